This design comes from an exercise in tuning for small area on the open sky130 flow, not from production work. In this exercise RTL edits were held to simulation tests only and were not proved equivalent to the original. Order is by start time. A run may have started before the one above it ended, and the first run may already hold edits. Not every run is shown, and edits may drop behaviour that the tests do not exercise. No activity file was given, so power comes from the tool's default toggle rates. No driver is modelled on the clock port, so clocking that relies on it looks cheaper here than on a real chip.

$ cat design/flow/config.mk
export PLATFORM = sky130hd
export DESIGN_NAME = sd_sector_buffer
export DESIGN_NICKNAME = sd_sector_buffer
export VERILOG_FILES = /design/flow/design.v
export SDC_FILE = /design/flow/constraint.sdc
export NUM_CORES = 4
export LEC_CHECK = 0
export CAP_MARGIN = 20
export CORE_MARGIN = 2
export CORE_UTILIZATION = 50
export PLACE_DENSITY = 0.6
export SLEW_MARGIN = 20
$ cat design/flow/constraint.sdc
create_clock -name core_clock -period 5.0 [get_ports {i_clock}]
set_input_delay 1.0000 -clock core_clock [delete_from_list [all_inputs] [get_ports {i_clock}]]
set_output_delay 1.0000 -clock core_clock [all_outputs]
set_load 0.01 [all_outputs]
$ cat design/flow/design.v
package sd_pkg;
  typedef enum logic [1:0] {
    ST_IDLE      = 2'd0,
    ST_WAIT_INIT = 2'd1,
    ST_REQ       = 2'd2,
    ST_FILL      = 2'd3
  } sd_state_e;
  localparam int          SD_SECTOR_BYTES   = 512;
  localparam logic [31:0] SD_DEFAULT_SECTOR = 32'd16640;
  localparam int          SD_TIMEOUT_CYCLES = 1000000;
endpackage
module sd_word_ram #(
  parameter int DEPTH = 128,
  parameter int AW    = 7
) (
  input  logic          i_clock,
  input  logic          i_reset,
  input  logic          i_we,
  input  logic [AW-1:0] i_waddr,
  input  logic [31:0]   i_wdata,
  input  logic [8:0]    i_rindex,
  output logic [31:0]   o_rdata
);
  localparam logic [8:0] DEPTH_IDX = 9'(DEPTH);
  logic [31:0] r_mem [DEPTH];
  logic [31:0] r_rdata;
  always_ff @(posedge i_clock) begin
    if (i_we) begin
      r_mem[i_waddr] <= i_wdata;
    end
  end
  always_ff @(posedge i_clock) begin
    if (i_reset) begin
      r_rdata <= '0;
    end else if (i_rindex < DEPTH_IDX) begin
      r_rdata <= r_mem[i_rindex[AW-1:0]];
    end else begin
      r_rdata <= '0;
    end
  end
  assign o_rdata = r_rdata;
endmodule
module sd_sector_buffer
#(
  parameter int          SECTOR_BYTES   = sd_pkg::SD_SECTOR_BYTES,
  parameter logic [31:0] DEFAULT_SECTOR = sd_pkg::SD_DEFAULT_SECTOR,
  parameter int          TIMEOUT_CYCLES = sd_pkg::SD_TIMEOUT_CYCLES
) (
  input  logic        i_clock,
  input  logic        i_reset,
  input  logic        i_sd_initialized,
  input  logic        i_load_start,
  input  logic [31:0] i_load_sector,
  output logic        o_rd_req,
  output logic [31:0] o_rd_sector,
  input  logic        i_rd_byte_valid,
  input  logic [7:0]  i_rd_byte,
  input  logic        i_rd_complete,
  input  logic [31:0] i_cpu_addr,
  output logic [31:0] o_cpu_rdata,
  output logic        o_buf_valid,
  output logic        o_busy,
  output logic        o_err,
  output logic [9:0]  o_byte_count
);
  localparam int              WORDS      = SECTOR_BYTES / 4;
  localparam int              AW         = $clog2(WORDS);
  localparam int              TW         = $clog2(TIMEOUT_CYCLES + 1);
  localparam logic [9:0]      FULL_COUNT = 10'(SECTOR_BYTES);
  localparam logic [TW-1:0]   TMO_LAST   = TW'(TIMEOUT_CYCLES - 1);
  sd_pkg::sd_state_e r_state;
  logic          r_rd_req;
  logic [31:0]   r_rd_sector;
  logic          r_buf_valid;
  logic          r_busy;
  logic          r_err;
  logic [9:0]    r_byte_count;
  logic          r_ovf;
  logic          r_auto_done;
  logic [31:0]   r_word;
  logic [TW-1:0] r_tmo;
  logic          r_cmpl_d;
  logic          r_we;
  logic [AW-1:0] r_waddr;
  logic [31:0]   r_wdata;
  logic          w_auto;
  logic          w_start;
  logic [31:0]   w_start_sector;
  logic          w_byte_in;
  logic          w_byte_acc;
  logic [1:0]    w_lane;
  logic [9:0]    w_cnt_next;
  logic          w_ovf_next;
  logic [31:0]   w_word_next;
  logic          w_cmpl_rise;
  logic          w_unused_addr;
  assign w_auto         = !r_auto_done && i_sd_initialized;
  assign w_start        = (r_state == sd_pkg::ST_IDLE) && (i_load_start || w_auto);
  assign w_start_sector = i_load_start ? i_load_sector : DEFAULT_SECTOR;
  assign w_byte_in      = (r_state == sd_pkg::ST_FILL) && i_rd_byte_valid;
  assign w_byte_acc     = w_byte_in && (r_byte_count < FULL_COUNT);
  assign w_lane         = r_byte_count[1:0];
  assign w_cnt_next     = r_byte_count + 10'(w_byte_acc);
  assign w_ovf_next     = r_ovf || (w_byte_in && !w_byte_acc);
  assign w_cmpl_rise    = i_rd_complete && !r_cmpl_d;
  assign w_unused_addr  = ^{i_cpu_addr[31:11], i_cpu_addr[1:0]};
  always_comb begin
    w_word_next = r_word;
    if (w_byte_acc) begin
      if (w_lane == 2'd0) begin
        w_word_next = {24'h0, i_rd_byte};
      end else begin
        w_word_next[8*w_lane +: 8] = i_rd_byte;
      end
    end
  end
  always_ff @(posedge i_clock) begin
    if (i_reset) begin
      r_cmpl_d <= 1'b0;
    end else begin
      r_cmpl_d <= i_rd_complete;
    end
  end
  always_ff @(posedge i_clock) begin
    if (i_reset) begin
      r_state      <= sd_pkg::ST_IDLE;
      r_rd_req     <= 1'b0;
      r_rd_sector  <= '0;
      r_buf_valid  <= 1'b0;
      r_busy       <= 1'b0;
      r_err        <= 1'b0;
      r_byte_count <= '0;
      r_ovf        <= 1'b0;
      r_auto_done  <= 1'b0;
      r_word       <= '0;
      r_tmo        <= '0;
      r_we         <= 1'b0;
      r_waddr      <= '0;
      r_wdata      <= '0;
    end else begin
      r_rd_req <= 1'b0;
      r_we     <= 1'b0;
      case (r_state)
        sd_pkg::ST_IDLE: begin
          if (w_start) begin
            r_state      <= sd_pkg::ST_WAIT_INIT;
            r_busy       <= 1'b1;
            r_rd_sector  <= w_start_sector;
            r_buf_valid  <= 1'b0;
            r_err        <= 1'b0;
            r_byte_count <= '0;
            r_ovf        <= 1'b0;
            r_word       <= '0;
            if (!i_load_start) begin
              r_auto_done <= 1'b1;
            end
          end
        end
        sd_pkg::ST_WAIT_INIT: begin
          if (i_sd_initialized) begin
            r_state  <= sd_pkg::ST_REQ;
            r_rd_req <= 1'b1;
          end
        end
        sd_pkg::ST_REQ: begin
          r_state <= sd_pkg::ST_FILL;
          r_tmo   <= '0;
        end
        sd_pkg::ST_FILL: begin
          r_byte_count <= w_cnt_next;
          r_ovf        <= w_ovf_next;
          r_word       <= w_word_next;
          r_tmo        <= w_byte_in ? '0 : r_tmo + TW'(1);
          if (w_byte_acc && (w_lane == 2'd3)) begin
            r_we    <= 1'b1;
            r_waddr <= r_byte_count[AW+1:2];
            r_wdata <= w_word_next;
          end
          if (w_cmpl_rise) begin
            r_state <= sd_pkg::ST_IDLE;
            r_busy  <= 1'b0;
            if ((w_cnt_next == FULL_COUNT) && !w_ovf_next) begin
              r_buf_valid <= 1'b1;
            end else begin
              r_err <= 1'b1;
            end
            if (w_cnt_next[1:0] != 2'd0) begin
              r_we    <= 1'b1;
              r_waddr <= w_cnt_next[AW+1:2];
              r_wdata <= w_word_next;
            end
          end else if (!w_byte_in && (r_tmo == TMO_LAST)) begin
            r_state <= sd_pkg::ST_IDLE;
            r_busy  <= 1'b0;
            r_err   <= 1'b1;
          end
        end
        default: begin
          r_state <= sd_pkg::ST_IDLE;
          r_busy  <= 1'b0;
        end
      endcase
    end
  end
  sd_word_ram #(
    .DEPTH (WORDS),
    .AW    (AW)
  ) u_ram (
    .i_clock  (i_clock),
    .i_reset  (i_reset),
    .i_we     (r_we),
    .i_waddr  (r_waddr),
    .i_wdata  (r_wdata),
    .i_rindex (i_cpu_addr[10:2]),
    .o_rdata  (o_cpu_rdata)
  );
  assign o_rd_req     = r_rd_req;
  assign o_rd_sector  = r_rd_sector;
  assign o_buf_valid  = r_buf_valid;
  assign o_busy       = r_busy;
  assign o_err        = r_err;
  assign o_byte_count = r_byte_count;
endmodule
$ cat design/flow/run.sh
#!/bin/bash
# synth_recipe.tcl (not shown) runs the flow's synth.tcl, then flattens the netlist and writes it again
# the make line also repeats each setting of config.mk as NAME=value (left out here)
make -C /OpenROAD-flow-scripts/flow DESIGN_CONFIG=/design/flow/config.mk WORK_HOME=/design/flow/orfs CLKGATE_MAP_FILE= SYNTH_SCRIPT=/design/flow/synth_recipe.tcl finish
==> results.json, run 1 <==
{
  "crit_path_max_incr_delay_ps": 800,
  "die_y_microns": 576,
  "detail-route-antenna-nets": 0,
  "multi_input_area_sq_um": 35700,
  "p_per_area_nw_per_um2": 387,
  "cp_top_family": "simple AND/OR/NAND/NOR gates",
  "period_share": 0.703,
  "maxCapViolCount": 0,
  "hold_viol": 0,
  "fin_setup_tns_ps": 0,
  "ys_async_sr_fraction": 0,
  "ys_warn_count": 2,
  "htree_num_levels": 5,
  "hpwl_microns": 266000,
  "period_needed_ps": 3520,
  "vdd_drop_max_mv": 0.278,
  "groute.usage.overall": 0.269,
  "syn_nets": 8045,
  "synth-edff-count": 4096,
  "setup_viol": 0,
  "cp_num_buf_inv": 1,
  "yosys.area.top_type": "edfxtp_1",
  "pin_count": 156,
  "clk_pin_slew_worst_paths_ps": 60,
  "antenna_found_initial": 41,
  "ys_top_cells_by_area": "edfxtp_1 75%, mux4_2 11%, mux2i_1 3.4%",
  "hold_class": "in -> reg",
  "postLayoutCoreUtil": 0.572,
  "grt_max_degree": 107,
  "synth.most_common_cell": "edfxtp_1",
  "yosysTopAreaCellShare": 0.752,
  "dr.first_iter.drc_count": 12232,
  "synthesis.area_sq_um": 164000,
  "ys_seq_area_frac": 0.773,
  "synth_cell_types": 75,
  "synth_flop_cell": "edfxtp_1",
  "rsz0062_at_grt": "false",
  "layout-drive-gt1-share": 0.232,
  "max_freq_ghz": 0.284,
  "cts_sinks": 4271,
  "rows": 210,
  "end_kind": "flip-flop",
  "wl_per_cell_microns": 34.1,
  "cts_buffers": 417,
  "synthTopCellsByCount": "4,096 x edfxtp_1, 800 x mux4_2, 560 x mux2i_1, 324 x nor2_1, 312 x a22oi_1",
  "worstPathArrival_ps": 4080,
  "die-area_sq_um": 332000,
  "drtPass1Iterations": 6,
  "fin_nets": 8577,
  "overflow": 0,
  "post_cts_buffers": 0,
  "hold_ws_ps": 447,
  "cts_resized": 0,
  "register_area_sq_um": 127000,
  "critPathSlowestCell": "nand2_2",
  "clkLatencyLatePin_ps": 960,
  "ctsLongestPathBuffers": 4,
  "grt_pass1_vias": 82428,
  "ctsHoldBuffers": 0,
  "fp.dieW_microns": 576,
  "area_growth_syn_to_layout_pct": 14.0,
  "worst_pin_slew_ps": 1180,
  "power_uw": 72300,
  "place_congestion": 0.845,
  "skew_ps": 42.4,
  "relSlewSlack": 0.214,
  "core_area_sq_um": 326000,
  "cp.required_ps": 5560,
  "grt_pass1_wl_microns": 630000,
  "postSynthCellCount": 7954,
  "dpl_worst_slack_ps": 677,
  "vias": 84054,
  "start_util": 0.501,
  "status": "finished clean",
  "fin_ws_ps": 1480,
  "avgSynthCellArea_sq_um": 20.6,
  "viasPerCell": 6.37,
  "cts_root_buffer": "clkbuf_16",
  "drc": 0,
  "final.fill_count": 24130,
  "critPathKind": "reg -> reg",
  "cts_tree": "built",
  "finalMaxSlewViolations": 0,
  "path_max_fanout": 27,
  "path_cells": "nor2b_1 -> nand2_2 -> nor2_4 -> buf_4",
  "portBuffers": 132,
  "leakagePower_uw": 0.0608,
  "drt-total-wl_microns": 450000,
  "startpoint_type": "flip-flop",
  "synth-seq-cells": 4271
}
## flip-flops by register name (all words and copies together), names as in the netlist
name / cells
u_ram.r_mem: 4096
r_buf_valid: 1
r_ovf: 1
r_byte_count: 10
r_tmo: 20
r_word: 32
r_cmpl_d: 1
r_we: 1
r_busy: 1
r_auto_done: 1
r_rd_sector: 32
r_wdata: 32
r_waddr: 7
r_state: 2
r_rd_req: 1
u_ram.r_rdata: 32
r_err: 1
## per-stage QoR
step	instances	cell area, sq um
2_1_floorplan	7954	164000
3_3_place_gp	12409	173000
3_5_place_dp	12410	173000
4_1_cts	13186	186000
5_1_grt	13191	187000
6_report	13198	187000
## logic make-up after synthesis
kind of cell    share of synthesized area
flops                               0.773
mux                                 0.145
simple gates                       0.0254
compound gates                     0.0396
buf+inv                            0.0155
fa+ha+maj                        0.000994
xor+xnor                         0.000375
## path summary, 6_finish.rpt
check                  from                 end  slack [ps]  cells after the start
hold / removal      i_reset            r_tmo[5]         450                      2
setup / recovery       r_we  u_ram.r_mem[41][0]        1480                      4
setup reg to reg       r_we  u_ram.r_mem[41][0]        1480                      4
hold reg to reg   r_tmo[19]           r_tmo[19]         450                      1
## layer usage
layer | track usage | wire [microns] | vias up
met1 | 0.393 | 186000 | 45178
met3 | 0.0454 | 39400 | 559
met4 | 0.0839 | 14700 | 0
met5 | 0 | 0 | -
li1 | - | - | 34322
met2 | 0.417 | 210000 | 3995
## cell type report
class | count | area share
sequential | 4271 | 0.679
multi-input combinational | 3196 | 0.191
clock buffer | 532 | 0.0595
tap | 4346 | 0.0292
timing repair buffer | 572 | 0.0283
clock inverter | 244 | 0.0120
inverter | 28 | 0.000584
antenna | 9 | 0.000121
## report_power, final
group	switching (uW)	leakage, uW	total, uW	internal, uW
Combinational	1650	0.0139	2690	1040
Clock	13400	0.00650	30900	17500
Sequential	71.3	0.0404	38700	38600
Total	15100	0.0608	72300	57200
## layout by cell type (no fill, tap or decap), types with 125 or more instances in the layout
master and n:
nand2_1 263, dfxtp_1 143, nor2_4 129, nor2_1 189, mux2i_1 560, edfxtp_1 4096, clkdlybuf4s50_1 125, clkbuf_16 421
nand3_1 150, mux4_2 800, buf_4 391, a22oi_1 312
==> run 2: changes to the inputs <==
==> design/flow/design.v (replaced) <==
package sd_pkg;
  typedef enum logic [1:0] {
    ST_IDLE      = 2'd0,
    ST_WAIT_INIT = 2'd1,
    ST_REQ       = 2'd2,
    ST_FILL      = 2'd3
  } sd_state_e;
  localparam int          SD_SECTOR_BYTES   = 512;
  localparam logic [31:0] SD_DEFAULT_SECTOR = 32'd16640;
  localparam int          SD_TIMEOUT_CYCLES = 1000000;
  localparam int          SD_TMO_BITS       = 20;
  localparam logic [19:0] SD_TMO_LAST       = 20'hc3af5;
endpackage
module sd_word_ram (
  input  logic          i_clock,
  input  logic [31:0]   i_we,         
  input  logic [31:0]   i_wdata,
  input  logic [7:0]    i_row,        
  input  logic [15:0]   i_col,        
  input  logic [1:0]    i_xsel,
  input  logic [1:0][31:0] i_xdata,
  output logic [31:0]   o_rdata
);
  logic [127:0][31:0] r_ring;
  logic [127:0][31:0] w_next;
  logic [31:0]        w_wd_n;
  assign w_wd_n = ~i_wdata;
  for (genvar p = 0; p < 128; p++) begin : g_pos
    if ((p % 4) == 0) begin : g_port
      for (genvar b = 0; b < 32; b++) begin : g_bit
        sd_ram_oai22 u_wp (
          .i_a1 (((p / 4) % 2 == 0) ? w_wd_n[b] : i_wdata[b]),
          .i_a2 (!i_we[p / 4]),
          .i_b1 (r_ring[(p + 127) % 128][b]),
          .i_b2 (i_we[p / 4]),
          .o_y  (w_next[p][b])
        );
      end
    end else begin : g_shift
      assign w_next[p] = r_ring[p - 1];
    end
  end
  always_ff @(posedge i_clock) begin
    r_ring <= w_next;
  end
  logic [3:0][127:0][7:0] w_gdata;
  for (genvar q = 0; q < 4; q++) begin : g_grp
    for (genvar p = 0; p < 128; p++) begin : g_p
      assign w_gdata[q][p] = r_ring[p][8*q +: 8];
    end
    sd_ram_rdgrp u_grp (
      .i_row   (i_row),
      .i_row_n (~i_row),
      .i_col   (i_col),
      .i_col_n (~i_col),
      .i_data  (w_gdata[q]),
      .i_xsel  (i_xsel),
      .i_xdata ({i_xdata[1][8*q +: 8], i_xdata[0][8*q +: 8]}),
      .o_rdata (o_rdata[8*q +: 8])
    );
  end
endmodule
module sd_ram_rdgrp (
  input  logic [7:0]        i_row,
  input  logic [7:0]        i_row_n,
  input  logic [15:0]       i_col,
  input  logic [15:0]       i_col_n,
  input  logic [127:0][7:0] i_data,
  input  logic [1:0]        i_xsel,
  input  logic [1:0][7:0]   i_xdata,
  output logic [7:0]        o_rdata
);
  logic [127:0] w_sel;        
  for (genvar p = 0; p < 128; p++) begin : g_dec
    if (((p / 4) % 2) == 0) begin : g_t
      sd_ram_nor2 u_d (.i_a (i_row_n[p / 16]), .i_b (i_col_n[p % 16]), .o_y (w_sel[p]));
    end else begin : g_i
      sd_ram_nand2 u_d (.i_a (i_row[p / 16]), .i_b (i_col[p % 16]), .o_y (w_sel[p]));
    end
  end
  for (genvar b = 0; b < 8; b++) begin : g_rd
    logic [21:0] w_a;       
    logic [31:0] w_bt;      
    logic [65:0] w_td, w_ts;
    logic [9:0]  w_ah;      
    logic [15:0] w_bl;
    logic [2:0]  w_al;
    for (genvar k = 0; k < 64; k++) begin : g_tt
      assign w_td[k] = i_data[(k / 4) * 8 + (k % 4)][b];
      assign w_ts[k] = w_sel[(k / 4) * 8 + (k % 4)];
    end
    assign w_td[64] = i_xdata[0][b];
    assign w_ts[64] = i_xsel[0];
    assign w_td[65] = i_xdata[1][b];
    assign w_ts[65] = i_xsel[1];
    for (genvar g = 0; g < 22; g++) begin : g_aoi
      sd_ram_aoi222 u_a (
        .i_a1 (w_td[3*g]),   .i_a2 (w_ts[3*g]),
        .i_b1 (w_td[3*g+1]), .i_b2 (w_ts[3*g+1]),
        .i_c1 (w_td[3*g+2]), .i_c2 (w_ts[3*g+2]),
        .o_y  (w_a[g])
      );
    end
    for (genvar g = 0; g < 32; g++) begin : g_oai
      sd_ram_oai22 u_o (
        .i_a1 (i_data[((2*g) / 4) * 8 + 4 + ((2*g) % 4)][b]),
        .i_a2 (w_sel[((2*g) / 4) * 8 + 4 + ((2*g) % 4)]),
        .i_b1 (i_data[((2*g+1) / 4) * 8 + 4 + ((2*g+1) % 4)][b]),
        .i_b2 (w_sel[((2*g+1) / 4) * 8 + 4 + ((2*g+1) % 4)]),
        .o_y  (w_bt[g])
      );
    end
    for (genvar g = 0; g < 5; g++) begin : g_na
      sd_ram_nand4 u_n (.i_a (w_a[4*g]), .i_b (w_a[4*g+1]), .i_c (w_a[4*g+2]), .i_d (w_a[4*g+3]),
                        .o_y (w_ah[g]));
    end
    sd_ram_nand2 u_n5 (.i_a (w_a[20]), .i_b (w_a[21]), .o_y (w_ah[5]));
    for (genvar g = 0; g < 16; g++) begin : g_nb
      sd_ram_nor2 u_n (.i_a (w_bt[2*g]), .i_b (w_bt[2*g+1]), .o_y (w_bl[g]));
    end
    for (genvar g = 0; g < 4; g++) begin : g_nc
      sd_ram_nand4 u_n (.i_a (w_bl[4*g]), .i_b (w_bl[4*g+1]), .i_c (w_bl[4*g+2]), .i_d (w_bl[4*g+3]),
                        .o_y (w_ah[6+g]));
    end
    sd_ram_nor3 u_r0 (.i_a (w_ah[0]), .i_b (w_ah[1]), .i_c (w_ah[2]), .o_y (w_al[0]));
    sd_ram_nor3 u_r1 (.i_a (w_ah[3]), .i_b (w_ah[4]), .i_c (w_ah[5]), .o_y (w_al[1]));
    sd_ram_nor4 u_r2 (.i_a (w_ah[6]), .i_b (w_ah[7]), .i_c (w_ah[8]), .i_d (w_ah[9]), .o_y (w_al[2]));
    sd_ram_nand3 u_f (.i_a (w_al[0]), .i_b (w_al[1]), .i_c (w_al[2]), .o_y (o_rdata[b]));
  end
endmodule
module sd_ram_oai22 (input logic i_a1, i_a2, i_b1, i_b2, output logic o_y);
  assign o_y = ~((i_a1 | i_a2) & (i_b1 | i_b2));
endmodule
module sd_ram_aoi222 (input logic i_a1, i_a2, i_b1, i_b2, i_c1, i_c2, output logic o_y);
  assign o_y = ~((i_a1 & i_a2) | (i_b1 & i_b2) | (i_c1 & i_c2));
endmodule
module sd_ram_nand4 (input logic i_a, i_b, i_c, i_d, output logic o_y);
  assign o_y = ~(i_a & i_b & i_c & i_d);
endmodule
module sd_ram_nand2 (input logic i_a, i_b, output logic o_y);
  assign o_y = ~(i_a & i_b);
endmodule
module sd_ram_nand3 (input logic i_a, i_b, i_c, output logic o_y);
  assign o_y = ~(i_a & i_b & i_c);
endmodule
module sd_ram_nor2 (input logic i_a, i_b, output logic o_y);
  assign o_y = ~(i_a | i_b);
endmodule
module sd_ram_nor3 (input logic i_a, i_b, i_c, output logic o_y);
  assign o_y = ~(i_a | i_b | i_c);
endmodule
module sd_ram_nor4 (input logic i_a, i_b, i_c, i_d, output logic o_y);
  assign o_y = ~(i_a | i_b | i_c | i_d);
endmodule
module sd_sector_buffer
#(
  parameter int          SECTOR_BYTES   = sd_pkg::SD_SECTOR_BYTES,
  parameter logic [31:0] DEFAULT_SECTOR = sd_pkg::SD_DEFAULT_SECTOR,
  parameter int          TIMEOUT_CYCLES = sd_pkg::SD_TIMEOUT_CYCLES
) (
  input  logic        i_clock,
  input  logic        i_reset,
  input  logic        i_sd_initialized,
  input  logic        i_load_start,
  input  logic [31:0] i_load_sector,
  output logic        o_rd_req,
  output logic [31:0] o_rd_sector,
  input  logic        i_rd_byte_valid,
  input  logic [7:0]  i_rd_byte,
  input  logic        i_rd_complete,
  input  logic [31:0] i_cpu_addr,
  output logic [31:0] o_cpu_rdata,
  output logic        o_buf_valid,
  output logic        o_busy,
  output logic        o_err,
  output logic [9:0]  o_byte_count
);
  localparam logic [9:0]  FULL_COUNT = 10'(SECTOR_BYTES);
  localparam int          TW         = sd_pkg::SD_TMO_BITS;
  localparam logic [TW-1:0] TMO_LAST = sd_pkg::SD_TMO_LAST;
  sd_pkg::sd_state_e r_state;
  logic [31:0]   r_rd_sector;
  logic          r_buf_valid;
  logic          r_err;
  logic [9:0]    r_byte_count;
  logic          r_ovf;
  logic          r_auto_done;
  logic [TW-1:0] r_tmo;
  logic          r_cmpl_d;
  logic [31:0]   r_slot0, r_slot1;
  logic [5:0]    r_sidx0, r_sidx1;
  logic          r_srdy0, r_srdy1;
  logic [6:0]    r_phase;
  logic          w_idle, w_fill;
  logic          w_auto;
  logic          w_start;
  logic [31:0]   w_start_sector;
  logic          w_byte_in;
  logic          w_byte_acc;
  logic [1:0]    w_lane;
  logic [9:0]    w_cnt_next;
  logic          w_ovf_next;
  logic          w_cmpl_rise;
  logic          w_done;
  logic          w_tmo_hit;
  logic [TW-1:0] w_tmo_step;
  logic          w_unused_addr;
  assign w_idle         = (r_state == sd_pkg::ST_IDLE);
  assign w_fill         = (r_state == sd_pkg::ST_FILL);
  assign w_auto         = !r_auto_done && i_sd_initialized;
  assign w_start        = w_idle && (i_load_start || w_auto);
  assign w_start_sector = i_load_start ? i_load_sector : DEFAULT_SECTOR;
  assign w_byte_in      = w_fill && i_rd_byte_valid;
  assign w_byte_acc     = w_byte_in && !r_byte_count[9];
  assign w_lane         = r_byte_count[1:0];
  assign w_cnt_next     = r_byte_count + 10'(w_byte_acc);
  assign w_ovf_next     = r_ovf || (w_byte_in && !w_byte_acc);
  assign w_cmpl_rise    = i_rd_complete && !r_cmpl_d;
  assign w_done         = w_fill && w_cmpl_rise;
  assign w_tmo_hit      = w_fill && !w_byte_in && !w_cmpl_rise && (r_tmo == TMO_LAST);
  assign w_tmo_step     = {r_tmo[TW-2:0], ~(r_tmo[TW-1] ^ r_tmo[16])};
  assign w_unused_addr  = ^{i_cpu_addr[31:11], i_cpu_addr[1:0]};
  always_ff @(posedge i_clock) begin
    if (i_reset) begin
      r_cmpl_d <= 1'b0;
    end else begin
      r_cmpl_d <= i_rd_complete;
    end
  end
  always_ff @(posedge i_clock) begin
    if (w_fill && !w_byte_in) begin
      r_tmo <= w_tmo_step;
    end else begin
      r_tmo <= '0;
    end
  end
  always_ff @(posedge i_clock) begin
    if (i_reset) begin
      r_state      <= sd_pkg::ST_IDLE;
      r_rd_sector  <= '0;
      r_buf_valid  <= 1'b0;
      r_err        <= 1'b0;
      r_byte_count <= '0;
      r_ovf        <= 1'b0;
      r_auto_done  <= 1'b0;
    end else begin
      case (r_state)
        sd_pkg::ST_IDLE: begin
          if (w_start) begin
            r_state      <= sd_pkg::ST_WAIT_INIT;
            r_rd_sector  <= w_start_sector;
            r_buf_valid  <= 1'b0;
            r_err        <= 1'b0;
            r_byte_count <= '0;
            r_ovf        <= 1'b0;
            if (!i_load_start) begin
              r_auto_done <= 1'b1;
            end
          end
        end
        sd_pkg::ST_WAIT_INIT: begin
          if (i_sd_initialized) begin
            r_state <= sd_pkg::ST_REQ;
          end
        end
        sd_pkg::ST_REQ: begin
          r_state <= sd_pkg::ST_FILL;
        end
        default: begin
          r_byte_count <= w_cnt_next;
          r_ovf        <= w_ovf_next;
          if (w_cmpl_rise) begin
            r_state <= sd_pkg::ST_IDLE;
            if ((w_cnt_next == FULL_COUNT) && !w_ovf_next) begin
              r_buf_valid <= 1'b1;
            end else begin
              r_err <= 1'b1;
            end
          end else if (w_tmo_hit) begin
            r_state <= sd_pkg::ST_IDLE;
            r_err   <= 1'b1;
          end
        end
      endcase
    end
  end
  logic       w_slot;        
  logic       w_lane0;
  logic       w_ready;       
  logic [6:0] w_tgt0, w_tgt1;
  logic       w_m0, w_m1;
  logic       w_wr0, w_wr1;
  assign w_slot  = r_byte_count[2];
  assign w_lane0 = w_byte_acc && (w_lane == 2'd0);
  assign w_ready = (w_byte_acc && (w_lane == 2'd3)) || (w_done && (w_cnt_next[1:0] != 2'd0));
  assign w_tgt0 = {r_sidx0, 1'b0} + r_phase + 7'd1;
  assign w_tgt1 = {r_sidx1, 1'b1} + r_phase + 7'd1;
  assign w_m0   = r_srdy0 && (w_tgt0[1:0] == 2'd0);
  assign w_m1   = r_srdy1 && (w_tgt1[1:0] == 2'd0);
  assign w_wr0  = w_m0;
  assign w_wr1  = w_m1 && !w_m0;
  always_ff @(posedge i_clock) begin
    if (w_byte_acc && !w_slot) begin
      if (w_lane == 2'd0) begin
        r_slot0 <= {24'h0, i_rd_byte};
        r_sidx0 <= r_byte_count[8:3];
      end else begin
        r_slot0[8*w_lane +: 8] <= i_rd_byte;
      end
    end
    if (w_byte_acc && w_slot) begin
      if (w_lane == 2'd0) begin
        r_slot1 <= {24'h0, i_rd_byte};
        r_sidx1 <= r_byte_count[8:3];
      end else begin
        r_slot1[8*w_lane +: 8] <= i_rd_byte;
      end
    end
  end
  always_ff @(posedge i_clock) begin
    if (w_ready && !w_slot) begin
      r_srdy0 <= 1'b1;
    end else if ((w_lane0 && !w_slot) || w_wr0) begin
      r_srdy0 <= 1'b0;
    end
    if (w_ready && w_slot) begin
      r_srdy1 <= 1'b1;
    end else if ((w_lane0 && w_slot) || w_wr1) begin
      r_srdy1 <= 1'b0;
    end
  end
  logic        w_hit0, w_hit1;
  logic        w_rzero;
  logic [6:0]  w_rpos;
  logic [7:0]  w_rrow;
  logic [15:0] w_rcol;
  logic        w_ren;
  logic [31:0] w_rword;
  logic [31:0] w_we;
  logic [4:0]  w_wport;
  logic [31:0] r_rdata;
  always_ff @(posedge i_clock) begin
    r_phase <= r_phase + 7'd1;
  end
  assign w_rpos  = i_cpu_addr[8:2] + r_phase;
  assign w_rrow  = w_ren ? (8'd1 << w_rpos[6:4]) : 8'd0;
  assign w_rcol  = 16'd1 << w_rpos[3:0];
  assign w_hit0  = r_srdy0 && !i_cpu_addr[2] && (r_sidx0 == i_cpu_addr[8:3]);
  assign w_hit1  = r_srdy1 &&  i_cpu_addr[2] && (r_sidx1 == i_cpu_addr[8:3]);
  assign w_rzero = i_reset || (i_cpu_addr[10:9] != 2'b00);
  assign w_ren   = !w_rzero && !w_hit0 && !w_hit1;
  always_ff @(posedge i_clock) begin
    r_rdata <= w_rword;
  end
  assign w_wport = w_wr0 ? w_tgt0[6:2] : w_tgt1[6:2];
  assign w_we    = (w_m0 || w_m1) ? (32'd1 << w_wport) : 32'd0;
  sd_word_ram u_ram (
    .i_clock  (i_clock),
    .i_we     (w_we),
    .i_wdata  (w_wr0 ? r_slot0 : r_slot1),
    .i_row    (w_rrow),
    .i_col    (w_rcol),
    .i_xsel   ({!w_rzero && w_hit1, !w_rzero && w_hit0}),
    .i_xdata  ({r_slot1, r_slot0}),
    .o_rdata  (w_rword)
  );
  assign o_cpu_rdata  = r_rdata;
  assign o_rd_req     = (r_state == sd_pkg::ST_REQ);
  assign o_rd_sector  = r_rd_sector;
  assign o_buf_valid  = r_buf_valid;
  assign o_busy       = !w_idle;
  assign o_err        = r_err;
  assign o_byte_count = r_byte_count;
endmodule
--- a/design/flow/config.mk
+++ b/design/flow/config.mk
@@ -7,6 +7,11 @@
 export LEC_CHECK = 0
 export CAP_MARGIN = 20
 export CORE_MARGIN = 2
-export CORE_UTILIZATION = 50
-export PLACE_DENSITY = 0.6
+export CORE_UTILIZATION = 55
+export CTS_CLUSTER_DIAMETER = 60
+export CTS_CLUSTER_SIZE = 20
+export GPL_TIMING_DRIVEN = 0
+export PLACE_DENSITY = 0.65
 export SLEW_MARGIN = 20
+export SYNTH_HIERARCHICAL = 1
+export SYNTH_MINIMUM_KEEP_SIZE = 0
==> results.json, run 2 <==
{
  "die_y_microns": 467,
  "top_register": "u_ram.r_ring",
  "syn_nets": 9423,
  "reg.largest.list": "u_ram.r_ring (4096), r_rd_sector (32), r_rdata (32)",
  "cp.required_ps": 5720,
  "startpoint_type": "input pin",
  "largest_register_ffs": 4096,
  "wl_per_cell_microns": 33.7,
  "use_met2": 0.559,
  "register_area_sq_um": 86500,
  "hold_ws_ps": 312,
  "path_max_fanout": 17,
  "postSynthCellCount": 9314,
  "groute.usage.overall": 0.380,
  "final_common_cell": "dfxtp_1",
  "fin_ws_ps": -126,
  "dp_cells": 12421,
  "max_freq_ghz": 0.195,
  "grt_pass1_vias": 84013,
  "critPathSlowestCell": "a222oi_1",
  "drc": 0,
  "setup_viol": 12,
  "hold_viol": 0,
  "drtPass1Iterations": 17,
  "cts_sinks": 4282,
  "maxCapViolCount": 0,
  "cts_buffers": 239,
  "hpwl_microns": 303000,
  "detail-route-antenna-nets": 0,
  "leakagePower_uw": 0.0500,
  "drt-total-wl_microns": 429000,
  "path_cells": "clkdlybuf4s50_1 -> ha_1 -> fa_1 -> a21o_1 -> a21oi_2 -> o21ai_0 -> nand3_2 -> or2_2 -> nor2_4 -> buf_12 -> inv_8 -> nor2_1 -> a222oi_1 -> nand2_1 -> nor3_2 -> nand3_1",
  "ctsHoldBuffers": 0,
  "dr.first_iter.drc_count": 15457,
  "avgSynthCellArea_sq_um": 12.6,
  "cts_tree": "built",
  "vias": 88142,
  "antenna_found_initial": 27,
  "period_needed_ps": 5130,
  "grt_util_met1": 0.513,
  "met3_usage": 0.0987,
  "area_growth_syn_to_layout_pct": 13.0,
  "cp_top_family": "compound AO/OA/AOI/OAI gates",
  "regToRegStartpoint": "r_phase[0]",
  "viasPerCell": 6.92,
  "overflow": 0,
  "grt_max_degree": 33,
  "critPathKind": "in -> reg",
  "cts_root_buffer": "clkbuf_16",
  "crit_path_max_incr_delay_ps": 1070,
  "vdd_drop_max_mv": 0.436,
  "fp.dieW_microns": 467,
  "end_kind": "flip-flop",
  "cp_num_buf_inv": 3,
  "die-area_sq_um": 218000,
  "relSlewSlack": 0.128,
  "busiest_layer": "met2",
  "worstPathArrival_ps": 5840,
  "fin_nets": 9964,
  "final_cells": 12732,
  "period_share": 1.03,
  "layout-drive-gt1-share": 0.0761,
  "grt_pass1_wl_microns": 598000,
  "finalMaxSlewViolations": 0,
  "so.violations": "negative setup slack",
  "rsz0062_at_grt": "true",
  "multi_input_area_sq_um": 31300,
  "final_cell_mix": "4,206 x dfxtp_1, 2,050 x o22ai_1, 814 x nor2_1",
  "clkLatencyLatePin_ps": 920,
  "portBuffers": 132,
  "min_from": "u_ram.r_ring[1366]",
  "core_area_sq_um": 213000,
  "ctsLongestPathBuffers": 3,
  "skew_ps": 39.6,
  "ys_warn_count": 8,
  "hold_class": "reg -> reg",
  "worst_pin_slew_ps": 1310,
  "clk_pin_slew_worst_paths_ps": 80,
  "place_congestion": 0.951,
  "pin_count": 156,
  "synthesis.area_sq_um": 118000,
  "start_util": 0.554,
  "rows": 169,
  "htree_num_levels": 4,
  "p_per_area_nw_per_um2": 415,
  "final.fill_count": 16347,
  "status": "failed layout checks",
  "startpoint": "i_cpu_addr[2]"
}
## run 2: final timing paths
kind | end | cells past startpoint | slack (ps)
max | r_rdata[10] | 16 | -130
min reg2reg | u_ram.r_ring[1398] | 0 | 310
max reg2reg | r_rdata[10] | 11 | -30
min | u_ram.r_ring[1398] | 0 | 310
## run 2: metal layers
layer,part of all wire,vias up
met1,0.39,43427
li1,-,37594
met4,0.064,14
met5,0.00027,-
met3,0.12,1178
met2,0.42,5929
## run 2: final cells by class
type	count	share of cell area
flip-flops and latches	4282	0.650
plain buffers	45	0.00151
clock buffers	267	0.0477
repair buffers	300	0.0342
multi-input cells	4884	0.235
well taps	2821	0.0265
clock inverters	21	0.00190
diodes	9	0.000169
inverters	103	0.00328
## run 2: what timing repair did
| action | 4_1_cts | 5_1_grt |
|---|---|---|
| setup endpoints to repair | 32 | 27 |
| setup buffers | 12 | 0 |
| resized for setup | 19 | 34 |
| pin swaps | 21 | 18 |
## run 2: power by group
part | internal [uW] | switching (uW)
logic | 383 | 638
registers | 34300 | 73.9
clock network | 9040 | 10800
total | 43700 | 11500
## run 2: metrics by stage
stage | TNS, ps | instance area (sq um) | worst slack [ps] | util | power (uW)
2_1_floorplan | 0 | 118000 | 53.9 | - | 35600
3_3_place_gp | -3093930 | 123000 | -11090 | 0.577 | 36000
3_5_place_dp | -44260 | 126000 | -1600 | 0.593 | 36100
4_1_cts | 0 | 133000 | 37.7 | 0.625 | 55200
5_1_grt | -71.1 | 133000 | -34.6 | 0.626 | 56600
6_report | -582 | 133000 | -126 | 0.626 | 55200
==> run 3: changes to the inputs <==
--- a/design/flow/config.mk
+++ b/design/flow/config.mk
@@ -11,7 +11,8 @@
 export CTS_CLUSTER_DIAMETER = 60
 export CTS_CLUSTER_SIZE = 20
 export GPL_TIMING_DRIVEN = 0
-export PLACE_DENSITY = 0.65
+export PLACE_DENSITY = 0.6
+export SETUP_SLACK_MARGIN = 0.2
 export SLEW_MARGIN = 20
 export SYNTH_HIERARCHICAL = 1
 export SYNTH_MINIMUM_KEEP_SIZE = 0
==> results.json, run 3 <==
{
  "layout-drive-gt1-share": 0.0805,
  "skew_ps": 36.0,
  "cts_root_buffer": "clkbuf_16",
  "die-area_sq_um": 218000,
  "final_common_cell": "dfxtp_1",
  "fin_nets": 9973,
  "postSynthCellCount": 9314,
  "fin_setup_tns_ps": 0,
  "hold_viol": 0,
  "path_max_fanout": 17,
  "wl_per_cell_microns": 33.9,
  "cts_buffers": 240,
  "portBuffers": 132,
  "hpwl_microns": 309000,
  "pin_count": 156,
  "die_y_microns": 467,
  "core_area_sq_um": 213000,
  "groute.usage.overall": 0.384,
  "syn_nets": 9423,
  "vdd_drop_max_mv": 0.376,
  "reg2regPathDepth": 16,
  "end_kind": "flip-flop",
  "leakagePower_uw": 0.0502,
  "p_per_area_nw_per_um2": 416,
  "final_cell_mix": "4,206 x dfxtp_1, 2,050 x o22ai_1, 793 x nor2_1",
  "startpoint_type": "input pin",
  "antenna_found_initial": 23,
  "synthesis.area_sq_um": 118000,
  "power_uw": 55500,
  "setup_viol": 0,
  "hold_ws_ps": 334,
  "worst_pin_slew_ps": 1230,
  "period_needed_ps": 4910,
  "max_freq_ghz": 0.204,
  "critPathKind": "in -> reg",
  "maxCapViolCount": 0,
  "drtPass1Iterations": 15,
  "grt_max_degree": 33,
  "ys_warn_count": 8,
  "dr.first_iter.drc_count": 14115,
  "worstPathArrival_ps": 5630,
  "period_share": 0.981,
  "viasPerCell": 6.86,
  "hold_class": "reg -> reg",
  "vias": 87465,
  "top_register": "u_ram.r_ring",
  "largest_register_ffs": 4096,
  "hold_path_depth": 0,
  "drt-total-wl_microns": 433000,
  "clk_pin_slew_worst_paths_ps": 80,
  "cp.required_ps": 5720,
  "fp.dieW_microns": 467,
  "place_congestion": 0.941,
  "drc": 0,
  "rsz0062_at_grt": "false",
  "grt_pass1_vias": 82194,
  "postLayoutCoreUtil": 0.628,
  "htree_num_levels": 4,
  "status": "finished clean",
  "ctsHoldBuffers": 0,
  "reg.largest.list": "u_ram.r_ring (4096), r_rd_sector (32), r_rdata (32)",
  "detail-route-antenna-nets": 0,
  "cts_tree": "built",
  "overflow": 0,
  "rows": 169,
  "relSlewSlack": 0.181,
  "cts_sinks": 4282,
  "area_growth_syn_to_layout_pct": 13.4,
  "grt_pass1_wl_microns": 601000,
  "clkLatencyLatePin_ps": 910,
  "finalMaxSlewViolations": 0,
  "ctsLongestPathBuffers": 3,
  "avgSynthCellArea_sq_um": 12.6,
  "start_util": 0.554
}
## run 3: critical path, stage by stage
cell           delay (ps)
dlygate4sd2_1         350
ha_1                  280
fa_1                  440
a21o_1                190
a21oi_2               200
o21ai_0               160
nand3_2               200
or2_2                 210
nor2_4                 70
buf_16                160
inv_8                 180
buf_12                220
nor2_1                150
a222oi_1              990
nand2_1               240
nor3_2                310
nand3_2               210
## run 3: cell type report
type | count | area [sq um]
well taps | 2821 | 3530
repair buffers | 308 | 4710
plain buffers | 45 | 204
clock buffers | 272 | 6420
diodes | 13 | 32.5
clock inverters | 28 | 358
inverters | 103 | 455
fillers | 16638 | 79000
flip-flops and latches | 4282 | 86500
multi-input cells | 4884 | 31300
## run 3: power breakdown
part / switching [uW] / internal (uW)
combinational: 628 / 382
clock: 10900 / 9310
sequential: 77.3 / 34300
total: 11600 / 44000
## run 3: per-stage QoR
| stage | cells | worst slack [ps] | area (sq um) |
|---|---|---|---|
| final | 12756 | 94.5 | 134000 |
| after global routing | 12749 | 191 | 134000 |
| after CTS | 12737 | 191 | 133000 |
| after detailed placement | 12429 | -1650 | 126000 |
| after global placement | 12267 | -11200 | 123000 |
| after floorplan | 9314 | 259 | 118000 |
## run 3: per-layer routing
metal | global-route usage | vias to the layer above | share of wire
met4 | 0.179 | 4 | 0.056
met3 | 0.0754 | 978 | 0.10
met5 | 0 | - | 0.000062
li1 | - | 37612 | -
met1 | 0.538 | 43433 | 0.41
met2 | 0.572 | 5438 | 0.43
## run 3: final timing paths
path / start / to / slack [ps]
setup / recovery: i_cpu_addr[2] / r_rdata[23] / 90
hold / removal: u_ram.r_ring[1367] / u_ram.r_ring[1399] / 330
setup reg to reg: r_phase[0] / r_rdata[23] / 140
hold reg to reg: u_ram.r_ring[1367] / u_ram.r_ring[1399] / 330
## run 3: what timing repair did
| action | in CTS | in global routing |
|---|---|---|
| pin swaps | 24 | 27 |
| setup endpoints to repair | 104 | 65 |
| gates cloned | 0 | 0 |
| setup buffers | 8 | 6 |
| resized for setup | 38 | 53 |
==> run 4: changes to the inputs <==
--- a/design/flow/config.mk
+++ b/design/flow/config.mk
@@ -8,11 +8,11 @@
 export CAP_MARGIN = 20
 export CORE_MARGIN = 2
 export CORE_UTILIZATION = 55
-export CTS_CLUSTER_DIAMETER = 60
-export CTS_CLUSTER_SIZE = 20
+export CTS_CLUSTER_DIAMETER = 70
+export CTS_CLUSTER_SIZE = 32
 export GPL_TIMING_DRIVEN = 0
 export PLACE_DENSITY = 0.6
-export SETUP_SLACK_MARGIN = 0.2
+export SETUP_SLACK_MARGIN = 0.3
 export SLEW_MARGIN = 20
 export SYNTH_HIERARCHICAL = 1
 export SYNTH_MINIMUM_KEEP_SIZE = 0
==> results.json, run 4 <==
{
  "status": "finished clean",
  "pin_count": 156,
  "rsz0062_at_grt": "true",
  "fin_ws_ps": 259,
  "portBuffers": 132,
  "fin_setup_tns_ps": 0,
  "htree_num_levels": 4,
  "cp.required_ps": 5700,
  "drc": 0,
  "cts_tree": "built",
  "r2r_end": "u_ram.r_ring[541]",
  "die-area_sq_um": 218000,
  "fin_nets": 9907,
  "viasPerCell": 6.81,
  "worst_pin_slew_ps": 1180,
  "end_kind": "flip-flop",
  "syn_nets": 9423,
  "vdd_drop_max_mv": 0.397,
  "postSynthCellCount": 9314,
  "grt_pass1_wl_microns": 595000,
  "rrSetupSlack_ps": 270,
  "cts_buffers": 174,
  "dpl_worst_slack_ps": -1420,
  "hpwl_microns": 306000,
  "drt-total-wl_microns": 429000,
  "place_congestion": 0.955,
  "period_share": 0.948,
  "startpoint": "i_cpu_addr[2]",
  "hold_class": "reg -> reg",
  "regToRegStartpoint": "r_phase[2]",
  "reg.largest.list": "u_ram.r_ring (4096), r_rd_sector (32), r_rdata (32)",
  "core_area_sq_um": 213000,
  "top_register": "u_ram.r_ring",
  "clk_pin_slew_worst_paths_ps": 120,
  "finalMaxSlewViolations": 0,
  "postLayoutCoreUtil": 0.624,
  "leakagePower_uw": 0.0497,
  "avgSynthCellArea_sq_um": 12.6,
  "relSlewSlack": 0.215,
  "ctsLongestPathBuffers": 3,
  "setup.worst_path.end": "r_rdata[30]",
  "hold_viol": 0,
  "overflow": 0,
  "synthesis.area_sq_um": 118000,
  "largest_register_ffs": 4096,
  "die_y_microns": 467,
  "antenna_found_initial": 18,
  "skew_ps": 47.2,
  "area_growth_syn_to_layout_pct": 12.6,
  "start_util": 0.554,
  "dr.first_iter.drc_count": 15134,
  "detail-route-antenna-nets": 0,
  "rows": 169,
  "grt_pass1_vias": 81998,
  "cts_sinks": 4282,
  "fp.dieW_microns": 467,
  "ys_warn_count": 8,
  "final_common_cell": "dfxtp_1",
  "wl_per_cell_microns": 33.7,
  "hold_ws_ps": 326,
  "vias": 86841,
  "startpoint_type": "input pin",
  "reg2regPathDepth": 10,
  "groute.usage.overall": 0.380,
  "period_needed_ps": 4740,
  "max_freq_ghz": 0.211,
  "p_per_area_nw_per_um2": 408,
  "clkLatencyLatePin_ps": 910,
  "path_max_fanout": 19,
  "grt_max_degree": 34,
  "final_cell_mix": "4,206 x dfxtp_1, 2,050 x o22ai_1, 811 x nor2_1",
  "worstPathArrival_ps": 5440,
  "critPathKind": "in -> reg",
  "setup_viol": 0,
  "maxCapViolCount": 0,
  "drtPass1Iterations": 14,
  "layout-drive-gt1-share": 0.0785,
  "cts_root_buffer": "clkbuf_16"
}
==> run 4: what timing repair did <==
action / CTS / global route
pin swaps: 14 / 33
endpoints found under the hold margin: 0 / 0
setup buffers: 11 / 12
hold buffers: 0 / 0
setup endpoints to repair: 224 / 66
resized for setup: 23 / 48
==> run 4: layout make-up <==
| cell class | instances | area (sq um) |
|---|---|---|
| diodes | 13 | 32.5 |
| plain buffers | 45 | 203 |
| clock buffers | 209 | 4860 |
| clock inverters | 84 | 1050 |
| fillers | 16847 | 80000 |
| inverters | 103 | 467 |
| multi-input cells | 4884 | 31300 |
| flip-flops and latches | 4282 | 86500 |
| well taps | 2821 | 3530 |
| repair buffers | 308 | 4640 |
==> run 4: per-stage QoR <==
step	area [sq um]	total power, uW	cells
after floorplan	118000	35600	9314
after global placement	123000	36100	12267
after detailed placement	126000	36100	12420
after CTS	132000	54100	12724
after global routing	133000	55400	12740
final	133000	54100	12749
==> run 4: how the worst min path moves through the flow <==
stage | from | endpoint | slack, ps | depth (start not counted)
final | u_ram.r_ring[1184] | u_ram.r_ring[1216] | 330 | 0
after global routing | u_ram.r_ring[1184] | u_ram.r_ring[1216] | 330 | 0
after CTS | u_ram.r_ring[1184] | u_ram.r_ring[1216] | 320 | 0
after detailed placement | u_ram.r_ring[1873] | u_ram.r_ring[1905] | 330 | 0
after global placement | u_ram.r_ring[982] | u_ram.r_ring[1014] | 330 | 0
after floorplan | u_ram.r_ring[1088] | u_ram.r_ring[1120] | 330 | 0
==> run 4: per-layer routing <==
metal	track usage	wire [microns]	vias up
met1	0.518	175000	43050
met5	0.00264	142	-
li1	-	-	37580
met2	0.574	186000	5185
met3	0.0882	45100	1014
met4	0.178	23300	12
==> run 4: critical path, stage by stage <==
cell and delay, ps:
clkdlybuf4s50_1 470, ha_1 270, fa_2 640, nand2b_1 320, nor2_1 170, inv_6 330, buf_16 300, nor2_1 240
a222oi_1 640, nand4_1 370, nor3_2 340, nand3_1 270
==> run 4: power breakdown <==
part	switching [uW]	internal, uW	leakage (uW)
Sequential	71.3	34300	0.0358
Clock	11100	7610	0.00288
Combinational	635	385	0.0110
==> run 5: changes to the inputs <==
--- a/design/flow/design.v
+++ b/design/flow/design.v
@@ -26,18 +26,22 @@
   logic [31:0]        w_wd_n;
   assign w_wd_n = ~i_wdata;
   for (genvar p = 0; p < 128; p++) begin : g_pos
-    if ((p % 4) == 0) begin : g_port
+    localparam int S  = p / 8;
+    localparam int K  = p % 8;
+    localparam int A  = (4 - (S % 4)) % 4;         
+    localparam int KP = 8 * S + (K + 7) % 8;       
+    if (K == A || K == A + 4) begin : g_port
       for (genvar b = 0; b < 32; b++) begin : g_bit
         sd_ram_oai22 u_wp (
-          .i_a1 (((p / 4) % 2 == 0) ? w_wd_n[b] : i_wdata[b]),
-          .i_a2 (!i_we[p / 4]),
-          .i_b1 (r_ring[(p + 127) % 128][b]),
-          .i_b2 (i_we[p / 4]),
+          .i_a1 ((K == A) ? w_wd_n[b] : i_wdata[b]),
+          .i_a2 (!i_we[2 * S + ((K == A) ? 0 : 1)]),
+          .i_b1 (r_ring[KP][b]),
+          .i_b2 (i_we[2 * S + ((K == A) ? 0 : 1)]),
           .o_y  (w_next[p][b])
         );
       end
     end else begin : g_shift
-      assign w_next[p] = r_ring[p - 1];
+      assign w_next[p] = r_ring[KP];
     end
   end
   always_ff @(posedge i_clock) begin
@@ -72,10 +76,11 @@
 );
   logic [127:0] w_sel;        
   for (genvar p = 0; p < 128; p++) begin : g_dec
-    if (((p / 4) % 2) == 0) begin : g_t
-      sd_ram_nor2 u_d (.i_a (i_row_n[p / 16]), .i_b (i_col_n[p % 16]), .o_y (w_sel[p]));
+    localparam int A = (4 - ((p / 8) % 4)) % 4;    
+    if ((((p % 8) - A + 8) % 8) < 4) begin : g_t
+      sd_ram_nor2 u_d (.i_a (i_row_n[p % 8]), .i_b (i_col_n[p / 8]), .o_y (w_sel[p]));
     end else begin : g_i
-      sd_ram_nand2 u_d (.i_a (i_row[p / 16]), .i_b (i_col[p % 16]), .o_y (w_sel[p]));
+      sd_ram_nand2 u_d (.i_a (i_row[p % 8]), .i_b (i_col[p / 8]), .o_y (w_sel[p]));
     end
   end
   for (genvar b = 0; b < 8; b++) begin : g_rd
@@ -86,8 +91,9 @@
     logic [15:0] w_bl;
     logic [2:0]  w_al;
     for (genvar k = 0; k < 64; k++) begin : g_tt
-      assign w_td[k] = i_data[(k / 4) * 8 + (k % 4)][b];
-      assign w_ts[k] = w_sel[(k / 4) * 8 + (k % 4)];
+      localparam int P = 8 * (k / 4) + ((4 - ((k / 4) % 4)) % 4 + (k % 4)) % 8;
+      assign w_td[k] = i_data[P][b];
+      assign w_ts[k] = w_sel[P];
     end
     assign w_td[64] = i_xdata[0][b];
     assign w_ts[64] = i_xsel[0];
@@ -102,11 +108,13 @@
       );
     end
     for (genvar g = 0; g < 32; g++) begin : g_oai
+      localparam int P0 = 8 * ((2*g) / 4) + ((4 - (((2*g) / 4) % 4)) % 4 + 4 + ((2*g) % 4)) % 8;
+      localparam int P1 = 8 * ((2*g+1) / 4) + ((4 - (((2*g+1) / 4) % 4)) % 4 + 4 + ((2*g+1) % 4)) % 8;
       sd_ram_oai22 u_o (
-        .i_a1 (i_data[((2*g) / 4) * 8 + 4 + ((2*g) % 4)][b]),
-        .i_a2 (w_sel[((2*g) / 4) * 8 + 4 + ((2*g) % 4)]),
-        .i_b1 (i_data[((2*g+1) / 4) * 8 + 4 + ((2*g+1) % 4)][b]),
-        .i_b2 (w_sel[((2*g+1) / 4) * 8 + 4 + ((2*g+1) % 4)]),
+        .i_a1 (i_data[P0][b]),
+        .i_a2 (w_sel[P0]),
+        .i_b1 (i_data[P1][b]),
+        .i_b2 (w_sel[P1]),
         .o_y  (w_bt[g])
       );
     end
@@ -190,7 +198,7 @@
   logic [31:0]   r_slot0, r_slot1;
   logic [5:0]    r_sidx0, r_sidx1;
   logic          r_srdy0, r_srdy1;
-  logic [6:0]    r_phase;
+  logic [2:0]    r_phase;
   logic          w_idle, w_fill;
   logic          w_auto;
   logic          w_start;
@@ -206,7 +214,7 @@
   logic [TW-1:0] w_tmo_step;
   logic          w_unused_addr;
   assign w_idle         = (r_state == sd_pkg::ST_IDLE);
-  assign w_fill         = (r_state == sd_pkg::ST_FILL);
+  assign w_fill         = (r_state == sd_pkg::ST_FILL) && !i_reset;   
   assign w_auto         = !r_auto_done && i_sd_initialized;
   assign w_start        = w_idle && (i_load_start || w_auto);
   assign w_start_sector = i_load_start ? i_load_sector : DEFAULT_SECTOR;
@@ -293,8 +301,10 @@
   assign w_slot  = r_byte_count[2];
   assign w_lane0 = w_byte_acc && (w_lane == 2'd0);
   assign w_ready = (w_byte_acc && (w_lane == 2'd3)) || (w_done && (w_cnt_next[1:0] != 2'd0));
-  assign w_tgt0 = {r_sidx0, 1'b0} + r_phase + 7'd1;
-  assign w_tgt1 = {r_sidx1, 1'b1} + r_phase + 7'd1;
+  assign w_tgt0 = {r_sidx0[2:0], 1'b0,
+                   3'(r_sidx0[5:3] + r_phase + 3'd1 + {r_sidx0[0], r_sidx0[0], 1'b0})};
+  assign w_tgt1 = {r_sidx1[2:0], 1'b1,
+                   3'(r_sidx1[5:3] + r_phase + 3'd1 + {1'b1, r_sidx1[0], 1'b1})};
   assign w_m0   = r_srdy0 && (w_tgt0[1:0] == 2'd0);
   assign w_m1   = r_srdy1 && (w_tgt1[1:0] == 2'd0);
   assign w_wr0  = w_m0;
@@ -331,7 +341,7 @@
   end
   logic        w_hit0, w_hit1;
   logic        w_rzero;
-  logic [6:0]  w_rpos;
+  logic [2:0]  w_rstep;
   logic [7:0]  w_rrow;
   logic [15:0] w_rcol;
   logic        w_ren;
@@ -340,11 +350,11 @@
   logic [4:0]  w_wport;
   logic [31:0] r_rdata;
   always_ff @(posedge i_clock) begin
-    r_phase <= r_phase + 7'd1;
+    r_phase <= r_phase + 3'd1;
   end
-  assign w_rpos  = i_cpu_addr[8:2] + r_phase;
-  assign w_rrow  = w_ren ? (8'd1 << w_rpos[6:4]) : 8'd0;
-  assign w_rcol  = 16'd1 << w_rpos[3:0];
+  assign w_rstep = i_cpu_addr[8:6] + r_phase;
+  assign w_rrow  = w_ren ? (8'd1 << w_rstep) : 8'd0;
+  assign w_rcol  = 16'd1 << i_cpu_addr[5:2];
   assign w_hit0  = r_srdy0 && !i_cpu_addr[2] && (r_sidx0 == i_cpu_addr[8:3]);
   assign w_hit1  = r_srdy1 &&  i_cpu_addr[2] && (r_sidx1 == i_cpu_addr[8:3]);
   assign w_rzero = i_reset || (i_cpu_addr[10:9] != 2'b00);
--- a/design/flow/config.mk
+++ b/design/flow/config.mk
@@ -8,11 +8,11 @@
 export CAP_MARGIN = 20
 export CORE_MARGIN = 2
 export CORE_UTILIZATION = 55
-export CTS_CLUSTER_DIAMETER = 70
-export CTS_CLUSTER_SIZE = 32
+export CTS_CLUSTER_DIAMETER = 60
+export CTS_CLUSTER_SIZE = 28
 export GPL_TIMING_DRIVEN = 0
 export PLACE_DENSITY = 0.6
-export SETUP_SLACK_MARGIN = 0.3
+export SETUP_SLACK_MARGIN = 0.2
 export SLEW_MARGIN = 20
 export SYNTH_HIERARCHICAL = 1
 export SYNTH_MINIMUM_KEEP_SIZE = 0
==> results.json, run 5 <==
{
  "drt-total-wl_microns": 436000,
  "syn_nets": 9248,
  "status": "failed layout checks",
  "regToRegStartpoint": "r_sidx0[0]",
  "postLayoutCoreUtil": 0.626,
  "final_cells": 12627,
  "overflow": 0,
  "maxCapViolCount": 0,
  "period_needed_ps": 5010,
  "layout-drive-gt1-share": 0.0860,
  "fin_setup_tns_ps": -12.2,
  "p_int_uw": 44200,
  "vias": 87161,
  "clock_power_share": 0.351,
  "place_congestion": 0.943,
  "cts_root_buffer": "clkbuf_16",
  "cts_sinks": 4278,
  "relSlewSlack": 0.110,
  "hpwl_microns": 302000,
  "cp.required_ps": 5780,
  "grt_pass1_wl_microns": 601000,
  "rsz0062_at_grt": "true",
  "cts_buffers": 203,
  "path_max_fanout": 20,
  "sw_frac_of_total": 0.234,
  "cts_tree": "built",
  "period_share": 1.00,
  "ctsLongestPathBuffers": 3,
  "p_seq_frac": 0.613,
  "drtPass1Iterations": 14,
  "final.fill_count": 16504,
  "dp_cells": 12256,
  "detail-route-antenna-nets": 0,
  "rows": 169,
  "fp.dieW_microns": 465,
  "top_register": "u_ram.r_ring",
  "placement.cell_area_sq_um": 125000,
  "wl_per_cell_microns": 34.5,
  "worst_pin_slew_ps": 1330,
  "die_y_microns": 465,
  "drc": 0,
  "portBuffers": 128,
  "startpoint_type": "input pin",
  "final_cell_mix": "4,202 x dfxtp_1, 2,049 x o22ai_1, 791 x nor2_1",
  "ys_warn_count": 8,
  "worstPathArrival_ps": 5800,
  "avgSynthCellArea_sq_um": 12.8,
  "hold_viol": 0,
  "critPathKind": "in -> reg",
  "largest_register_ffs": 4096,
  "synthesis.area_sq_um": 117000,
  "dr.first_iter.drc_count": 14492,
  "p_per_area_nw_per_um2": 435,
  "htree_num_levels": 4,
  "end_kind": "flip-flop",
  "clk_pin_slew_worst_paths_ps": 110,
  "antenna_found_initial": 12,
  "setup_viol": 1,
  "final_common_cell": "dfxtp_1",
  "groute.usage.overall": 0.387,
  "p_sw_uw": 13500,
  "design_area_sq_um": 133000,
  "finalMaxSlewViolations": 0,
  "hold_class": "reg -> reg",
  "clkLatencyLatePin_ps": 890,
  "grt_pass1_vias": 82413,
  "postSynthCellCount": 9149,
  "reg.largest.list": "u_ram.r_ring (4096), r_rd_sector (32), r_rdata (32)",
  "multi_input_area_sq_um": 30600,
  "register_area_sq_um": 86400,
  "area_growth_syn_to_layout_pct": 13.5,
  "core_area_sq_um": 212000,
  "grt_max_degree": 36,
  "startpoint": "i_reset",
  "combinationalPowerShare": 0.037,
  "max_freq_ghz": 0.200,
  "fin_nets": 9750,
  "viasPerCell": 6.90,
  "leakagePower_uw": 0.0496,
  "skew_ps": 28.3,
  "vdd_drop_max_mv": 0.399,
  "start_util": 0.552,
  "pin_count": 156,
  "so.violations": "negative setup slack",
  "min_from": "u_ram.r_ring[1522]",
  "die-area_sq_um": 216000,
  "fin_ws_ps": -12.2
}
## run 5: cell count changes in the layout (fill, tap and decap cells not counted), moves of 14 or more
cell	previous run	this run
clkbuf_16	187	211
a22o_1	0	50
nor2_1	811	791
inv_2	52	67
a21oi_1	68	10
nand2b_1	55	10
nand2_1	402	371
nor3_4	13	28
buf_16	63	49
## run 5: path summary, 6_finish.rpt
check | to | cells past startpoint | slack (ps)
worst max-delay path | r_rdata[29] | 14 | -10
worst min-delay path | u_ram.r_ring[1298] | 0 | 330
worst max register to register | r_rdata[29] | 16 | 110
worst min register to register | u_ram.r_ring[1298] | 0 | 330
## run 5: routing by layer
| layer | share of wire | global-route usage | vias to the layer above |
|---|---|---|---|
| met5 | 0 | 0 | - |
| met4 | 0.059 | 0.199 | 0 |
| met3 | 0.11 | 0.0902 | 1144 |
| met2 | 0.43 | 0.578 | 5572 |
| met1 | 0.40 | 0.526 | 43341 |
| li1 | - | - | 37104 |
## run 5: cell type report
class                      instances  share of cell area
tap                             2821              0.0266
multi-input combinational       4723               0.231
timing repair buffer             297              0.0333
inverter                         105             0.00390
clock inverter                   121              0.0108
sequential                      4278               0.652
buffer                            43             0.00137
clock buffer                     233              0.0411
antenna                            6            0.000113
## run 5: repair_timing
action / in CTS / in global routing
hold buffers: 0 / 0
endpoints found under the hold margin: 0 / 0
setup buffers: 6 / 2
gates resized for setup: 38 / 54
endpoints found under the setup margin: 48 / 37
cloned: 1 / 1
pin swaps: 22 / 31
## run 5: power by group through the flow
stage	registers (uW)	clock network, uW	logic, uW
2_1_floorplan	36000	0	780
3_3_place_gp	36100	0	1860
3_5_place_dp	36100	0	2010
4_1_cts	35300	20300	2020
5_1_grt	35500	21600	2140
6_report	35400	20200	2110
## run 5: critical path: stages
cell and delay [ps]:
clkdlybuf4s50_1 520, or3_1 540, nor3_1 530, nand2_2 220, nor2_4 560, buf_12 270, buf_12 220, inv_6 150
buf_16 230, nor2_1 580, a222oi_1 250, nand4_1 280, nor3_4 110, nand3_1 200
## run 5: per-stage QoR
stage / total power [uW] / setup slack [ps] / hold WS [ps]
final: 57700 / -12.2 / 328
after global routing: 59200 / 181 / 328
after floorplan: 36800 / 286 / 330
after detailed placement: 38100 / -1510 / 335
after global placement: 38000 / -12750 / 332
after CTS: 57700 / 190 / 331
==> run 6: changes to the inputs <==
==> design/flow/flow/run.sh (new file) <==
#!/bin/bash
set -euo pipefail
export BUFFER_PORTS_ARGS="-buffer_cell sky130_fd_sc_hd__buf_2"
export CTS_ARGS="-sink_clustering_enable -repair_clock_nets -sink_clustering_size 28 -sink_clustering_max_diameter 60 -dont_use_dummy_load"
bash standard.sh > run_make.log 2>&1
==> design/flow/standard.sh (new file) <==
#!/bin/bash
# synth_recipe.tcl (not shown) runs the flow's synth.tcl, then flattens the netlist and writes it again
# the make line also repeats each setting of config.mk as NAME=value (left out here)
make -C /OpenROAD-flow-scripts/flow DESIGN_CONFIG=/design/flow/config.mk WORK_HOME=/design/flow/orfs CLKGATE_MAP_FILE= SYNTH_SCRIPT=/design/flow/synth_recipe.tcl "${@:-finish}"
removed: design/flow/run.sh
==> results.json, run 6 <==
{
  "max_freq_ghz": 0.203,
  "setup_viol": 0,
  "layout-drive-gt1-share": 0.0838,
  "drtPass1Iterations": 14,
  "area_growth_syn_to_layout_pct": 11.5,
  "die_y_microns": 465,
  "cp.required_ps": 5790,
  "cp_top_family": "buffers and inverters",
  "dr.first_iter.drc_count": 14291,
  "status": "finished clean",
  "power_uw": 55000,
  "portBuffers": 128,
  "worstPathArrival_ps": 5720,
  "cts_buffers": 204,
  "placement.cell_area_sq_um": 125000,
  "hpwl_microns": 305000,
  "startpoint_type": "flip-flop",
  "place_congestion": 0.991,
  "clk_pin_slew_worst_paths_ps": 100,
  "cts_root_buffer": "clkbuf_16",
  "final_cell_mix": "4,202 x dfxtp_1, 2,049 x o22ai_1, 824 x nor2_1",
  "die-area_sq_um": 216000,
  "syn_nets": 9248,
  "pin_count": 156,
  "ctsLongestPathBuffers": 3,
  "grt_max_degree": 34,
  "period_share": 0.986,
  "worst_pin_slew_ps": 1230,
  "hold_class": "reg -> reg",
  "vdd_drop_max_mv": 0.402,
  "avgSynthCellArea_sq_um": 12.8,
  "path_cells": "fa_1 -> ha_1 -> and3b_1 -> clkbuf_1 -> buf_1 -> nand2_1 -> nand2_2 -> inv_2 -> o22ai_1",
  "drc": 0,
  "design_area_sq_um": 130000,
  "path_max_fanout": 17,
  "drt-total-wl_microns": 434000,
  "finalMaxSlewViolations": 0,
  "p_per_area_nw_per_um2": 422,
  "antenna_found_initial": 26,
  "viasPerCell": 6.93,
  "fp.dieW_microns": 465,
  "period_needed_ps": 4930,
  "synthesis.area_sq_um": 117000,
  "grt_pass1_vias": 82578,
  "leakagePower_uw": 0.0489,
  "largest_register_ffs": 4096,
  "detail-route-antenna-nets": 0,
  "cts_tree": "built",
  "dp_cells": 12262,
  "grt_pass1_wl_microns": 602000,
  "critPathSlowestCell": "clkbuf_1",
  "relSlewSlack": 0.182,
  "cp_num_buf_inv": 3,
  "top_register": "u_ram.r_ring",
  "final_common_cell": "dfxtp_1",
  "vias": 86582,
  "postSynthCellCount": 9149,
  "maxCapViolCount": 0,
  "final_cells": 12493,
  "rows": 169,
  "reg.largest.list": "u_ram.r_ring (4096), r_rd_sector (32), r_rdata (32)",
  "cts_sinks": 4278,
  "crit_path_max_incr_delay_ps": 700,
  "critPathKind": "reg -> reg",
  "start_util": 0.552,
  "core_area_sq_um": 212000,
  "groute.usage.overall": 0.387,
  "htree_num_levels": 4,
  "skew_ps": 76.1,
  "rsz0062_at_grt": "true",
  "wl_per_cell_microns": 34.7,
  "hold_viol": 0,
  "ys_warn_count": 8,
  "end_kind": "flip-flop",
  "final.fill_count": 16808,
  "fin_nets": 9764,
  "clkLatencyLatePin_ps": 920,
  "overflow": 0
}
## run 6: area by class of cell
type                            count  area, sq um  area share
Antenna cell                        9         22.5    0.000173
Buffer                             43          181     0.00139
Clock buffer                      204         5100      0.0392
Inverter                          105          468     0.00359
Multi-Input combinational cell   4723        30400       0.234
Sequential cell                  4278        86400       0.664
Tap cell                         2821         3530      0.0271
Timing Repair Buffer              310         4020      0.0309
## run 6: routing by layer
| layer | GRT usage | part of all wire |
|---|---|---|
| met4 | 0.214 | 0.063 |
| met2 | 0.584 | 0.44 |
| met1 | 0.522 | 0.40 |
| met5 | 0 | 0.00013 |
| met3 | 0.0798 | 0.10 |
## run 6: path summary, 6_finish.rpt
check	startpoint	endpoint	slack (ps)	depth (start not counted)
max	r_sidx0[4]	u_ram.r_ring[2073]	70	9
min	u_ram.r_ring[312]	u_ram.r_ring[344]	310	0
max reg2reg	r_sidx0[4]	u_ram.r_ring[2073]	70	9
min reg2reg	u_ram.r_ring[312]	u_ram.r_ring[344]	310	0
## run 6: timing repair
| item | CTS | global route |
|---|---|---|
| hold buffers | 0 | 0 |
| setup buffers | 9 | 6 |
| resized for setup | 15 | 21 |
| cloned | 1 | 1 |
| pin swaps | 4 | 20 |
| endpoints found under the setup margin | 41 | 63 |
## run 6: power breakdown
| part | leakage, uW | internal, uW | switching (uW) |
|---|---|---|---|
| logic | 0.0106 | 509 | 1530 |
| registers | 0.0358 | 34900 | 440 |
| clock network | 0.00251 | 7260 | 10300 |
| total | 0.0489 | 42700 | 12300 |
## run 6: metrics by stage
| step | setup WS [ps] | hold slack, ps | TNS (ps) | util |
|---|---|---|---|---|
| floorplan | 286 | 330 | 0 | - |
| global placement | -13730 | 332 | -4320370 | 0.572 |
| detailed placement | -1360 | 335 | -36810 | 0.589 |
| CTS | 142 | 302 | 0 | 0.614 |
| global route | 162 | 312 | 0 | 0.615 |
| finish | 69.3 | 309 | 0 | 0.615 |
==> run 7: changes to the inputs <==
--- a/design/flow/design.v
+++ b/design/flow/design.v
@@ -17,8 +17,8 @@
   input  logic [31:0]   i_wdata,
   input  logic [7:0]    i_row,        
   input  logic [15:0]   i_col,        
-  input  logic [1:0]    i_xsel,
-  input  logic [1:0][31:0] i_xdata,
+  input  logic          i_ren,        
+  input  logic [31:0]   i_xword,      
   output logic [31:0]   o_rdata
 );
   logic [127:0][31:0] r_ring;
@@ -54,31 +54,35 @@
     end
     sd_ram_rdgrp u_grp (
       .i_row   (i_row),
-      .i_row_n (~i_row),
       .i_col   (i_col),
-      .i_col_n (~i_col),
       .i_data  (w_gdata[q]),
-      .i_xsel  (i_xsel),
-      .i_xdata ({i_xdata[1][8*q +: 8], i_xdata[0][8*q +: 8]}),
+      .i_ren   (i_ren),
+      .i_xword (i_xword[8*q +: 8]),
       .o_rdata (o_rdata[8*q +: 8])
     );
   end
 endmodule
 module sd_ram_rdgrp (
   input  logic [7:0]        i_row,
-  input  logic [7:0]        i_row_n,
   input  logic [15:0]       i_col,
-  input  logic [15:0]       i_col_n,
   input  logic [127:0][7:0] i_data,
-  input  logic [1:0]        i_xsel,
-  input  logic [1:0][7:0]   i_xdata,
+  input  logic              i_ren,
+  input  logic [7:0]        i_xword,
   output logic [7:0]        o_rdata
 );
   logic [127:0] w_sel;        
+  logic [7:0]   w_row_n;
+  logic [15:0]  w_col_n;
+  for (genvar r = 0; r < 8; r++) begin : g_rn
+    sd_ram_inv u_i (.i_a (i_row[r]), .o_y (w_row_n[r]));
+  end
+  for (genvar c = 0; c < 16; c++) begin : g_cn
+    sd_ram_inv u_i (.i_a (i_col[c]), .o_y (w_col_n[c]));
+  end
   for (genvar p = 0; p < 128; p++) begin : g_dec
     localparam int A = (4 - ((p / 8) % 4)) % 4;    
     if ((((p % 8) - A + 8) % 8) < 4) begin : g_t
-      sd_ram_nor2 u_d (.i_a (i_row_n[p % 8]), .i_b (i_col_n[p / 8]), .o_y (w_sel[p]));
+      sd_ram_nor2 u_d (.i_a (w_row_n[p % 8]), .i_b (w_col_n[p / 8]), .o_y (w_sel[p]));
     end else begin : g_i
       sd_ram_nand2 u_d (.i_a (i_row[p % 8]), .i_b (i_col[p / 8]), .o_y (w_sel[p]));
     end
@@ -86,7 +90,8 @@
   for (genvar b = 0; b < 8; b++) begin : g_rd
     logic [21:0] w_a;       
     logic [31:0] w_bt;      
-    logic [65:0] w_td, w_ts;
+    logic [63:0] w_td, w_ts;
+    logic        w_t;       
     logic [9:0]  w_ah;      
     logic [15:0] w_bl;
     logic [2:0]  w_al;
@@ -95,11 +100,7 @@
       assign w_td[k] = i_data[P][b];
       assign w_ts[k] = w_sel[P];
     end
-    assign w_td[64] = i_xdata[0][b];
-    assign w_ts[64] = i_xsel[0];
-    assign w_td[65] = i_xdata[1][b];
-    assign w_ts[65] = i_xsel[1];
-    for (genvar g = 0; g < 22; g++) begin : g_aoi
+    for (genvar g = 0; g < 21; g++) begin : g_aoi
       sd_ram_aoi222 u_a (
         .i_a1 (w_td[3*g]),   .i_a2 (w_ts[3*g]),
         .i_b1 (w_td[3*g+1]), .i_b2 (w_ts[3*g+1]),
@@ -107,6 +108,7 @@
         .o_y  (w_a[g])
       );
     end
+    sd_ram_nand2 u_a21 (.i_a (w_td[63]), .i_b (w_ts[63]), .o_y (w_a[21]));
     for (genvar g = 0; g < 32; g++) begin : g_oai
       localparam int P0 = 8 * ((2*g) / 4) + ((4 - (((2*g) / 4) % 4)) % 4 + 4 + ((2*g) % 4)) % 8;
       localparam int P1 = 8 * ((2*g+1) / 4) + ((4 - (((2*g+1) / 4) % 4)) % 4 + 4 + ((2*g+1) % 4)) % 8;
@@ -133,7 +135,8 @@
     sd_ram_nor3 u_r0 (.i_a (w_ah[0]), .i_b (w_ah[1]), .i_c (w_ah[2]), .o_y (w_al[0]));
     sd_ram_nor3 u_r1 (.i_a (w_ah[3]), .i_b (w_ah[4]), .i_c (w_ah[5]), .o_y (w_al[1]));
     sd_ram_nor4 u_r2 (.i_a (w_ah[6]), .i_b (w_ah[7]), .i_c (w_ah[8]), .i_d (w_ah[9]), .o_y (w_al[2]));
-    sd_ram_nand3 u_f (.i_a (w_al[0]), .i_b (w_al[1]), .i_c (w_al[2]), .o_y (o_rdata[b]));
+    sd_ram_nand3 u_f (.i_a (w_al[0]), .i_b (w_al[1]), .i_c (w_al[2]), .o_y (w_t));
+    sd_ram_a21o u_o (.i_a1 (w_t), .i_a2 (i_ren), .i_b1 (i_xword[b]), .o_x (o_rdata[b]));
   end
 endmodule
 module sd_ram_oai22 (input logic i_a1, i_a2, i_b1, i_b2, output logic o_y);
@@ -145,6 +148,12 @@
 module sd_ram_nand4 (input logic i_a, i_b, i_c, i_d, output logic o_y);
   assign o_y = ~(i_a & i_b & i_c & i_d);
 endmodule
+module sd_ram_a21o (input logic i_a1, i_a2, i_b1, output logic o_x);
+  assign o_x = (i_a1 & i_a2) | i_b1;
+endmodule
+module sd_ram_inv (input logic i_a, output logic o_y);
+  assign o_y = ~i_a;
+endmodule
 module sd_ram_nand2 (input logic i_a, i_b, output logic o_y);
   assign o_y = ~(i_a & i_b);
 endmodule
@@ -345,6 +354,7 @@
   logic [7:0]  w_rrow;
   logic [15:0] w_rcol;
   logic        w_ren;
+  logic [31:0] w_rxword;
   logic [31:0] w_rword;
   logic [31:0] w_we;
   logic [4:0]  w_wport;
@@ -353,12 +363,13 @@
     r_phase <= r_phase + 3'd1;
   end
   assign w_rstep = i_cpu_addr[8:6] + r_phase;
-  assign w_rrow  = w_ren ? (8'd1 << w_rstep) : 8'd0;
+  assign w_rrow  = 8'd1 << w_rstep;
   assign w_rcol  = 16'd1 << i_cpu_addr[5:2];
   assign w_hit0  = r_srdy0 && !i_cpu_addr[2] && (r_sidx0 == i_cpu_addr[8:3]);
   assign w_hit1  = r_srdy1 &&  i_cpu_addr[2] && (r_sidx1 == i_cpu_addr[8:3]);
   assign w_rzero = i_reset || (i_cpu_addr[10:9] != 2'b00);
   assign w_ren   = !w_rzero && !w_hit0 && !w_hit1;
+  assign w_rxword = (r_slot0 & {32{!w_rzero && w_hit0}}) | (r_slot1 & {32{!w_rzero && w_hit1}});
   always_ff @(posedge i_clock) begin
     r_rdata <= w_rword;
   end
@@ -370,8 +381,8 @@
     .i_wdata  (w_wr0 ? r_slot0 : r_slot1),
     .i_row    (w_rrow),
     .i_col    (w_rcol),
-    .i_xsel   ({!w_rzero && w_hit1, !w_rzero && w_hit0}),
-    .i_xdata  ({r_slot1, r_slot0}),
+    .i_ren    (w_ren),
+    .i_xword  (w_rxword),
     .o_rdata  (w_rword)
   );
   assign o_cpu_rdata  = r_rdata;
==> results.json, run 7 <==
{
  "status": "finished clean",
  "cp_common_cell": "buf_12",
  "top_register": "u_ram.r_ring",
  "synthesis.area_sq_um": 118000,
  "yosysTopAreaCellShare": 0.715,
  "synth_flop_cell": "dfxtp_1",
  "worst_pin_slew_ps": 1220,
  "cts_buffers": 200,
  "grt_max_degree": 33,
  "drt-total-wl_microns": 429000,
  "min_to": "u_ram.r_ring[2245]",
  "critPathSlowestCell": "nor2_2",
  "use_met2": 0.573,
  "wl_per_cell_microns": 33.8,
  "pin_count": 156,
  "drc": 0,
  "leakagePower_uw": 0.0494,
  "place_congestion": 0.949,
  "vias": 87027,
  "rsz0062_at_grt": "false",
  "ys_seq_area_frac": 0.734,
  "dr.first_iter.drc_count": 14117,
  "critPathKind": "reg -> reg",
  "avgSynthCellArea_sq_um": 12.6,
  "core_area_sq_um": 212000,
  "largest_register_ffs": 4096,
  "ys_async_sr_fraction": 0,
  "detail-route-antenna-nets": 0,
  "portBuffers": 128,
  "rows": 169,
  "p_seq_frac": 0.646,
  "die-area_sq_um": 218000,
  "design_area_sq_um": 131000,
  "yosys.area.top_type": "dfxtp_1",
  "grt_pass1_vias": 83163,
  "hold_path_depth": 0,
  "reg.largest.list": "u_ram.r_ring (4096), r_rd_sector (32), r_rdata (32)",
  "die_y_microns": 467,
  "hold_viol": 0,
  "postLayoutCoreUtil": 0.616,
  "cts_sinks": 4278,
  "end_kind": "flip-flop",
  "synthTopCellsByCount": "4,202 x dfxtp_1, 2,049 x o22ai_1, 869 x nor2_1, 672 x a222oi_1, 462 x nand2_1",
  "reg2regPathDepth": 15,
  "finalMaxSlewViolations": 0,
  "synth.most_common_cell": "dfxtp_1",
  "antenna_found_initial": 33,
  "regToRegStartpoint": "r_phase[0]",
  "cp.required_ps": 5720,
  "hold_ws_ps": 305,
  "crit_path_max_incr_delay_ps": 530,
  "combinationalPowerShare": 0.031,
  "path_cells": "ha_1 -> fa_1 -> xnor2_4 -> xor2_4 -> nor2_4 -> buf_16 -> buf_12 -> buf_12 -> clkinvlp_4 -> nor2_2 -> a222oi_1 -> nand4_1 -> nor3_2 -> nand3_1 -> a21o_1",
  "final_cell_mix": "4,202 x dfxtp_1, 2,049 x o22ai_1, 776 x nor2_1",
  "startpoint_type": "flip-flop",
  "grt_pass1_wl_microns": 597000,
  "cts_tree": "built",
  "maxCapViolCount": 0,
  "sw_frac_of_total": 0.217,
  "clk_pin_slew_worst_paths_ps": 100,
  "ys_top_cells_by_area": "dfxtp_1 71%, o22ai_1 11%, a222oi_1 5.7%",
  "start_util": 0.554,
  "busiest_layer": "met2",
  "fin_ws_ps": 99.3,
  "setup_viol": 0,
  "layout-drive-gt1-share": 0.0852,
  "synth-edff-count": 76,
  "final_cells": 12699,
  "clkLatencyLatePin_ps": 910,
  "cts_root_buffer": "clkbuf_16",
  "p_int_uw": 42100,
  "final_common_cell": "dfxtp_1",
  "max_freq_ghz": 0.204,
  "viasPerCell": 6.85,
  "final.fill_count": 16910,
  "clock_power_share": 0.323,
  "cp_top_family": "simple AND/OR/NAND/NOR gates",
  "path_max_fanout": 15,
  "min_from": "u_ram.r_ring[2213]",
  "grt_util_met1": 0.519,
  "hold_class": "reg -> reg",
  "ctsLongestPathBuffers": 3,
  "syn_nets": 9463,
  "placement.cell_area_sq_um": 125000,
  "area_growth_syn_to_layout_pct": 11.1,
  "worstPathArrival_ps": 5620,
  "synth_cell_types": 58,
  "htree_num_levels": 4,
  "fp.dieW_microns": 467,
  "period_share": 0.980,
  "postSynthCellCount": 9364,
  "skew_ps": 77.5,
  "rrSetupSlack_ps": 100,
  "ctsHoldBuffers": 0,
  "vdd_drop_max_mv": 0.393,
  "cp_num_buf_inv": 4,
  "hpwl_microns": 303000,
  "r2r_end": "r_rdata[8]",
  "met3_usage": 0.0799,
  "dpl_worst_slack_ps": -1290,
  "dp_cells": 12456,
  "fin_nets": 9962,
  "relSlewSlack": 0.183,
  "period_needed_ps": 4900,
  "drtPass1Iterations": 13,
  "p_per_area_nw_per_um2": 411,
  "synth-seq-cells": 4278,
  "ys_warn_count": 8,
  "groute.usage.overall": 0.381,
  "overflow": 0,
  "p_sw_uw": 11700
}
run 7: cell types whose count changed in the layout (fill, tap and decap cells not counted), moves of 17 or more:
cell,delta
a21o_1,+32
a21oi_1,+56
a222oi_1,-32
a22o_1,-17
clkinvlp_4,+18
inv_1,+75
inv_2,-20
nand2_1,+56
nand2b_1,+44
nor2_1,-48
nor2_2,+40
run 7: kinds of logic after synthesis:
group,count (synthesis),synth area share
multiplexers,3,0.000266
AO/OA/AOI/OAI,2909,0.177
buffers and inverters,227,0.00768
XOR/XNOR,29,0.00216
AND/OR/NAND/NOR,1897,0.0763
adder cells (fa/ha/maj),21,0.00242
flip-flops,4278,0.734
run 7: what timing repair did:
item | CTS | global route
endpoints found under the setup margin | 32 | 19
resized for setup | 43 | 33
pin swaps | 3 | 6
setup buffers | 15 | 10
run 7: power by group through the flow:
stage	Sequential [uW]	Clock [uW]	Combinational, uW
after CTS	34700	17500	1590
final	34700	17400	1650
after global routing	34800	18700	1700
after global placement	35500	0	1460
after detailed placement	35500	0	1570
after floorplan	35500	0	715
run 7: cell type report:
cell class,count,area [sq um],share of cell area
Inverter,176,764,0.00585
Multi-Input combinational cell,4859,31000,0.238
Antenna cell,17,42.5,0.000325
Clock buffer,200,5000,0.0383
Tap cell,2821,3530,0.0270
Timing Repair Buffer,297,3670,0.0281
Sequential cell,4278,86400,0.661
Buffer,51,243,0.00186
run 7: worst register-to-register path, cell delays in order (launching register included):
cell	delay, ps
dfxtp_1	360
ha_1	220
fa_1	450
xnor2_4	300
xor2_4	170
nor2_4	440
buf_16	240
buf_12	210
buf_12	230
clkinvlp_4	360
nor2_2	540
a222oi_1	210
nand4_1	200
nor3_2	110
nand3_1	280
a21o_1	440
run 7: worst max-delay path by stage:
stage / startpoint / endpoint / slack [ps] / cells after the start
6_report: r_phase[0] / r_rdata[8] / 100 / 15
5_1_grt: r_phase[0] / r_rdata[6] / 220 / 13
4_1_cts: r_phase[0] / r_rdata[17] / 210 / 13
3_5_place_dp: i_cpu_addr[6] / r_rdata[10] / -1290 / 15
3_3_place_gp: i_cpu_addr[6] / r_rdata[10] / -8760 / 13
2_1_floorplan: i_cpu_addr[6] / r_rdata[0] / 250 / 12
run 7: routing by layer:
metal | routed length [microns] | part of all wire
met2 | 186000 | 0.43
met1 | 173000 | 0.40
met4 | 24900 | 0.058
met3 | 44800 | 0.10
met5 | 77 | 0.00018
run 7: stage by stage:
step	total power, uW	TNS [ps]
5_1_grt	55200	0
6_report	53800	0
2_1_floorplan	36200	0
4_1_cts	53800	0
3_3_place_gp	37000	-3967920
3_5_place_dp	37100	-32850
run 7: Yosys stat by module, one instance, submodules excluded, a selection:
| module | times used | area, sq um |
|---|---|---|
| sd_sector_buffer | 1 | 8220 |
| sd_ram_nand2 | 320 | 3.75 |
| sd_ram_oai22 | 2048 | 6.26 |
| sd_ram_inv | 92 | 3.75 |
| sd_ram_nor2 | 768 | 3.75 |
| sd_word_ram | 1 | 82200 |
| sd_ram_a21o | 32 | 7.51 |
| sd_ram_aoi222 | 672 | 10.0 |
| sd_ram_nor4 | 32 | 12.5 |
| sd_ram_nand3 | 32 | 5.00 |
| sd_ram_nand4 | 288 | 6.26 |
| sd_ram_nor3 | 64 | 10.0 |
==> run 8: changes to the inputs <==
==> design/flow/design.v: back to that of run 5 <==
==> design/flow/flow/run.sh (replaced) <==
#!/bin/bash
set -euo pipefail
export BUFFER_PORTS_ARGS="-buffer_cell sky130_fd_sc_hd__buf_2"
export CTS_ARGS="-sink_clustering_enable -repair_clock_nets -sink_clustering_size 32 -sink_clustering_max_diameter 66 -dont_use_dummy_load"
bash standard.sh > run_make.log 2>&1
--- a/design/flow/config.mk
+++ b/design/flow/config.mk
@@ -8,8 +8,8 @@
 export CAP_MARGIN = 20
 export CORE_MARGIN = 2
 export CORE_UTILIZATION = 55
-export CTS_CLUSTER_DIAMETER = 60
-export CTS_CLUSTER_SIZE = 28
+export CTS_CLUSTER_DIAMETER = 66
+export CTS_CLUSTER_SIZE = 32
 export GPL_TIMING_DRIVEN = 0
 export PLACE_DENSITY = 0.6
 export SETUP_SLACK_MARGIN = 0.2
==> results.json, run 8 <==
{
  "top_register": "u_ram.r_ring",
  "overflow": 0,
  "avgSynthCellArea_sq_um": 12.8,
  "finalMaxSlewViolations": 0,
  "ctsLongestPathBuffers": 3,
  "p_seq_frac": 0.655,
  "final_cell_mix": "4,202 x dfxtp_1, 2,049 x o22ai_1, 822 x nor2_1",
  "cts_tree": "built",
  "largest_register_ffs": 4096,
  "final.fill_count": 16810,
  "period_needed_ps": 4920,
  "startpoint_type": "flip-flop",
  "fin_setup_tns_ps": 0,
  "detail-route-antenna-nets": 0,
  "worstPathArrival_ps": 5690,
  "status": "finished clean",
  "drt-total-wl_microns": 435000,
  "grt_pass1_wl_microns": 601000,
  "cts_buffers": 181,
  "leakagePower_uw": 0.0487,
  "drc": 0,
  "portBuffers": 128,
  "register_area_sq_um": 86400,
  "hold_ws_ps": 283,
  "core_area_sq_um": 212000,
  "placement.cell_area_sq_um": 125000,
  "wl_per_cell_microns": 34.8,
  "cts_root_buffer": "clkbuf_16",
  "path_max_fanout": 17,
  "grt_max_degree": 34,
  "area_growth_syn_to_layout_pct": 11.0,
  "die-area_sq_um": 216000,
  "pin_count": 156,
  "cts_sinks": 4278,
  "setup_viol": 0,
  "rows": 169,
  "htree_num_levels": 4,
  "die_y_microns": 465,
  "vias": 86689,
  "critPathKind": "reg -> reg",
  "ctsHoldBuffers": 0,
  "fin_nets": 9741,
  "clk_pin_slew_worst_paths_ps": 120,
  "synthesis.area_sq_um": 117000,
  "fp.dieW_microns": 465,
  "final_common_cell": "dfxtp_1",
  "startpoint": "r_sidx0[4]",
  "clkLatencyLatePin_ps": 900,
  "hpwl_microns": 305000,
  "ys_warn_count": 8,
  "rsz0062_at_grt": "false",
  "maxCapViolCount": 0,
  "antenna_found_initial": 21,
  "reg.largest.list": "u_ram.r_ring (4096), r_rd_sector (32), r_rdata (32)",
  "syn_nets": 9248,
  "relSlewSlack": 0.161,
  "postSynthCellCount": 9149,
  "hold_viol": 0,
  "multi_input_area_sq_um": 30400,
  "worst_pin_slew_ps": 1260,
  "drtPass1Iterations": 13,
  "layout-drive-gt1-share": 0.0818,
  "dr.first_iter.drc_count": 14707,
  "place_congestion": 0.991,
  "viasPerCell": 6.95,
  "max_freq_ghz": 0.203,
  "r2r_end": "u_ram.r_ring[2864]",
  "fin_ws_ps": 79.2,
  "groute.usage.overall": 0.386,
  "period_share": 0.984,
  "combinationalPowerShare": 0.038,
  "vdd_drop_max_mv": 0.398,
  "p_int_uw": 41900,
  "end_kind": "flip-flop",
  "p_sw_uw": 12100,
  "design_area_sq_um": 130000,
  "cp.required_ps": 5770,
  "dp_cells": 12262,
  "setup.worst_path.end": "u_ram.r_ring[2864]",
  "final_cells": 12472,
  "sw_frac_of_total": 0.224,
  "dpl_worst_slack_ps": -1360,
  "grt_pass1_vias": 82107,
  "reg2regPathDepth": 9,
  "start_util": 0.552,
  "clock_power_share": 0.307,
  "p_per_area_nw_per_um2": 417,
  "rrSetupSlack_ps": 80,
  "skew_ps": 73.2,
  "regToRegStartpoint": "r_sidx0[4]",
  "hold_class": "reg -> reg"
}
==> run 8: cell types whose count changed in the layout (fill, tap and decap cells not counted), moves of 12 or more <==
| cell | change |
|---|---|
| nand2_1 | -56 |
| clkbuf_16 | -17 |
| a21o_1 | -32 |
| buf_16 | +12 |
| nand2b_1 | -44 |
| a21oi_1 | -56 |
| nor3_4 | +13 |
| clkinvlp_4 | -18 |
| nor2_2 | -38 |
| inv_1 | -74 |
| nor2_1 | +46 |
| a222oi_1 | +32 |
| inv_2 | +20 |
| a22o_1 | +17 |
==> run 8: how the worst min path moves through the flow <==
stage,from,endpoint,cells after the start
after global routing,u_ram.r_ring[2237],u_ram.r_ring[2269],0
after floorplan,u_ram.r_ring[1088],u_ram.r_ring[1120],0
after detailed placement,u_ram.r_ring[1618],u_ram.r_ring[1650],0
final,u_ram.r_ring[2237],u_ram.r_ring[2269],0
after global placement,u_ram.r_ring[2029],u_ram.r_ring[1805],0
after CTS,u_ram.r_ring[2237],u_ram.r_ring[2269],0
==> run 8: worst max-delay path, cell delays in order, from the launching register on <==
cell and delay (ps):
edfxtp_1 440, fa_1 470, ha_1 310, and3b_1 290, clkbuf_1 730, buf_1 640
nand2_1 140, nand2_2 700, inv_2 630, o22ai_1 440
==> run 8: cell type report <==
type                       instances  area share
sequential                      4278       0.667
multi-input combinational       4723       0.235
clock buffer                     181      0.0349
timing repair buffer             310      0.0311
tap                             2821      0.0272
inverter                         105     0.00364
buffer                            43     0.00140
antenna                           11    0.000212
==> run 8: per-layer routing <==
metal | vias to the layer above | global-route usage | part of all wire
met5 | - | 0 | 0.000092
met4 | 4 | 0.210 | 0.062
met3 | 1068 | 0.0720 | 0.099
met2 | 5263 | 0.583 | 0.44
met1 | 43465 | 0.526 | 0.40
li1 | 36889 | - | -
==> run 8: power by group through the flow <==
stage	clock (uW)	sequential, uW	combinational, uW
after floorplan	0	36000	780
after global placement	0	36100	1760
after detailed placement	0	36100	1940
after CTS	16600	35400	1950
after global routing	17800	35500	2070
final	16600	35400	2050
==> run 8: timing repair <==
action                                  CTS  global route
endpoints found under the setup margin   42           194
gates cloned                              1             2
gates resized for setup                  21            16
pin swaps                                 9            15
setup buffers                             4            10
==> run 8: through the flow <==
| stage | power [uW] | util |
|---|---|---|
| floorplan | 36800 | - |
| global placement | 37900 | 0.572 |
| detailed placement | 38100 | 0.589 |
| CTS | 53900 | 0.611 |
| global route | 55300 | 0.612 |
| finish | 54000 | 0.612 |
==> run 9: changes to the inputs <==
--- a/design/flow/config.mk
+++ b/design/flow/config.mk
@@ -7,11 +7,11 @@
 export LEC_CHECK = 0
 export CAP_MARGIN = 20
 export CORE_MARGIN = 2
-export CORE_UTILIZATION = 55
+export CORE_UTILIZATION = 62
 export CTS_CLUSTER_DIAMETER = 66
 export CTS_CLUSTER_SIZE = 32
 export GPL_TIMING_DRIVEN = 0
-export PLACE_DENSITY = 0.6
+export PLACE_DENSITY = 0.68
 export SETUP_SLACK_MARGIN = 0.2
 export SLEW_MARGIN = 20
 export SYNTH_HIERARCHICAL = 1
==> results.json, run 9 <==
{
  "final_cell_mix": "4,202 x dfxtp_1, 2,049 x o22ai_1, 826 x nor2_1",
  "synthesis.area_sq_um": 117000,
  "ys_warn_count": 8,
  "final_common_cell": "dfxtp_1",
  "maxCapViolCount": 0,
  "layout-drive-gt1-share": 0.0800,
  "groute.usage.overall": 0.420,
  "largest_register_ffs": 4096,
  "ctsLongestPathBuffers": 3,
  "startpoint": "r_sidx1[0]",
  "setup.worst_path.end": "r_rdata[30]",
  "place_congestion": 0.945,
  "status": "finished clean",
  "leakagePower_uw": 0.0485,
  "worstPathArrival_ps": 5610,
  "cp_common_cell": "nor2_1",
  "critPathKind": "reg -> reg",
  "viasPerCell": 7.18,
  "clkLatencyLatePin_ps": 910,
  "clock_power_share": 0.302,
  "hold_class": "reg -> reg",
  "cts_sinks": 4278,
  "dr.first_iter.drc_count": 15108,
  "rows": 159,
  "placement.cell_area_sq_um": 124000,
  "skew_ps": 68.4,
  "drtPass1Iterations": 21,
  "vdd_drop_max_mv": 0.481,
  "cp_top_family": "simple AND/OR/NAND/NOR gates",
  "core_area_sq_um": 187000,
  "cp.depth": 14,
  "top_register": "u_ram.r_ring",
  "relSlewSlack": 0.141,
  "pin_count": 156,
  "p_int_uw": 41600,
  "grt_pass1_vias": 81055,
  "regToRegStartpoint": "r_sidx1[0]",
  "fin_nets": 9722,
  "max_freq_ghz": 0.205,
  "cts_root_buffer": "clkbuf_16",
  "fin_setup_tns_ps": 0,
  "r2r_end": "r_rdata[30]",
  "antenna_found_initial": 23,
  "rrSetupSlack_ps": 110,
  "syn_nets": 9248,
  "combinationalPowerShare": 0.037,
  "clk_pin_slew_worst_paths_ps": 120,
  "start_util": 0.623,
  "fp.dieW_microns": 438,
  "cts_tree": "built",
  "drc": 0,
  "die-area_sq_um": 192000,
  "drt-total-wl_microns": 419000,
  "cp_num_buf_inv": 3,
  "reg2regPathDepth": 14,
  "rsz0062_at_grt": "true",
  "final.fill_count": 13653,
  "postSynthCellCount": 9149,
  "period_needed_ps": 4890,
  "sw_frac_of_total": 0.222,
  "grt_pass1_wl_microns": 579000,
  "path_cells": "xor2_1 -> or4_1 -> nor4_2 -> nor3_1 -> nand2b_1 -> buf_4 -> nor2_1 -> bufinv_8 -> buf_16 -> nor2_1 -> a222oi_1 -> nand4_1 -> nor3_4 -> nand3_1",
  "ctsHoldBuffers": 0,
  "grt_max_degree": 37,
  "portBuffers": 128,
  "end_kind": "flip-flop",
  "reg.largest.list": "u_ram.r_ring (4096), r_rd_sector (32), r_rdata (32)",
  "die_y_microns": 438,
  "overflow": 0,
  "critPathSlowestCell": "a222oi_1",
  "avgSynthCellArea_sq_um": 12.8,
  "area_growth_syn_to_layout_pct": 10.3,
  "p_per_area_nw_per_um2": 416,
  "period_share": 0.977,
  "hold_viol": 0,
  "p_seq_frac": 0.661,
  "setup_viol": 0,
  "crit_path_max_incr_delay_ps": 590,
  "p_sw_uw": 11900,
  "htree_num_levels": 4,
  "path_max_fanout": 36,
  "wl_per_cell_microns": 34.6,
  "finalMaxSlewViolations": 0,
  "startpoint_type": "flip-flop",
  "detail-route-antenna-nets": 0,
  "cp.required_ps": 5720,
  "design_area_sq_um": 129000,
  "vias": 87006,
  "cts_buffers": 173,
  "hpwl_microns": 294000,
  "worst_pin_slew_ps": 1280
}
[run 9: how the worst min path moves through the flow]
| stage | start | end | slack [ps] | cells after the start |
|---|---|---|---|---|
| final | u_ram.r_ring[2255] | u_ram.r_ring[2287] | 290 | 0 |
| after global routing | u_ram.r_ring[2255] | u_ram.r_ring[2287] | 290 | 0 |
| after floorplan | u_ram.r_ring[1088] | u_ram.r_ring[1120] | 330 | 0 |
| after detailed placement | u_ram.r_ring[2101] | u_ram.r_ring[2133] | 330 | 0 |
| after CTS | u_ram.r_ring[2255] | u_ram.r_ring[2287] | 290 | 0 |
| after global placement | u_ram.r_ring[208] | u_ram.r_ring[240] | 330 | 0 |
[run 9: layout make-up]
class	instances	area (sq um)	area share
sequential	4278	86400	0.671
inverter	105	484	0.00376
multi-input combinational	4723	30400	0.236
buffer	43	184	0.00143
antenna	7	17.5	0.000136
clock buffer	173	4330	0.0336
tap	2495	3120	0.0242
timing repair buffer	299	3790	0.0295
[run 9: worst register-to-register path, cell delays in order (launching register included)]
cell,delay (ps)
edfxtp_1,470
xor2_1,170
or4_1,580
nor4_2,220
nor3_1,120
nand2b_1,250
buf_4,190
nor2_1,50
bufinv_8,410
buf_16,340
nor2_1,340
a222oi_1,590
nand4_1,390
nor3_4,360
nand3_1,230
[run 9: timing repair]
action,4_1_cts,5_1_grt
setup endpoints to repair,33,83
pin swaps,7,27
gates resized for setup,18,33
cloned,3,1
setup buffers,6,14
[run 9: power groups by stage]
stage	Combinational, uW	Clock, uW	Sequential, uW
6_report	1980	16200	35400
5_1_grt	1980	17300	35500
4_1_cts	1850	16100	35400
3_5_place_dp	1830	0	36100
3_3_place_gp	1700	0	36100
2_1_floorplan	780	0	36000
[run 9: per-stage QoR]
step	cells	utilization	total power (uW)	hold slack, ps	setup slack [ps]
6_report	12123	0.687	53500	287	114
5_1_grt	12116	0.687	54700	286	146
4_1_cts	12100	0.685	53400	294	215
3_5_place_dp	11918	0.661	38000	334	-1380
2_1_floorplan	9149	-	36800	330	286
3_3_place_gp	11772	0.643	37800	332	-13790
[run 9: per-layer routing]
| metal | track usage | vias up | wire length (microns) |
|---|---|---|---|
| met5 | 0 | - | 153 |
| met2 | 0.610 | 6021 | 176000 |
| met3 | 0.104 | 1225 | 53000 |
| met1 | 0.576 | 42936 | 162000 |
| li1 | - | 36802 | - |
| met4 | 0.235 | 22 | 27400 |
==> run 10: changes to the inputs <==
--- a/design/flow/config.mk
+++ b/design/flow/config.mk
@@ -7,11 +7,11 @@
 export LEC_CHECK = 0
 export CAP_MARGIN = 20
 export CORE_MARGIN = 2
-export CORE_UTILIZATION = 62
+export CORE_UTILIZATION = 68
 export CTS_CLUSTER_DIAMETER = 66
 export CTS_CLUSTER_SIZE = 32
 export GPL_TIMING_DRIVEN = 0
-export PLACE_DENSITY = 0.68
+export PLACE_DENSITY = 0.74
 export SETUP_SLACK_MARGIN = 0.2
 export SLEW_MARGIN = 20
 export SYNTH_HIERARCHICAL = 1
==> results.json, run 10 <==
{
  "avgSynthCellArea_sq_um": 12.8,
  "fin_nets": 9720,
  "status": "failed layout checks",
  "skew_ps": 70.5,
  "dr.first_iter.drc_count": 17021,
  "grt_max_degree": 42,
  "htree_num_levels": 4,
  "area_growth_syn_to_layout_pct": 9.79,
  "cp.depth": 17,
  "largest_register_ffs": 4096,
  "portBuffers": 128,
  "sw_frac_of_total": 0.222,
  "cp.required_ps": 5710,
  "critPathKind": "in -> reg",
  "cp_common_cell": "buf_4",
  "end_kind": "flip-flop",
  "p_sw_uw": 11800,
  "p_seq_frac": 0.664,
  "setup_viol": 1,
  "dpl_worst_slack_ps": -1550,
  "cts_sinks": 4278,
  "dp_cells": 11650,
  "so.violations": "negative setup slack",
  "start_util": 0.682,
  "grt_pass1_wl_microns": 567000,
  "cts_buffers": 167,
  "detail-route-antenna-nets": 0,
  "cts_root_buffer": "clkbuf_16",
  "clk_pin_slew_worst_paths_ps": 110,
  "rows": 152,
  "final.fill_count": 11314,
  "reg.largest.list": "u_ram.r_ring (4096), r_rd_sector (32), r_rdata (32)",
  "groute.usage.overall": 0.451,
  "viasPerCell": 7.35,
  "hold_class": "reg -> reg",
  "fin_ws_ps": -1.67,
  "rsz0062_at_grt": "true",
  "syn_nets": 9248,
  "hold_ws_ps": 291,
  "overflow": 0,
  "combinationalPowerShare": 0.037,
  "top_register": "u_ram.r_ring",
  "critPathSlowestCell": "or4_1",
  "worst_pin_slew_ps": 1270,
  "maxCapViolCount": 0,
  "hpwl_microns": 284000,
  "grt_pass1_vias": 81964,
  "fp.dieW_microns": 418,
  "drc": 0,
  "fin_setup_tns_ps": -1.67,
  "synthesis.area_sq_um": 117000,
  "hold_path_depth": 0,
  "leakagePower_uw": 0.0484,
  "path_cells": "clkbuf_2 -> xor2_1 -> or4_1 -> nor4_2 -> nor3_1 -> nand2_2 -> nor3_4 -> buf_4 -> buf_4 -> buf_4 -> inv_8 -> buf_16 -> nor2_1 -> a222oi_1 -> nand4_1 -> nor3_4 -> nand3_2",
  "path_max_fanout": 12,
  "startpoint_type": "input pin",
  "p_int_uw": 41400,
  "finalMaxSlewViolations": 0,
  "p_per_area_nw_per_um2": 415,
  "ys_warn_count": 8,
  "ctsLongestPathBuffers": 3,
  "cp_top_family": "simple AND/OR/NAND/NOR gates",
  "cp_num_buf_inv": 6,
  "clkLatencyLatePin_ps": 900,
  "die-area_sq_um": 175000,
  "ctsHoldBuffers": 0,
  "final_cell_mix": "4,202 x dfxtp_1, 2,049 x o22ai_1, 821 x nor2_1",
  "core_area_sq_um": 171000,
  "cts_tree": "built",
  "max_freq_ghz": 0.200,
  "antenna_found_initial": 4,
  "final_cells": 11857,
  "relSlewSlack": 0.150,
  "crit_path_max_incr_delay_ps": 590,
  "postSynthCellCount": 9149,
  "die_y_microns": 418,
  "place_congestion": 0.983,
  "period_share": 1.00,
  "final_common_cell": "dfxtp_1",
  "layout-drive-gt1-share": 0.0794,
  "vias": 87188,
  "hold_viol": 0,
  "pin_count": 156,
  "reg2regPathDepth": 16,
  "drt-total-wl_microns": 410000,
  "drtPass1Iterations": 14,
  "worstPathArrival_ps": 5710,
  "wl_per_cell_microns": 34.6,
  "clock_power_share": 0.298,
  "vdd_drop_max_mv": 0.408,
  "period_needed_ps": 5000
}
## run 10: changes by cell type in the layout (fill, tap and decap cells not counted), sizes merged, moves of 2 or more
cell / before / now
buf: 304 / 307
clkbuf: 210 / 204
clkinvlp: 4 / 8
diode: 7 / 5
inv: 98 / 94
## run 10: final cells by class
type | count | area (sq um) | area share
Inverter | 105 | 480 | 0.00375
Timing Repair Buffer | 303 | 3720 | 0.0291
Buffer | 43 | 188 | 0.00146
Tap cell | 2233 | 2790 | 0.0218
Clock buffer | 167 | 4180 | 0.0326
Antenna cell | 5 | 12.5 | 0.0000976
Sequential cell | 4278 | 86400 | 0.674
Multi-Input combinational cell | 4723 | 30400 | 0.237
## run 10: through the flow
step | utilization | power, uW | instance area, sq um
global placement | 0.703 | 37800 | 120000
global route | 0.749 | 54400 | 128000
finish | 0.749 | 53300 | 128000
CTS | 0.746 | 52900 | 128000
detailed placement | 0.721 | 37900 | 123000
floorplan | - | 36800 | 117000
## run 10: worst reg2reg max path: stages (launching register included)
cell and delay, ps:
edfxtp_1 450, xor2_1 180, or4_1 600, nor4_2 250, nor3_1 130, nand2_2 110
nor3_4 100, buf_4 240, buf_4 210, buf_4 190, inv_8 190, buf_16 240
nor2_1 240, a222oi_1 580, nand4_1 500, nor3_4 440, nand3_2 180
## run 10: power groups by stage
| stage | Sequential (uW) | Combinational (uW) | Clock, uW |
|---|---|---|---|
| finish | 35400 | 1980 | 15900 |
| global placement | 36100 | 1660 | 0 |
| detailed placement | 36100 | 1780 | 0 |
| global route | 35500 | 1950 | 17000 |
| floorplan | 36000 | 780 | 0 |
| CTS | 35400 | 1800 | 15700 |
## run 10: worst paths after layout
kind,start,end,slack [ps]
setup / recovery,i_cpu_addr[5],r_rdata[17],-2
hold / removal,u_ram.r_ring[2192],u_ram.r_ring[2224],290
setup reg to reg,r_sidx1[0],r_rdata[17],10
hold reg to reg,u_ram.r_ring[2192],u_ram.r_ring[2224],290
## run 10: timing repair
| action | CTS | global route |
|---|---|---|
| endpoints found under the hold margin | 0 | 0 |
| endpoints found under the setup margin | 65 | 132 |
| cloned | 1 | 3 |
| setup buffers | 5 | 22 |
| pin swaps | 15 | 15 |
| gates resized for setup | 20 | 28 |
## run 10: metal layers
layer  global-route usage  wire, microns  vias up  share of wire
met1                0.598         150000    42546           0.37
li1                     -              -    36785              -
met4                0.304          34200        2          0.083
met3                0.133          56900     1501           0.14
met2                0.640         168000     6354           0.41
met5                    0             12        -       0.000029
==> run 11: changes to the inputs <==
--- a/design/flow/design.v
+++ b/design/flow/design.v
@@ -89,7 +89,6 @@
     logic [65:0] w_td, w_ts;
     logic [9:0]  w_ah;      
     logic [15:0] w_bl;
-    logic [2:0]  w_al;
     for (genvar k = 0; k < 64; k++) begin : g_tt
       localparam int P = 8 * (k / 4) + ((4 - ((k / 4) % 4)) % 4 + (k % 4)) % 8;
       assign w_td[k] = i_data[P][b];
@@ -130,10 +129,7 @@
       sd_ram_nand4 u_n (.i_a (w_bl[4*g]), .i_b (w_bl[4*g+1]), .i_c (w_bl[4*g+2]), .i_d (w_bl[4*g+3]),
                         .o_y (w_ah[6+g]));
     end
-    sd_ram_nor3 u_r0 (.i_a (w_ah[0]), .i_b (w_ah[1]), .i_c (w_ah[2]), .o_y (w_al[0]));
-    sd_ram_nor3 u_r1 (.i_a (w_ah[3]), .i_b (w_ah[4]), .i_c (w_ah[5]), .o_y (w_al[1]));
-    sd_ram_nor4 u_r2 (.i_a (w_ah[6]), .i_b (w_ah[7]), .i_c (w_ah[8]), .i_d (w_ah[9]), .o_y (w_al[2]));
-    sd_ram_nand3 u_f (.i_a (w_al[0]), .i_b (w_al[1]), .i_c (w_al[2]), .o_y (o_rdata[b]));
+    sd_ram_or10 u_f (.i_a (w_ah), .o_y (o_rdata[b]));
   end
 endmodule
 module sd_ram_oai22 (input logic i_a1, i_a2, i_b1, i_b2, output logic o_y);
@@ -160,6 +156,9 @@
 module sd_ram_nor4 (input logic i_a, i_b, i_c, i_d, output logic o_y);
   assign o_y = ~(i_a | i_b | i_c | i_d);
 endmodule
+module sd_ram_or10 (input logic [9:0] i_a, output logic o_y);
+  assign o_y = |i_a;
+endmodule
 module sd_sector_buffer
 #(
   parameter int          SECTOR_BYTES   = sd_pkg::SD_SECTOR_BYTES,
@@ -341,7 +340,9 @@
   end
   logic        w_hit0, w_hit1;
   logic        w_rzero;
-  logic [2:0]  w_rstep;
+  logic [7:0]  r_phase_oh;
+  logic [7:0]  w_raddr_oh;
+  logic [7:0]  w_rstep_oh;
   logic [7:0]  w_rrow;
   logic [15:0] w_rcol;
   logic        w_ren;
@@ -350,10 +351,19 @@
   logic [4:0]  w_wport;
   logic [31:0] r_rdata;
   always_ff @(posedge i_clock) begin
-    r_phase <= r_phase + 3'd1;
+    r_phase    <= r_phase + 3'd1;
+    r_phase_oh <= 8'd1 << (r_phase + 3'd1);
+  end
+  assign w_raddr_oh = 8'd1 << i_cpu_addr[8:6];
+  always_comb begin
+    for (int k = 0; k < 8; k++) begin
+      w_rstep_oh[k] = 1'b0;
+      for (int j = 0; j < 8; j++) begin
+        w_rstep_oh[k] = w_rstep_oh[k] | (w_raddr_oh[j] & r_phase_oh[(k - j + 8) % 8]);
+      end
+    end
   end
-  assign w_rstep = i_cpu_addr[8:6] + r_phase;
-  assign w_rrow  = w_ren ? (8'd1 << w_rstep) : 8'd0;
+  assign w_rrow  = w_ren ? w_rstep_oh : 8'd0;
   assign w_rcol  = 16'd1 << i_cpu_addr[5:2];
   assign w_hit0  = r_srdy0 && !i_cpu_addr[2] && (r_sidx0 == i_cpu_addr[8:3]);
   assign w_hit1  = r_srdy1 &&  i_cpu_addr[2] && (r_sidx1 == i_cpu_addr[8:3]);
--- a/design/flow/config.mk
+++ b/design/flow/config.mk
@@ -7,12 +7,12 @@
 export LEC_CHECK = 0
 export CAP_MARGIN = 20
 export CORE_MARGIN = 2
-export CORE_UTILIZATION = 68
+export CORE_UTILIZATION = 66
 export CTS_CLUSTER_DIAMETER = 66
 export CTS_CLUSTER_SIZE = 32
 export GPL_TIMING_DRIVEN = 0
-export PLACE_DENSITY = 0.74
-export SETUP_SLACK_MARGIN = 0.2
+export PLACE_DENSITY = 0.72
+export SETUP_SLACK_MARGIN = 0.4
 export SLEW_MARGIN = 20
 export SYNTH_HIERARCHICAL = 1
 export SYNTH_MINIMUM_KEEP_SIZE = 0
==> results.json, run 11 <==
{
  "final_cell_mix": "4,210 x dfxtp_1, 2,050 x o22ai_1, 859 x nor2_1",
  "dr.first_iter.drc_count": 17141,
  "crit_path_max_incr_delay_ps": 740,
  "htree_num_levels": 4,
  "reg2regPathDepth": 9,
  "core_area_sq_um": 176000,
  "start_util": 0.664,
  "min_to": "u_ram.r_ring[3856]",
  "overflow": 0,
  "period_share": 0.960,
  "fin_ws_ps": 201,
  "drc": 0,
  "viasPerCell": 7.42,
  "syn_nets": 9334,
  "final.fill_count": 11991,
  "r2r_end": "u_ram.r_ring[374]",
  "critPathSlowestCell": "nand2_2",
  "vdd_drop_max_mv": 0.394,
  "fin_setup_tns_ps": 0,
  "rsz0062_at_grt": "true",
  "finalMaxSlewViolations": 0,
  "clkLatencyLatePin_ps": 890,
  "rows": 154,
  "portBuffers": 126,
  "startpoint_type": "flip-flop",
  "hold_class": "reg -> reg",
  "detail-route-antenna-nets": 0,
  "setup_viol": 0,
  "end_kind": "flip-flop",
  "die-area_sq_um": 180000,
  "relSlewSlack": 0.148,
  "period_needed_ps": 4800,
  "path_max_fanout": 17,
  "max_freq_ghz": 0.208,
  "ctsLongestPathBuffers": 3,
  "avgSynthCellArea_sq_um": 12.7,
  "leakagePower_uw": 0.0487,
  "regToRegStartpoint": "r_phase[1]",
  "cts_sinks": 4286,
  "status": "finished clean",
  "grt_pass1_wl_microns": 593000,
  "skew_ps": 81.6,
  "hold_path_depth": 0,
  "postSynthCellCount": 9234,
  "reg.largest.list": "u_ram.r_ring (4096), r_rd_sector (32), r_rdata (32)",
  "layout-drive-gt1-share": 0.0722,
  "worst_pin_slew_ps": 1280,
  "place_congestion": 0.991,
  "dpl_worst_slack_ps": -1520,
  "maxCapViolCount": 0,
  "grt_pass1_vias": 83392,
  "clk_pin_slew_worst_paths_ps": 110,
  "path_cells": "fa_1 -> ha_1 -> and3b_1 -> clkbuf_2 -> clkbuf_1 -> nand2_1 -> nand2_2 -> inv_2 -> o22ai_1",
  "wl_per_cell_microns": 35.8,
  "critPathKind": "reg -> reg",
  "area_growth_syn_to_layout_pct": 10.2,
  "vias": 89409,
  "fp.dieW_microns": 425,
  "largest_register_ffs": 4096,
  "final_common_cell": "dfxtp_1",
  "cts_buffers": 171,
  "groute.usage.overall": 0.459,
  "p_per_area_nw_per_um2": 411,
  "top_register": "u_ram.r_ring",
  "drtPass1Iterations": 14,
  "cts_tree": "built",
  "hold_viol": 0,
  "antenna_found_initial": 29,
  "die_y_microns": 425,
  "fin_nets": 9802,
  "ys_warn_count": 8,
  "min_from": "u_ram.r_ring[4080]",
  "worstPathArrival_ps": 5560,
  "grt_max_degree": 37,
  "cts_root_buffer": "clkbuf_16",
  "synthesis.area_sq_um": 117000,
  "drt-total-wl_microns": 431000,
  "rrSetupSlack_ps": 200,
  "cp.required_ps": 5760,
  "hpwl_microns": 298000,
  "pin_count": 156
}
-- run 11: repair_timing --
action                     in CTS  in global routing
pin swaps                       9                 22
hold buffers                    0                  0
cloned                          1                  2
resized for setup              34                 20
hold endpoints to repair        0                  0
setup endpoints to repair     758                 57
setup buffers                   4                  4
-- run 11: per-layer routing --
metal / up-vias / track usage / part of all wire
met4: 24 / 0.283 / 0.076
met5: - / 0 / 0.00040
met3: 1468 / 0.139 / 0.15
li1: 37088 / - / -
met2: 7230 / 0.652 / 0.41
met1: 43599 / 0.617 / 0.36
-- run 11: worst max path at each step --
| stage | start | endpoint | slack (ps) | cells after the start |
|---|---|---|---|---|
| floorplan | i_cpu_addr[4] | r_rdata[0] | 520 | 12 |
| global placement | i_cpu_addr[8] | r_rdata[23] | -10310 | 13 |
| detailed placement | i_cpu_addr[2] | r_rdata[31] | -1520 | 15 |
| CTS | r_sidx1[2] | r_rdata[31] | 280 | 14 |
| global route | r_sidx1[2] | r_rdata[31] | 350 | 14 |
| finish | r_phase[1] | u_ram.r_ring[374] | 200 | 9 |
-- run 11: final cells by class --
| class | instances | area (sq um) | share of cell area |
|---|---|---|---|
| flip-flops and latches | 4286 | 86600 | 0.672 |
| multi-input cells | 4788 | 30400 | 0.236 |
| clock buffers | 171 | 4280 | 0.0332 |
| repair buffers | 295 | 3860 | 0.0300 |
| well taps | 2340 | 2930 | 0.0227 |
| inverters | 112 | 488 | 0.00379 |
| plain buffers | 48 | 218 | 0.00169 |
| diodes | 15 | 37.5 | 0.000291 |
-- run 11: worst max-delay path, delay by kind of cell (launching register included) --
family / cells / cell delay [ps]
adders and majority gates: 2 / 780
DFF: 1 / 470
buffers and inverters: 3 / 1770
and+or+nand+nor: 3 / 1130
AOI/OAI and AO/OA: 1 / 520
-- run 11: report_power, final --
group,switching (uW),internal [uW],leakage (uW)
Sequential,299,34700,0.0358
Clock,9990,6160,0.00211
Combinational,1390,424,0.0108
Total,11700,41300,0.0487
-- run 11: through the flow --
stage          hold WS, ps  instances  utilization  total power, uW  cell area [sq um]
3_5_place_dp           335      11856        0.705            37500             124000
6_report               293      12055        0.731            53000             129000
4_1_cts                294      12032        0.730            52700             129000
3_3_place_gp           332      11700        0.684            37300             120000
5_1_grt                296      12042        0.731            54100             129000
2_1_floorplan          330       9234            -            36500             117000

-- re-timing with driven ports --
Ports are ideal in the flow. The routed layouts listed here were re-timed in OpenROAD. Step 1 assumes that a clkbuf_16 drives the clock port and a buf_2 every other input. Step 2 times the ports against the registers' clock, not the clock port: input delays grow and output delays shrink by t, the midpoint of the rising clock arrivals with the driver on. Slacks: no drivers / after step 1 / after step 2; pairs: no drivers / after step 1.
run | t (ns) | slack for setup (ns) | hold WS [ns] | worst setup path at the end | latest minus earliest clock arrival (ns)
run 1 | 1.038 | 1.484 / 1.484 / 0.552 | 0.447 / 0.370 / 0.454 | input to register | 0.047 / 0.048
run 2 | 0.998 | -0.126 / -0.110 / -1.109 | 0.312 / 0.312 / 0.312 | input to register | 0.042 / 0.043
run 3 | 0.980 | 0.095 / 0.140 / -0.819 | 0.334 / 0.334 / 0.334 | input to register | 0.038 / 0.037
run 4 | 0.980 | 0.259 / 0.271 / -0.693 | 0.326 / 0.326 / 0.326 | input to register | 0.050 / 0.050
run 5 | 0.974 | -0.012 / 0.053 / -0.921 | 0.328 / 0.328 / 0.328 | input to register | 0.038 / 0.037
run 6 | 0.971 | 0.069 / 0.069 / -0.757 | 0.309 / 0.271 / 0.309 | input to register | 0.077 / 0.076
run 7 | 0.966 | 0.099 / 0.099 / -0.780 | 0.305 / 0.291 / 0.305 | input to register | 0.078 / 0.078
run 8 | 0.947 | 0.079 / 0.079 / -0.769 | 0.283 / 0.283 / 0.283 | input to register | 0.086 / 0.086
run 9 | 0.972 | 0.114 / 0.114 / -0.775 | 0.287 / 0.261 / 0.287 | input to register | 0.069 / 0.068
run 10 | 0.964 | -0.002 / 0.010 / -0.892 | 0.291 / 0.291 / 0.291 | input to register | 0.070 / 0.070
run 11 | 0.954 | 0.201 / 0.201 / -0.662 | 0.293 / 0.267 / 0.293 | input to register | 0.092 / 0.092
Met with ideal ports but missed after step 2: setup timing in 7 of these runs. For run 2, which loses most, drivers alone change the setup slack by +0.016 ns; drivers and shift together by -0.983 ns.
